From an optimization exercise on the open Yosys and OpenROAD flow, aimed at small area; shortcuts taken in it are not production practice.
RTL that was checked went through simulation tests only; none was proved equivalent to the original.
Runs are listed by start time; runs that overlapped did not see each other's results, and the first one shown may already differ from the original design.
The series may have gaps, and a smaller design here may also do less where the tests do not look.
The RTL of runs 1 and 2 was laid out without a check of its function.
Power and IR drop assume default switching activity.

$ cat design.v
module apb_slave_mem #(
   parameter int MEM_DEPTH   = 64,
   parameter int WAIT_STATES = 0
) (
   input  logic        PCLK,
   input  logic        PRESETn,
   input  logic        PSELx,
   input  logic        PENABLE,
   input  logic        PWRITE,
   input  logic [31:0] PADDR,
   input  logic [31:0] PWDATA,
   output logic [31:0] PRDATA,
   output logic        PREADY,
   output logic        PSLVERR,
   output logic        dbg_state_o
);
   logic        state_q;
   logic [5:0]  addr_q;
   logic        wr_q;
   logic        err_q;
   logic        tog_q;
   logic        tog_d;
   logic [31:0] prdata_q;
   logic [31:0] prdata_d;
   logic [31:0] mem_q [64];
   logic [31:0] mem_d [64];
   logic        setup_hit;
   logic        setup_err;
   logic        wen;
   logic        rd_kill;
   logic [63:0] row_ld;
   logic [63:0] row_ld_n;
   logic [31:0] col_d;
   logic [63:0] rd_sel;
   assign setup_hit = !state_q && PSELx && !PENABLE;
   assign setup_err = (PADDR[1:0] != 2'b00) || (PADDR[31:8] != 24'd0);
   assign wen       = state_q && PSELx && PENABLE && wr_q && !err_q;
   assign tog_d     = PRESETn && !tog_q;
   assign PREADY      = state_q;
   assign PSLVERR     = state_q && err_q;
   assign PRDATA      = prdata_q;
   assign dbg_state_o = state_q;
   always_comb begin
      for (int i = 0; i < 64; i++) begin
         row_ld[i]   = !PRESETn || (wen && addr_q == 6'(i));
         row_ld_n[i] = !row_ld[i];
      end
      for (int j = 0; j < 32; j++) col_d[j] = !(tog_d ^ (PRESETn && PWDATA[j]));
      for (int i = 0; i < 64; i++) rd_sel[i] = (PADDR[7:2] == 6'(i));
   end
   for (genvar i = 0; i < 64; i++) begin : g_row
      for (genvar j = 0; j < 32; j++) begin : g_bit
         apb_mem_nxt u_nxt (
            .ld(row_ld[i]), .ld_n(row_ld_n[i]), .d_n(col_d[j]), .q(mem_q[i][j]), .y(mem_d[i][j])
         );
      end
   end
   always_ff @(posedge PCLK) begin
      for (int i = 0; i < 64; i++) mem_q[i] <= mem_d[i];
   end
   always_ff @(posedge PCLK) tog_q <= tog_d;
   assign rd_kill = !PRESETn || setup_err;
   for (genvar j = 0; j < 32; j++) begin : g_col
      logic [21:0] grp_n;
      for (genvar g = 0; g < 21; g++) begin : g_grp
         apb_rd_aoi3 u_aoi (
            .s0(rd_sel[3*g]),   .d0(mem_q[3*g][j]),
            .s1(rd_sel[3*g+1]), .d1(mem_q[3*g+1][j]),
            .s2(rd_sel[3*g+2]), .d2(mem_q[3*g+2][j]),
            .y(grp_n[g])
         );
      end
      assign grp_n[21] = !(rd_sel[63] && mem_q[63][j]);
      apb_rd_fin u_fin (.grp_n(grp_n), .tog(tog_q), .kill(rd_kill), .d(prdata_d[j]));
   end
   always_ff @(posedge PCLK) begin
      if (!PRESETn || (setup_hit && !PWRITE)) prdata_q <= prdata_d;
   end
   always_ff @(posedge PCLK) begin
      if (!PRESETn) state_q <= 1'b0;
      else          state_q <= setup_hit;
   end
   always_ff @(posedge PCLK) begin
      if (setup_hit) begin
         addr_q <= PADDR[7:2];
         wr_q   <= PWRITE;
         err_q  <= setup_err;
      end
   end
endmodule
module apb_mem_nxt (
   input  logic ld,
   input  logic ld_n,
   input  logic d_n,
   input  logic q,
   output logic y
);
   assign y = !((ld || q) && (ld_n || d_n));
endmodule
module apb_rd_aoi3 (
   input  logic s0, d0, s1, d1, s2, d2,
   output logic y
);
   assign y = !((s0 && d0) || (s1 && d1) || (s2 && d2));
endmodule
module apb_rd_fin (
   input  logic [21:0] grp_n,
   input  logic        tog,
   input  logic        kill,
   output logic        d
);
   assign d = !kill && ((!(&grp_n)) ^ tog);
endmodule
$ cat run.sh
#!/bin/bash
# synth_recipe.tcl (not shown) runs the flow's synth.tcl, then flattens the netlist and writes it again
# the make line also repeats each setting of config.mk as NAME=value (left out here)
make -C /OpenROAD-flow-scripts/flow DESIGN_CONFIG=/design/flow/config.mk WORK_HOME=/design/flow/orfs CLKGATE_MAP_FILE= SYNTH_SCRIPT=/design/flow/synth_recipe.tcl finish
$ cat config.mk
export PLATFORM = sky130hd
export DESIGN_NAME = apb_slave_mem
export DESIGN_NICKNAME = apb_slave_mem
export VERILOG_FILES = /design/flow/design.v
export SDC_FILE = /design/flow/constraint.sdc
export NUM_CORES = 4
export LEC_CHECK = 0
export CAP_MARGIN = 20
export CORE_MARGIN = 2
export CORE_UTILIZATION = 60
export SLEW_MARGIN = 20
export SYNTH_HIERARCHICAL = 1
$ cat constraint.sdc
create_clock -name core_clock -period 5.0 [get_ports {PCLK}]
set_input_delay 1.0000 -clock core_clock [delete_from_list [all_inputs] [get_ports {PCLK}]]
set_output_delay 1.0000 -clock core_clock [all_outputs]
set_load 0.01 [all_outputs]
==> results of run 1 <==
critical path, stage by stage:
cell and delay, ps:
clkdlybuf4s50_1 710, nor2b_1 320, nand3_1 350, nor2_2 290
buf_4 300, a222oi_1 350, nand4_1 680, or4_1 790
o31a_1 260, nor3_1 180
report_power, final:
group / switching [mW] / internal (mW) / total [mW]
registers: 1.11 / 18.8 / 19.9
clock network: 6.44 / 8.73 / 15.2
logic: 2.40 / 1.43 / 3.82
total: 9.94 / 28.9 / 38.9
worst max path at each step:
stage | slack, ps | cells after the start | startpoint | endpoint
after floorplan | 350 | 3 | PSELx | prdata_q[0]$_DFFE_PP_
after global placement | -140 | 10 | PADDR[4] | prdata_q[1]$_DFFE_PP_
after detailed placement | -120 | 11 | PADDR[4] | prdata_q[1]$_DFFE_PP_
after CTS | 690 | 11 | PADDR[4] | prdata_q[1]$_DFFE_PP_
after global routing | 420 | 11 | PADDR[5] | prdata_q[19]$_DFFE_PP_
final | 340 | 10 | PADDR[4] | prdata_q[1]$_DFFE_PP_
layout make-up:
type                            count  area, um2  share of cell area
Sequential cell                  2090      42240              0.5358
Timing Repair Buffer              468       4138             0.05248
Clock inverter                     69      768.2            0.009744
Multi-Input combinational cell   3399      24070              0.3053
Clock buffer                      289       5813             0.07373
Antenna cell                       13      32.53           0.0004126
Tap cell                         1414       1769             0.02244
Inverter                            2      7.507          0.00009522
sequential cells by signal, indices dropped and copies added (netlist names):
signal / count
err_q: 1
state_q: 1
mem_q: 2048
prdata_q: 32
tog_q: 1
addr_q: 6
wr_q: 1
cells in the final DEF, fill, tap and decap left out, types with 32 or more instances in the layout:
cell type / n
clkbuf_8: 42
nand4_1: 164
xnor2_1: 32
clkdlybuf4s50_1: 102
nand2_1: 84
dfxtp_1: 2049
or4_1: 33
nor4_1: 37
edfxtp_1: 40
o22ai_1: 2048
o21ai_2: 65
a222oi_1: 672
nor2_2: 59
clkbuf_1: 45
o21a_1: 39
buf_4: 336
o31a_1: 32
nor3_1: 32
clkinv_2: 38
clkbuf_16: 203
cells by family after synthesis:
logic type	share of synthesized area
compound gates	0.3130
simple gates	0.03890
xor+xnor	0.004253
buf+inv	0.002886
flops	0.6410
routing by layer:
metal	global-route usage	part of all wire	vias up
met5	0	0.0012	-
li1	-	-	25913
met1	0.6050	0.37	31038
met3	0.1581	0.15	922
met4	0.2731	0.066	40
met2	0.6531	0.41	4982
per-module statistics from Yosys, one instance, submodules excluded:
module         times used  flops+latches  cells
apb_slave_mem           1           2090   2496
apb_rd_fin             32              0     10
apb_mem_nxt          2048              0      1
apb_rd_aoi3           672              0      1
through the flow:
step | cells | util | hold WS (ps) | area [um2] | setup WS (ps)
after floorplan | 5536 | - | 433.2 | 65900 | 353.9
after global placement | 7373 | 0.6635 | 439.6 | 72220 | -143.2
after detailed placement | 7373 | 0.6635 | 446.5 | 72220 | -122.3
after CTS | 7731 | 0.7240 | 455.8 | 78810 | 692.5
after global routing | 7731 | 0.7240 | 463.8 | 78810 | 416.3
final | 7744 | 0.7243 | 454.6 | 78840 | 335.7
cell usage after synthesis, types with 7 or more instances:
| master | number | area (um2) |
|---|---|---|
| o21ai_0 | 65 | 325.3 |
| nor3_1 | 32 | 160.2 |
| nand3_1 | 13 | 65.06 |
| nand2_1 | 116 | 435.4 |
| buf_1 | 7 | 26.28 |
| nor2b_1 | 9 | 56.30 |
| a222oi_1 | 672 | 6726 |
| clkbuf_1 | 29 | 108.9 |
| buf_2 | 8 | 40.04 |
| nor4_1 | 37 | 231.5 |
| o21a_1 | 64 | 480.5 |
| nand4_1 | 164 | 1026 |
| dfxtp_1 | 2050 | 41040 |
| o22ai_1 | 2048 | 12810 |
| nor2_1 | 72 | 270.3 |
| or4_1 | 34 | 255.2 |
| o31a_1 | 32 | 280.3 |
| edfxtp_1 | 40 | 1201 |
| xnor2_1 | 32 | 280.3 |
==> key figures, run 1 <==
Detailed routing
  • ANT nets after route: 0
  • Wire length per cell: 34.67 um
  • DR vias: 62895
  • Iter 0 DRT Violations: 12806
  • Vias per cell: 8.122
  • WL final: 268500 um
  • Drt first pass iters: 11
  • Number of remaining DRC errors: 0

STA
  • Least-Margin Pin Slew: about 1200 ps
  • Final setup violation count: 0
  • RSZ-0062 raised after global routing: no
  • Clock Skews: 26.93 ps
  • Fin. Hold Viols: 0
  • Max-slew violations: 0
  • Setup total negative slack: 0 ps
  • Max_slew headroom: 0.1701
  • Tmin final: 4664 ps
  • Post-route clock period utilization: 0.9329
  • Max Clk Rate: 214.4 MHz

Synthesis
  • Predominant post-synthesis flop cell: dfxtp_1
  • Yosys cell types: 28
  • Avg Inst Size Synth: 11.90 um2
  • Post-synthesis register bit count: around 2100
  • Sequential area share after synthesis: 0.6410
  • Post-synthesis cell count: 5536
  • Ys async rst share: 0
  • Synth warnings: 10
  • Number of flops mapped to enable cells by yosys: 40
  • Post-Syn Area: 65900 um2

Place
  • RePlAce Congestion: 0.9927
  • Buffers on Ports: between 100 and 150
  • Hpwl dp: approximately 160000 um

CTS
  • Cts hold-fix bufs: 0
  • CTS resizes: 0
  • Clock sinks: 2090
  • Max clock buf depth: 3
  • CTS tree: done
  • Inserted Clock Buffers: 194
  • Clock latency (worst-skew pair): 820 ps
  • H-Tree Depth: 4
  • Reg clk slew, reported paths: 60 ps
  • Setup Buffers After CTS: 0
  • CTS root buf: clkbuf_16

Critical path
  • CP max FO: 16
  • Reg-to-reg setup timing slack: roughly 1700 ps
  • Crit Path Category: input port to flop
  • Critical Path RT: 5610 ps
  • Crit. End Element: flop
  • Worst r2r dst: mem_q[40][5]$_DFF_P_
  • Startpoint types: input port
  • Critical Path AT: 5280 ps
  • R2R Path Start: err_q$_DFFE_PN_
  • Worst r2r path cells: 5

Die
  • Rows: 121
  • DIE HEIGHT: ~340 um
  • Die ar.: 112500 um2
  • Starting Density: 0.6054
  • Die Width: 335.4 um
  • # IOs: roughly 100
  • Core Region: 108900 um2

GRT
  • Grt total ovfl: 0
  • GRT Total Usage: 0.4598
  • First-pass GRT wire length: ~390000 um
  • Vias in the first global route: 58092
  • Initial antenna violation count: 29
  • Largest net degree at the start of global routing: 65

Hold path
  • HP Class: flop to flop
  • Cell depth of the worst hold path: 1
  • Hold_sp: mem_q[16][28]$_DFF_P_
  • Hold Path Sink: mem_q[16][28]$_DFF_P_

Power and ir drop
  • Total chip power: 38.86 mW
  • Pwr per Cell Area: between 400 and 500 nW/um2
  • Maximum VDD drop: between 0.3 and 0.4 mV
  • Static Leak: 28.81 nW

Finish
  • Nets: 6224
  • Synth-to-layout area growth: 19.63%
  • # fillers: slightly below 8000
  • Share of cells above drive strength 1: 0.1374

Status
  • Outcome: complete, no violations

Job
  • Max Cap Viol: 0
==> run 2: changes to the inputs <==
--- a/config.mk
+++ b/config.mk
@@ -8,5 +8,6 @@
 export CAP_MARGIN = 20
 export CORE_MARGIN = 2
 export CORE_UTILIZATION = 60
+export CTS_BUF_LIST = sky130_fd_sc_hd__clkbuf_4 sky130_fd_sc_hd__clkbuf_8
 export SLEW_MARGIN = 20
 export SYNTH_HIERARCHICAL = 1
==> run 2 against run 1 <==
  * Final cell count is 2.8% higher
  * First-iteration DRC count is 1.5% higher
  * Die area is the same
  * Combinational power hardly changed
  * Critical path type unchanged
  * Largest power group unchanged
==> key figures, run 2 <==
STA
  • Worst hold slack: around 450 ps
  • Tmin final: 4521 ps
  • Max_slew headroom: 0.2216
  • Post-route clock period utilization: 0.9042
  • Clock Skews: 70.72 ps
  • RSZ-0062 raised after global routing: no
  • Max-slew violations: 0
  • Fin. Hold Viols: 0
  • Final setup violation count: 0
  • Least-Margin Pin Slew: 1163 ps
  • Max Clk Rate: 221.2 MHz

Power and ir drop
  • Total chip power: 38.62 mW
  • Maximum VDD drop: 0.3189 mV
  • Pwr per Cell Area: 488.4 nW/um2
  • Static Leak: 29.17 nW

Finish
  • Post-layout util: 0.7264
  • Share of cells above drive strength 1: 0.1715
  • Nets: 6360
  • Commonest non-fill, non-tap cell in the layout: dfxtp_1
  • Largest registers: mem_q (2048), prdata_q (32), addr_q (6)
  • Max reg flops: 2048
  • Most frequent cells in the layout: 2049 x dfxtp_1, 2048 x o22ai_1, 672 x a222oi_1
  • Reg with most FFs: mem_q
  • Finished Cell Area: 79070 um2
  • # fillers: 7887
  • Synth-to-layout area growth: 19.99%

Die
  • # IOs: 104
  • Die Width: 335.4 um
  • Starting Density: 0.6054
  • Core Region: 108900 um2
  • DIE HEIGHT: 335.4 um
  • Die ar.: approximately 110000 um2
  • Rows: around 120

CTS
  • CTS root buf: clkbuf_8
  • CTS resizes: 0
  • Setup Buffers After CTS: 0
  • Max clock buf depth: 4
  • Cts hold-fix bufs: 0
  • CTS tree: done
  • Clock sinks: 2090
  • Inserted Clock Buffers: 330
  • H-Tree Depth: 5
  • Clock latency (worst-skew pair): 980 ps
  • Reg clk slew, reported paths: roughly 60 ps

Synthesis
  • Yosys top cell area share: 0.6228
  • Top post-synthesis cells by count: 2050 x dfxtp_1, 2048 x o22ai_1, 672 x a222oi_1
  • Post-Syn Area: 65900 um2
  • Avg Inst Size Synth: 11.90 um2
  • Ys async rst share: 0
  • Predominant post-synthesis flop cell: dfxtp_1
  • Yosys cell types: 28
  • Ranking of synthesized cells by area: dfxtp_1 62%, o22ai_1 19%, a222oi_1 10%
  • Post-synthesis cell count: around 5500
  • Number of flops mapped to enable cells by yosys: 40
  • Synth warnings: 10
  • Post-synth top area cell: dfxtp_1
  • Post-synthesis register bit count: 2090
  • Sequential area share after synthesis: 0.6410
  • Most frequent cell after synthesis: dfxtp_1

Place
  • Placed Area: 72220 um2
  • Hpwl dp: 161700 um
  • Buffers on Ports: 103
  • RePlAce Congestion: 0.9927

Critical path
  • Critical Path AT: 5130 ps
  • Top delay family on crit path: simple AND/OR/NAND/NOR gates
  • Reg-to-reg setup timing slack: 1690 ps
  • CP cell instances: clkdlybuf4s50_1 > nor2b_1 > nand3_1 > nor2_2 > buf_4 > a222oi_1 > nand4_1 > or4_1 > nor4_1 > nor3_1
  • Crit Path Category: input port to flop
  • Crit. End Element: flop
  • Startpoint types: input port
  • CP max FO: 16
  • Critical Path RT: approximately 5600 ps
  • Crit-path slowest cell: clkdlybuf4s50_1
  • Buf+Inv Stages, Crit Path: 2
  • Max incr delay on CP: around 840 ps

Detailed routing
  • WL final: 270100 um
  • ANT nets after route: 0
  • DR vias: 63518
  • Wire length per cell: 33.94 um
  • Vias per cell: 7.981
  • Iter 0 DRT Violations: 13003
  • Drt first pass iters: 12
  • Number of remaining DRC errors: 0

GRT
  • Grt total ovfl: 0
  • First-pass GRT wire length: 390900 um
  • Vias in the first global route: 59061
  • GRT Total Usage: 0.4622
  • Initial antenna violation count: 36
  • Largest net degree at the start of global routing: 65

Status
  • Outcome: complete, no violations

Job
  • Max Cap Viol: 0

Hold path
  • HP Class: flop to flop
-- run 2: final cells by class --
cell class                 instances  area (um2)  share of cell area
tap                             1414        1769             0.02238
clock buffer                     513        6335             0.08012
clock inverter                    51       450.4            0.005697
inverter                           2       7.507          0.00009494
multi-input combinational       3399       24070              0.3044
sequential                      2090       42240              0.5343
antenna                           22       55.05           0.0006963
timing repair buffer             468        4138             0.05233
-- run 2: final timing paths --
check | to | depth (start not counted) | startpoint
min reg2reg | mem_q[15][6]$_DFF_P_ | 1 | mem_q[15][6]$_DFF_P_
max reg2reg | mem_q[40][28]$_DFF_P_ | 5 | err_q$_DFFE_PN_
max | prdata_q[1]$_DFFE_PP_ | 10 | PADDR[5]
min | mem_q[15][6]$_DFF_P_ | 1 | mem_q[15][6]$_DFF_P_
-- run 2: Yosys stat by module, one instance, submodules excluded --
module,times used,flops+latches
apb_mem_nxt,2048,0
apb_slave_mem,1,2090
apb_rd_fin,32,0
apb_rd_aoi3,672,0
-- run 2: power breakdown --
part | switching, mW | total (mW) | internal [mW]
clock | 6.58 | 14.9 | 8.34
sequential | 1.11 | 19.9 | 18.8
combinational | 2.40 | 3.82 | 1.43
total | 10.1 | 38.6 | 28.5
-- run 2: kinds of logic after synthesis --
kind of cell	count (synthesis)	share of synthesized area
buf+inv	47	0.002886
simple gates	486	0.03890
flops	2090	0.6410
compound gates	2881	0.3130
xor+xnor	32	0.004253
-- run 2: metrics by stage --
stage	setup WS [ps]	instances	TNS, ps
after global placement	-143.2	7373	-361.6
after CTS	856.3	7937	0
final	479.0	7959	0
after detailed placement	-122.3	7373	-278.7
after floorplan	353.9	5536	0
after global routing	587.2	7942	0
-- run 2: layer usage --
metal / up-vias / part of all wire / GRT usage
met1: 31133 / 0.37 / 0.6094
met4: 44 / 0.064 / 0.2785
met5: - / 0.0010 / 0
met2: 5167 / 0.41 / 0.6545
met3: 967 / 0.15 / 0.1577
li1: 26207 / - / -
==> run 3: changes to the inputs <==
==> design.v (replaced) <==
module apb_slave_mem #(
   parameter int MEM_DEPTH   = 64,
   parameter int WAIT_STATES = 0
) (
   input  logic        PCLK,
   input  logic        PRESETn,
   input  logic        PSELx,
   input  logic        PENABLE,
   input  logic        PWRITE,
   input  logic [31:0] PADDR,
   input  logic [31:0] PWDATA,
   output logic [31:0] PRDATA,
   output logic        PREADY,
   output logic        PSLVERR,
   output logic        dbg_state_o
);
   logic        state_q;
   logic [5:0]  addr_q;
   logic        wr_q;
   logic        err_q;
   logic [5:0]  rot_q;
   logic        rst_q;
   logic        pend_q;
   logic [31:0] pdata_q;
   logic [31:0] prdata_q;
   logic [31:0] prdata_d;
   logic [31:0] ring_q [64];
   logic [31:0] ring_d [64];
   logic        setup_hit;
   logic        setup_err;
   logic        wen;
   logic        clr;
   logic [5:0]  rd_pos;
   logic [5:0]  wr_pos;
   logic        wr_now;
   logic        ins;
   logic [31:0] ins_v;
   logic [31:0] col_a;
   logic [31:0] col_b;
   logic [31:0] ld;
   logic [31:0] ld_n;
   logic [63:0] rd_sel;
   logic        rd_kill;
   logic        rd_byp;
   assign setup_hit = !state_q && PSELx && !PENABLE;
   assign setup_err = (PADDR[1:0] != 2'b00) || (PADDR[31:8] != 24'd0);
   assign wen       = state_q && PSELx && PENABLE && wr_q && !err_q;
   assign clr       = !PRESETn || rst_q;
   assign PREADY      = state_q;
   assign PSLVERR     = state_q && err_q;
   assign PRDATA      = prdata_q;
   assign dbg_state_o = state_q;
   assign wr_pos = addr_q + rot_q;
   assign rd_pos = PADDR[7:2] + rot_q;
   assign wr_now = wen && wr_pos[0];
   assign ins    = wr_now || pend_q;
   assign ins_v  = clr ? 32'h0 : (pend_q ? pdata_q : PWDATA);
   assign col_a  = ~ins_v;
   assign col_b  = ins_v;
   always_comb begin
      logic [5:0] k;
      k = wr_pos + 6'd2;
      for (int e = 0; e < 32; e++) begin
         ld[e]   = clr || (ins && k[5:1] == 5'(e));
         ld_n[e] = !ld[e];
      end
      for (int i = 0; i < 64; i++) rd_sel[i] = (rd_pos == 6'(i));
   end
   for (genvar e = 0; e < 32; e++) begin : g_even
      for (genvar j = 0; j < 32; j++) begin : g_bit
         apb_mem_nxt u_nxt (
            .ld(ld[e]), .ld_n(ld_n[e]), .d_n(e[0] ? col_b[j] : col_a[j]),
            .q(ring_q[(2*e+63)%64][j]), .y(ring_d[2*e][j])
         );
      end
      assign ring_d[2*e+1] = ring_q[2*e];
   end
   always_ff @(posedge PCLK) begin
      for (int i = 0; i < 64; i++) ring_q[i] <= ring_d[i];
   end
   always_ff @(posedge PCLK) begin
      if (!PRESETn) rot_q <= '0;
      else          rot_q <= rot_q + 6'd1;
   end
   always_ff @(posedge PCLK) begin
      rst_q   <= !PRESETn;
      pend_q  <= PRESETn && wen && !wr_pos[0];
      pdata_q <= PWDATA;
   end
   assign rd_kill = !PRESETn || setup_err || (rst_q && rd_pos[0]);
   assign rd_byp  = pend_q && (PADDR[7:2] == addr_q);
   for (genvar j = 0; j < 32; j++) begin : g_col
      logic [21:0] grp_n;
      for (genvar g = 0; g < 21; g++) begin : g_grp
         apb_rd_aoi3 u_aoi (
            .s0(rd_sel[3*g]),   .d0(ring_q[3*g][j]),
            .s1(rd_sel[3*g+1]), .d1(ring_q[3*g+1][j]),
            .s2(rd_sel[3*g+2]), .d2(ring_q[3*g+2][j]),
            .y(grp_n[g])
         );
      end
      assign grp_n[21] = !(rd_sel[63] && ring_q[63][j]);
      apb_rd_fin u_fin (
         .grp_n(grp_n), .pol(rd_pos[1]), .kill(rd_kill), .byp(rd_byp), .bd(pdata_q[j]),
         .d(prdata_d[j])
      );
   end
   always_ff @(posedge PCLK) begin
      if (!PRESETn || (setup_hit && !PWRITE)) prdata_q <= prdata_d;
   end
   always_ff @(posedge PCLK) begin
      if (!PRESETn) state_q <= 1'b0;
      else          state_q <= setup_hit;
   end
   always_ff @(posedge PCLK) begin
      if (setup_hit) begin
         addr_q <= PADDR[7:2];
         wr_q   <= PWRITE;
         err_q  <= setup_err;
      end
   end
endmodule
module apb_mem_nxt (
   input  logic ld,
   input  logic ld_n,
   input  logic d_n,
   input  logic q,
   output logic y
);
   assign y = !((ld || q) && (ld_n || d_n));
endmodule
module apb_rd_aoi3 (
   input  logic s0, d0, s1, d1, s2, d2,
   output logic y
);
   assign y = !((s0 && d0) || (s1 && d1) || (s2 && d2));
endmodule
module apb_rd_fin (
   input  logic [21:0] grp_n,
   input  logic        pol,
   input  logic        kill,
   input  logic        byp,
   input  logic        bd,
   output logic        d
);
   assign d = !kill && (byp ? bd : ((!(&grp_n)) ^ pol));
endmodule
--- a/config.mk
+++ b/config.mk
@@ -8,6 +8,5 @@
 export CAP_MARGIN = 20
 export CORE_MARGIN = 2
 export CORE_UTILIZATION = 60
-export CTS_BUF_LIST = sky130_fd_sc_hd__clkbuf_4 sky130_fd_sc_hd__clkbuf_8
 export SLEW_MARGIN = 20
 export SYNTH_HIERARCHICAL = 1
==> run 3 against run 2 <==
  * Combinational power decreased by 6.8%
  * Sequential share of layout area increased by 0.86 points
  * Area after synthesis decreased by 6.4%
  * Largest power group unchanged
  * Wire length fell by 3.9%
  * Flip-flop and latch count increased by 39
  * Highest routed layer unchanged
==> key figures, run 3 <==
Critical path
  • Reg-to-reg setup timing slack: ~210 ps
  • Worst r2r dst: prdata_q[18]$_DFFE_PP_
  • Worst r2r path cells: 16
  • R2R Path Start: rot_q[0]$_SDFF_PN0_
  • Max incr delay on CP: 630 ps
  • Crit-path slowest cell: or4_4
  • Startpoint types: input port
  • Most frequent CP cell: buf_4
  • Critical Path AT: 5440 ps
  • CP max FO: 14
  • Critical Path RT: 5570 ps
  • Crit Path Category: input port to flop
  • CP cell instances: clkdlybuf4s50_1 > ha_1 > a21o_1 > a21oi_1 > xor2_1 > buf_4 > nand2b_1 > buf_4 > buf_12 > nor4_4 > buf_12 > a222oi_1 > nand4_1 > or4_4 > buf_4 > a211o_2
  • Crit. End Element: flop

CTS
  • Clock sinks: about 2100
  • CTS tree: done
  • H-Tree Depth: 4
  • Inserted Clock Buffers: approximately 190
  • Reg clk slew, reported paths: around 70 ps
  • Max clock buf depth: 3
  • CTS root buf: clkbuf_16
  • Clock latency (worst-skew pair): 830 ps

GRT
  • Vias in the first global route: 52291
  • GRT Total Usage: 0.4746
  • Initial antenna violation count: 10
  • First-pass GRT wire length: 366200 um
  • Largest net degree at the start of global routing: 97
  • Grt total ovfl: 0

STA
  • Final setup violation count: 0
  • Post-route clock period utilization: 0.9745
  • Worst setup margin: 127.7 ps
  • Clock Skews: 27.99 ps
  • Max Clk Rate: 205.2 MHz
  • RSZ-0062 raised after global routing: no
  • Max-slew violations: 0
  • Tmin final: 4872 ps
  • Fin. Hold Viols: 0
  • Max_slew headroom: 0.1372
  • Least-Margin Pin Slew: 1294 ps

Finish
  • Most frequent cells in the layout: 2088 x dfxtp_1, 1025 x o22ai_1, 672 x a222oi_1
  • Post-layout util: 0.7778
  • Largest registers: ring_q (2048), pdata_q (32), prdata_q (32)
  • Fin cells: 7266
  • Finished Cell Area: 79250 um2
  • Commonest non-fill, non-tap cell in the layout: dfxtp_1
  • Synth-to-layout area growth: 28.53%
  • Share of cells above drive strength 1: 0.2205
  • Max reg flops: 2048
  • Nets: 5815
  • Reg with most FFs: ring_q
  • Area occupied by multi-input gates: around 20000 um2
  • FF/Latch Area: 43020 um2
  • # fillers: 6514

Detailed routing
  • Wire length per cell: between 30 and 40 um
  • Vias per cell: 7.604
  • Number of remaining DRC errors: 0
  • DR vias: between 50000 and 60000
  • WL final: 259600 um
  • Iter 0 DRT Violations: 13154
  • ANT nets after route: 0
  • Drt first pass iters: 11

Synthesis
  • Yosys cell types: 48
  • Yosys top cell area share: 0.6783
  • Avg Inst Size Synth: 13.06 um2
  • Post-synthesis cell count: roughly 4700
  • Post-synthesis register bit count: 2129
  • Predominant post-synthesis flop cell: dfxtp_1
  • Sequential area share after synthesis: 0.6978
  • Most frequent cell after synthesis: dfxtp_1
  • Ranking of synthesized cells by area: dfxtp_1 68%, a222oi_1 11%, o22ai_1 10%
  • Ys async rst share: 0
  • Post-synth top area cell: dfxtp_1
  • Top post-synthesis cells by count: 2089 x dfxtp_1, 1025 x o22ai_1, 672 x a222oi_1
  • Synth warnings: 11
  • Number of flops mapped to enable cells by yosys: 40
  • Post-Syn Area: 61660 um2

Place
  • Post-placement cell count: around 7000
  • Hpwl dp: 175900 um
  • RePlAce Congestion: 0.9851
  • Buffers on Ports: 103
  • Placed Area: 72690 um2
  • Pre-CTS setup slack: -960.1 ps

Hold path
  • Hold Path Sink: ring_q[53][2]$_DFF_P_
  • Hold_sp: ring_q[52][2]$_DFF_P_
  • Cell depth of the worst hold path: 0
  • HP Class: flop to flop

Die
  • Die Width: 324.6 um
  • Rows: 117
  • DIE HEIGHT: 324.6 um
  • # IOs: between 100 and 150
  • Die ar.: 105300 um2
  • Starting Density: 0.6051
  • Core Region: a little over 100000 um2

Power and ir drop
  • Maximum VDD drop: 0.4356 mV
  • Pwr per Cell Area: 472.5 nW/um2
  • Static Leak: 30.74 nW

Status
  • Outcome: complete, no violations

Job
  • Max Cap Viol: 0
==> run 3: cell types whose count changed after synthesis, moves of 34 or more <==
cell	delta
nor3_1	+52
inv_1	+34
dfxtp_1	+39
o22ai_1	-1023
o21a_1	-64
nor2_1	-56
==> run 3: logic make-up after synthesis <==
group / count (synthesis) / synth area share
DFF: 2129 / 0.6978
AOI/OAI and AO/OA: 1877 / 0.2327
and+or+nand+nor: 564 / 0.05189
buffers and inverters: 83 / 0.005418
muxes: 32 / 0.005844
xor gates and xnor gates: 24 / 0.003531
adders and majority gates: 13 / 0.002882
==> run 3: per-module statistics from Yosys (local to each module, per instance) <==
| module | copies in the design | cell area [um2] |
|---|---|---|
| apb_slave_mem | 1 | 45760 |
| apb_rd_fin | 32 | 86.33 |
| apb_rd_aoi3 | 672 | 10.01 |
| apb_mem_nxt | 1024 | 6.256 |
==> run 3: worst max path at each step <==
stage | slack (ps) | depth (start not counted) | end | start
after floorplan | 10 | 10 | prdata_q[0]$_DFFE_PP_ | PADDR[2]
after global placement | -970 | 17 | prdata_q[18]$_DFFE_PP_ | PADDR[2]
after detailed placement | -960 | 18 | prdata_q[18]$_DFFE_PP_ | PADDR[2]
after CTS | 30 | 18 | prdata_q[18]$_DFFE_PP_ | PADDR[2]
after global routing | 40 | 18 | prdata_q[18]$_DFFE_PP_ | PADDR[4]
final | 130 | 16 | prdata_q[18]$_DFFE_PP_ | PADDR[4]
==> run 3: layout make-up <==
| class | count | share of cell area |
|---|---|---|
| multi-input cells | 2510 | 0.2532 |
| flip-flops and latches | 2129 | 0.5429 |
| well taps | 1368 | 0.02160 |
| clock buffers | 299 | 0.07121 |
| clock inverters | 53 | 0.008652 |
| inverters | 37 | 0.001753 |
| diodes | 8 | 0.0002526 |
| repair buffers | 862 | 0.1005 |
==> run 3: worst max-delay path, delay by kind of cell <==
kind            cells  cell delay, ps
buf+inv             6            1350
simple gates        4            1230
compound gates      4            1200
fa+ha+maj           1             370
xor+xnor            1             250
==> run 3: layer usage <==
layer	wire length (um)	GRT usage
met5	50	0
met4	14490	0.2238
met3	46760	0.2120
met2	102300	0.6500
met1	96000	0.6390
==> run 3: where the power goes <==
group	total, mW	switching (mW)	internal [mW]	leakage (nW)
registers	19.1	0.795	18.3	17.8
clock network	14.8	6.53	8.27	3.09
logic	3.56	2.31	1.25	9.88
==> run 3: what timing repair did <==
action                     4_1_cts  5_1_grt
setup endpoints to repair        5       27
pin swaps                        6       15
hold buffers                     0        0
setup buffers                    2        5
gates cloned                     0        0
resized for setup                2       12
==> run 3: metrics by stage <==
stage	total power, mW	hold slack (ps)	setup TNS [ps]
after floorplan	20.50	329.8	0
after global placement	22.56	330.4	-25070
after CTS	37.06	336.6	0
final	37.45	337.0	0
after detailed placement	22.64	334.8	-22620
after global routing	38.15	341.9	0
==> run 4: changes to the inputs <==
--- a/design.v
+++ b/design.v
@@ -42,6 +42,8 @@
    logic [63:0] rd_sel;
    logic        rd_kill;
    logic        rd_byp;
+   logic        rd_on;
+   logic        rd_inv;
    assign setup_hit = !state_q && PSELx && !PENABLE;
    assign setup_err = (PADDR[1:0] != 2'b00) || (PADDR[31:8] != 24'd0);
    assign wen       = state_q && PSELx && PENABLE && wr_q && !err_q;
@@ -64,8 +66,8 @@
          ld[e]   = clr || (ins && k[5:1] == 5'(e));
          ld_n[e] = !ld[e];
       end
-      for (int i = 0; i < 64; i++) rd_sel[i] = (rd_pos == 6'(i));
-   end
+   end
+   apb_rd_dec u_rd_dec (.p(rd_pos), .sel(rd_sel));
    for (genvar e = 0; e < 32; e++) begin : g_even
       for (genvar j = 0; j < 32; j++) begin : g_bit
          apb_mem_nxt u_nxt (
@@ -88,21 +90,40 @@
       pdata_q <= PWDATA;
    end
    assign rd_kill = !PRESETn || setup_err || (rst_q && rd_pos[0]);
-   assign rd_byp  = pend_q && (PADDR[7:2] == addr_q);
+   assign rd_byp  = pend_q && (PADDR[7:2] == addr_q) && !rd_kill;
+   assign rd_on   = !rd_kill && !rd_byp;
+   apb_pos1 u_pos1 (.a(PADDR[3:2]), .r(rot_q[1:0]), .p1(rd_inv));
    for (genvar j = 0; j < 32; j++) begin : g_col
-      logic [21:0] grp_n;
-      for (genvar g = 0; g < 21; g++) begin : g_grp
-         apb_rd_aoi3 u_aoi (
-            .s0(rd_sel[3*g]),   .d0(ring_q[3*g][j]),
-            .s1(rd_sel[3*g+1]), .d1(ring_q[3*g+1][j]),
-            .s2(rd_sel[3*g+2]), .d2(ring_q[3*g+2][j]),
-            .y(grp_n[g])
-         );
-      end
-      assign grp_n[21] = !(rd_sel[63] && ring_q[63][j]);
+      logic [10:0] c0_n;
+      logic [10:0] c1_n;
+      for (genvar g = 0; g < 11; g++) begin : g_grp
+         localparam int M0 = 3*g, M1 = 3*g+1, M2 = 3*g+2;
+         if (g < 10) begin : g_full
+            apb_rd_aoi3 u_aoi0 (
+               .s0(rd_sel[4*(M0/2)+M0%2]), .d0(ring_q[4*(M0/2)+M0%2][j]),
+               .s1(rd_sel[4*(M1/2)+M1%2]), .d1(ring_q[4*(M1/2)+M1%2][j]),
+               .s2(rd_sel[4*(M2/2)+M2%2]), .d2(ring_q[4*(M2/2)+M2%2][j]),
+               .y(c0_n[g])
+            );
+            apb_rd_aoi3 u_aoi1 (
+               .s0(rd_sel[4*(M0/2)+2+M0%2]), .d0(ring_q[4*(M0/2)+2+M0%2][j]),
+               .s1(rd_sel[4*(M1/2)+2+M1%2]), .d1(ring_q[4*(M1/2)+2+M1%2][j]),
+               .s2(rd_sel[4*(M2/2)+2+M2%2]), .d2(ring_q[4*(M2/2)+2+M2%2][j]),
+               .y(c1_n[g])
+            );
+         end else begin : g_last
+            apb_rd_aoi2 u_aoi0 (
+               .s0(rd_sel[60]), .d0(ring_q[60][j]), .s1(rd_sel[61]), .d1(ring_q[61][j]),
+               .y(c0_n[g])
+            );
+            apb_rd_aoi2 u_aoi1 (
+               .s0(rd_sel[62]), .d0(ring_q[62][j]), .s1(rd_sel[63]), .d1(ring_q[63][j]),
+               .y(c1_n[g])
+            );
+         end
+      end
       apb_rd_fin u_fin (
-         .grp_n(grp_n), .pol(rd_pos[1]), .kill(rd_kill), .byp(rd_byp), .bd(pdata_q[j]),
-         .d(prdata_d[j])
+         .c0_n(c0_n), .c1_n(c1_n), .inv(rd_inv), .on(rd_on), .byp(rd_byp), .bd(pdata_q[j]), .d(prdata_d[j])
       );
    end
    always_ff @(posedge PCLK) begin
@@ -118,6 +139,32 @@
          wr_q   <= PWRITE;
          err_q  <= setup_err;
       end
+   end
+endmodule
+module apb_rd_dec (
+   input  logic [5:0]  p,
+   output logic [63:0] sel
+);
+   logic [7:0] lo_n, hi_n;
+   apb_dec3n u_dlo (.a(p[2:0]), .y_n(lo_n));
+   apb_dec3n u_dhi (.a(p[5:3]), .y_n(hi_n));
+   for (genvar i = 0; i < 64; i++) begin : g_sel
+      assign sel[i] = !(hi_n[i/8] || lo_n[i%8]);
+   end
+endmodule
+module apb_pos1 (
+   input  logic [1:0] a,
+   input  logic [1:0] r,
+   output logic       p1
+);
+   assign p1 = a[1] ^ r[1] ^ (a[0] && r[0]);
+endmodule
+module apb_dec3n (
+   input  logic [2:0] a,
+   output logic [7:0] y_n
+);
+   for (genvar k = 0; k < 8; k++) begin : g_k
+      assign y_n[k] = (a != 3'(k));
    end
 endmodule
 module apb_mem_nxt (
@@ -135,13 +182,20 @@
 );
    assign y = !((s0 && d0) || (s1 && d1) || (s2 && d2));
 endmodule
+module apb_rd_aoi2 (
+   input  logic s0, d0, s1, d1,
+   output logic y
+);
+   assign y = !((s0 && d0) || (s1 && d1));
+endmodule
 module apb_rd_fin (
-   input  logic [21:0] grp_n,
-   input  logic        pol,
-   input  logic        kill,
+   input  logic [10:0] c0_n,
+   input  logic [10:0] c1_n,
+   input  logic        inv,
+   input  logic        on,
    input  logic        byp,
    input  logic        bd,
    output logic        d
 );
-   assign d = !kill && (byp ? bd : ((!(&grp_n)) ^ pol));
-endmodule
+   assign d = (on && (!(&c0_n) || (inv && (&c1_n)))) || (byp && bd);
+endmodule
==> flow/run.sh (new file) <==
#!/bin/bash
# Standard ORFS layout (standard.sh, so the standard synthesis) with these changes:
#  - floorplan removes synthesis buffers instead of sizing cells up for timing
#    before placement (REMOVE_ABC_BUFFERS),
#  - port buffers are buf_1 instead of the default delay-buffer cell,
#  - before global placement, place_pre.tcl buffers each high-fanout net once,
#  - the placement repair (resize step) may only use small cells (resize_pre.tcl),
#  - CTS uses clkbuf_8 with sink clusters of at most 12 and no dummy loads.
# ORFS writes each step's log under orfs/logs; make's own output goes to
# standard_make.log.
set -euo pipefail
F="$PWD/flow"
export REMOVE_ABC_BUFFERS=1
export BUFFER_PORTS_ARGS="-buffer_cell sky130_fd_sc_hd__buf_1"
export PRE_GLOBAL_PLACE_TCL="$F/place_pre.tcl"
export PRE_RESIZE_TCL="$F/resize_pre.tcl"
export CTS_ARGS="-sink_clustering_enable -repair_clock_nets -buf_list {sky130_fd_sc_hd__clkbuf_8} -sink_clustering_size 12 -sink_clustering_max_diameter 50 -dont_use_dummy_load"
bash standard.sh finish > "$PWD/standard_make.log" 2>&1
==> flow/place_pre.tcl (new file) <==
# Runs before global placement (on the placement made without the pins).
# Buffer each high-fanout signal net once: one buffer at the centre of its
# loads (buf_4 for 24 loads and up, else buf_2). Global placement then places
# the buffers with everything else, and the resize step's repair only fixes
# what is left.
set nbuf 0
foreach net [[ord::get_db_block] getNets] {
  set t [$net getSigType]
  if {$t eq "POWER" || $t eq "GROUND" || $t eq "CLOCK"} continue
  set loads {}
  set has_drv 0
  foreach it [$net getITerms] {
    if {[$it isOutputSignal]} { set has_drv 1 } elseif {[$it isInputSignal]} { lappend loads $it }
  }
  if {!$has_drv || [llength $loads] < 12 || [llength [$net getBTerms]] > 0} continue
  set sx 0; set sy 0
  foreach it $loads {
    set b [[$it getInst] getBBox]
    set sx [expr {$sx + ([$b xMin] + [$b xMax]) / 2}]
    set sy [expr {$sy + ([$b yMin] + [$b yMax]) / 2}]
  }
  set n [llength $loads]
  set x [expr {$sx / $n / 1000.0}]
  set y [expr {$sy / $n / 1000.0}]
  set cell [expr {$n >= 24 ? "sky130_fd_sc_hd__buf_4" : "sky130_fd_sc_hd__buf_2"}]
  insert_buffer -net [$net getName] -buffer_cell $cell -location [list $x $y]
  incr nbuf
}
puts "place_pre.tcl: inserted $nbuf fanout buffers"

==> flow/resize_pre.tcl (new file) <==
# Runs before the placement repair (resize step).
# Keep the repair to small cells: no drive 4 and up, no bufbuf.
set big {}
foreach lc [get_lib_cells sky130_fd_sc_hd__*] {
  set name [get_name $lc]
  if {[regexp {_(4|6|8|12|16)$} $name] || [string match "*bufbuf*" $name]} { lappend big $name }
}
set_dont_use $big
puts "resize_pre.tcl: dont_use [llength $big] cells"
==> standard.sh (new file) <==
#!/bin/bash
# synth_recipe.tcl (not shown) runs the flow's synth.tcl, then flattens the netlist and writes it again
# the make line also repeats each setting of config.mk as NAME=value (left out here)
make -C /OpenROAD-flow-scripts/flow DESIGN_CONFIG=/design/flow/config.mk WORK_HOME=/design/flow/orfs CLKGATE_MAP_FILE= SYNTH_SCRIPT=/design/flow/synth_recipe.tcl "${@:-finish}"
--- a/config.mk
+++ b/config.mk
@@ -5,8 +5,10 @@
 export SDC_FILE = /design/flow/constraint.sdc
 export NUM_CORES = 4
 export LEC_CHECK = 0
-export CAP_MARGIN = 20
+export CAP_MARGIN = 10
 export CORE_MARGIN = 2
-export CORE_UTILIZATION = 60
-export SLEW_MARGIN = 20
+export CORE_UTILIZATION = 50
+export GPL_TIMING_DRIVEN = 0
+export SETUP_SLACK_MARGIN = 0.3
+export SLEW_MARGIN = 10
 export SYNTH_HIERARCHICAL = 1
removed: run.sh
==> run 4 against run 3 <==
  * Die area rose by 19%
  * Count of clock-buffer cells in the layout decreased by 98
  * Final cell count is 7.9% lower
  * Fmax up 6.3%
  * Still clean
  * Flip-flop and latch count stayed put
  * First-iteration DRC count is 5.7% lower
==> key figures, run 4 <==
Hold path
  • Cell depth of the worst hold path: 1
  • HP Class: input port to flop
  • Hold_sp: PWDATA[5]
  • Hold Path Sink: pdata_q[5]$_DFF_P_

Detailed routing
  • ANT nets after route: 0
  • Iter 0 DRT Violations: 12402
  • DR vias: about 53000
  • WL final: 290700 um
  • Number of remaining DRC errors: 0
  • Vias per cell: 7.897
  • Wire length per cell: 43.45 um
  • Drt first pass iters: 13

STA
  • Least-Margin Pin Slew: roughly 1300 ps
  • Clock Skews: ~96 ps
  • Max_slew headroom: 0.1520
  • Max-slew violations: 0
  • Fin. Hold Viols: 0
  • Max Clk Rate: ~220 MHz
  • Worst setup margin: 415.6 ps
  • Final setup violation count: 0
  • Tmin final: 4584 ps
  • RSZ-0062 raised after global routing: no
  • Post-route clock period utilization: 0.9169

Critical path
  • Crit-path slowest cell: a222oi_1
  • Reg-to-reg setup timing slack: just over 400 ps
  • Worst r2r path cells: 13
  • Crit. End Element: flop
  • Startpoint types: flop
  • Crit Path Category: flop to flop
  • Critical Path AT: 5270 ps
  • R2R Path Start: rot_q[1]$_SDFF_PN0_
  • CP max FO: 32
  • Top delay family on crit path: compound AO/OA/AOI/OAI gates
  • Worst r2r dst: prdata_q[3]$_DFFE_PP_
  • CP cell instances: ha_1 > a21o_1 > a21oi_1 > o21bai_1 > a21oi_1 > xnor2_1 > or3b_1 > nor2_1 > buf_4 > a222oi_1 > nand4_1 > or3_1 > a221o_1
  • Buf+Inv Stages, Crit Path: 1
  • Critical Path RT: between 5000 and 6000 ps
  • Most frequent CP cell: a21oi_1
  • Max incr delay on CP: between 700 and 800 ps

Finish
  • Commonest non-fill, non-tap cell in the layout: dfxtp_1
  • Finished Cell Area: 67510 um2
  • Share of cells above drive strength 1: 0.1014
  • Post-layout util: 0.5554
  • Max reg flops: 2048
  • Largest registers: ring_q (2048), pdata_q (32), prdata_q (32)
  • Synth-to-layout area growth: 10.34%
  • Most frequent cells in the layout: 2089 x dfxtp_1, 1025 x o22ai_1, 640 x a222oi_1
  • Reg with most FFs: ring_q
  • Nets: 5143
  • Fin cells: 6692

Die
  • # IOs: 104
  • DIE HEIGHT: 353.8 um
  • Rows: ~130
  • Core Region: 121600 um2
  • Die ar.: 125200 um2
  • Starting Density: 0.5033
  • Die Width: 353.8 um

GRT
  • Vias in the first global route: 49169
  • GRT Total Usage: 0.4436
  • Grt total ovfl: 0
  • First-pass GRT wire length: 385800 um
  • Initial antenna violation count: 9
  • Largest net degree at the start of global routing: 65

Synthesis
  • Number of flops mapped to enable cells by yosys: 40
  • Ranking of synthesized cells by area: dfxtp_1 68%, o22ai_1 10%, a222oi_1 10%
  • Post-synth top area cell: dfxtp_1
  • Post-Syn Area: 61180 um2
  • Post-synthesis register bit count: between 2000 and 2500
  • Ys async rst share: 0
  • Yosys cell types: 48
  • Avg Inst Size Synth: between 10 and 15 um2
  • Most frequent cell after synthesis: dfxtp_1
  • Top post-synthesis cells by count: 2089 x dfxtp_1, 1025 x o22ai_1, 640 x a222oi_1
  • Post-synthesis cell count: 4592
  • Yosys top cell area share: 0.6836
  • Synth warnings: 11
  • Predominant post-synthesis flop cell: dfxtp_1
  • Sequential area share after synthesis: 0.7032

CTS
  • H-Tree Depth: 4
  • Reg clk slew, reported paths: 80 ps
  • Max clock buf depth: 3
  • Clock sinks: 2129
  • CTS root buf: clkbuf_8
  • CTS tree: done
  • Cts hold-fix bufs: 0
  • Clock latency (worst-skew pair): 960 ps
  • Inserted Clock Buffers: 201

Power and ir drop
  • Static Leak: ~25 nW
  • Maximum VDD drop: 0.3042 mV
  • Pwr per Cell Area: 453.4 nW/um2

Place
  • Buffers on Ports: 103
  • Hpwl dp: 132900 um
  • Post-placement cell count: 6482
  • RePlAce Congestion: 0.8630
  • Placed Area: 64690 um2
  • Pre-CTS setup slack: -295.2 ps

Status
  • Outcome: complete, no violations

Job
  • Max Cap Viol: 0
run 4: cell types whose count changed after synthesis, moves of 33 or more:
cell     previous run  this run
a22oi_2             0        64
nor3_1             84         6
nor2_1             16        79
nand4_1           164       131
nand2_1           107        72
o21ai_0            71         5
or3_1               3        37
run 4: how the worst max path moves through the flow:
stage / from / endpoint / slack (ps) / cells after the start
6_report: rot_q[1]$_SDFF_PN0_ / prdata_q[3]$_DFFE_PP_ / 420 / 13
5_1_grt: rot_q[0]$_SDFF_PN0_ / prdata_q[4]$_DFFE_PP_ / 320 / 14
4_1_cts: rot_q[0]$_SDFF_PN0_ / prdata_q[15]$_DFFE_PP_ / 460 / 14
3_5_place_dp: PADDR[2] / prdata_q[15]$_DFFE_PP_ / -300 / 15
3_3_place_gp: PADDR[2] / prdata_q[15]$_DFFE_PP_ / -280 / 15
2_1_floorplan: PADDR[15] / prdata_q[0]$_DFFE_PP_ / -850 / 7
run 4: report_power, final:
part / internal, mW / switching [mW] / total [mW] / leakage, nW
Clock: 3.56 / 5.58 / 9.14 / 1.45
Combinational: 0.659 / 1.85 / 2.51 / 5.70
Sequential: 18.3 / 0.689 / 19.0 / 17.8
run 4: through the flow:
step,power [mW],hold WS [ps],setup TNS (ps)
finish,30.61,162.6,0
CTS,30.29,101.7,0
global route,31.26,133.9,0
global placement,21.54,332.2,-4419
detailed placement,21.57,334.8,-5232
floorplan,20.27,329.8,-68700
run 4: final cells by class:
| cell class | instances | area [um2] |
|---|---|---|
| Timing Repair Buffer | 308 | 1762 |
| Fill cell | 10366 | 54050 |
| Multi-Input combinational cell | 2379 | 17750 |
| Clock buffer | 201 | 2766 |
| Sequential cell | 2129 | 43020 |
| Tap cell | 1625 | 2033 |
| Antenna cell | 8 | 20.02 |
| Inverter | 42 | 157.7 |
run 4: what timing repair did:
item / in CTS / in global routing
setup buffers: 0 / 1
endpoints found under the setup margin: 0 / 23
resized for setup: 0 / 5
run 4: kinds of logic (layout without fill, tap and decap cells):
group                    count (synthesis)  after routing  synth area share
other                                    0              8                 0
AND/OR/NAND/NOR                        469            469           0.04086
XOR/XNOR                                23             23          0.003293
multiplexers                            32             32          0.005890
AO/OA/AOI/OAI                         1842           1842            0.2368
buffers and inverters                   84            551          0.007015
adder cells (fa/ha/maj)                 13             13          0.002904
flip-flops                            2129           2129            0.7032
run 4: Yosys stat by module (local to each module, per instance):
module	flip-flops and latches	cells
apb_rd_fin	0	10
apb_rd_dec	0	80
apb_dec3n	0	8
apb_rd_aoi3	0	1
apb_mem_nxt	0	1
apb_slave_mem	2129	2445
apb_rd_aoi2	0	1
apb_pos1	0	3
run 4: layer usage:
layer,global-route usage,share of wire
met1,0.5801,0.36
met3,0.1932,0.17
met2,0.6032,0.39
met5,0.002642,0.00071
met4,0.2635,0.070
==> run 5: changes to the inputs <==
==> flow/run.sh (replaced) <==
#!/bin/bash
# Standard ORFS layout (standard.sh, so the standard synthesis) with these changes:
#  - floorplan removes synthesis buffers instead of sizing cells up for timing
#    before placement (REMOVE_ABC_BUFFERS),
#  - port buffers are buf_1 instead of the default delay-buffer cell,
#  - before global placement, place_pre.tcl buffers each high-fanout net once,
#  - the placement repair (resize step) may only use small cells (resize_pre.tcl),
#  - CTS uses clkbuf_16 with sink clusters of at most 15 and no dummy loads.
# ORFS writes each step's log under orfs/logs; make's own output goes to
# standard_make.log.
set -euo pipefail
F="$PWD/flow"
export REMOVE_ABC_BUFFERS=1
export BUFFER_PORTS_ARGS="-buffer_cell sky130_fd_sc_hd__buf_1"
export PRE_GLOBAL_PLACE_TCL="$F/place_pre.tcl"
export PRE_RESIZE_TCL="$F/resize_pre.tcl"
export CTS_ARGS="-sink_clustering_enable -repair_clock_nets -buf_list {sky130_fd_sc_hd__clkbuf_16} -sink_clustering_size 15 -sink_clustering_max_diameter 60 -dont_use_dummy_load"
bash standard.sh finish > "$PWD/standard_make.log" 2>&1
--- a/config.mk
+++ b/config.mk
@@ -9,6 +9,6 @@
 export CORE_MARGIN = 2
 export CORE_UTILIZATION = 50
 export GPL_TIMING_DRIVEN = 0
-export SETUP_SLACK_MARGIN = 0.3
+export SETUP_SLACK_MARGIN = 0.5
 export SLEW_MARGIN = 10
 export SYNTH_HIERARCHICAL = 1
==> run 5 against run 4 <==
  * Core utilization increased by 1.1 points
  * Clock skew is 14 ps lower
  * Worst setup slack gained 150 ps
  * Combinational power about the same
  * Global-route usage is 0.061 points lower
  * Sequential power hardly changed
  * Sequential share of layout area is 1.2 points lower
  * Non-clock buffer count grew 2
  * Count of clock-buffer cells in the layout decreased by 40
  * Synthesized cell count stayed put
  * First-iteration DRC count decreased by 1.2%
  * Critical path type is now input port to flop
  * Largest cell class unchanged
  * Largest power group unchanged
==> key figures, run 5 <==
Power and ir drop
  • Seq pwr share: 0.576
  • Switching power of the nets: about 8.3 mW
  • Pwr per Cell Area: 478.4 nW/um2
  • Power Internal: 24.61 mW
  • Static Leak: roughly 25 nW
  • Maximum VDD drop: 0.3671 mV
  • Clock network fraction of total power: 0.348
  • Net switching share of the total power: 0.2527
  • Total chip power: 32.93 mW
  • Logic pwr share: 0.077

Synthesis
  • Predominant post-synthesis flop cell: dfxtp_1
  • Yosys cell types: 48
  • Ranking of synthesized cells by area: dfxtp_1 68%, o22ai_1 10%, a222oi_1 10%
  • Top post-synthesis cells by count: 2089 x dfxtp_1, 1025 x o22ai_1, 640 x a222oi_1
  • Most frequent cell after synthesis: dfxtp_1
  • Post-synthesis cell count: approximately 4600
  • Sequential area share after synthesis: 0.7032
  • Post-synthesis register bit count: 2129
  • Avg Inst Size Synth: 13.32 um2
  • Ys async rst share: 0
  • Post-synth top area cell: dfxtp_1
  • Yosys top cell area share: 0.6836
  • Post-Syn Area: 61180 um2
  • Number of flops mapped to enable cells by yosys: 40
  • Synth warnings: 11

Status
  • Outcome: complete, no violations

Critical path
  • Critical Path RT: 5510 ps
  • Reg-to-reg setup timing slack: 620 ps
  • Startpoint types: input port
  • Worst r2r dst: prdata_q[21]$_DFFE_PP_
  • Worst r2r path cells: 14
  • CP max FO: 32
  • R2R Path Start: rot_q[0]$_SDFF_PN0_
  • Crit Path Category: input port to flop
  • Critical Path AT: slightly below 5000 ps
  • Crit. End Element: flop

Finish
  • Reg with most FFs: ring_q
  • FF/Latch Area: ~43000 um2
  • Nets: 5105
  • Most frequent cells in the layout: 2089 x dfxtp_1, 1025 x o22ai_1, 640 x a222oi_1
  • Share of cells above drive strength 1: 0.09540
  • Largest registers: ring_q (2048), pdata_q (32), prdata_q (32)
  • Commonest non-fill, non-tap cell in the layout: dfxtp_1
  • Max reg flops: 2048
  • Synth-to-layout area growth: 12.52%
  • # fillers: 10172
  • Area occupied by multi-input gates: 17770 um2

Hold path
  • Hold Path Sink: ring_q[21][5]$_DFF_P_
  • HP Class: flop to flop
  • Hold_sp: ring_q[20][5]$_DFF_P_
  • Cell depth of the worst hold path: 0

STA
  • Max_slew headroom: 0.1089
  • Setup total negative slack: 0 ps
  • Tmin final: about 4400 ps
  • Clock Skews: ~81 ps
  • Least-Margin Pin Slew: 1337 ps
  • Fin. Hold Viols: 0
  • Max Clk Rate: 225.6 MHz
  • Final setup violation count: 0
  • RSZ-0062 raised after global routing: yes
  • Post-route clock period utilization: 0.8864
  • Max-slew violations: 0

GRT
  • First-pass GRT wire length: 384900 um
  • M3 GR Usage: 0.1929
  • Grt total ovfl: 0
  • Grt met2 use: 0.6054
  • Busiest metal layer after global routing: met2
  • Initial antenna violation count: 10
  • GRT Total Usage: 0.4430
  • Largest net degree at the start of global routing: 65
  • Vias in the first global route: 49108
  • Met1 Use GR: 0.5786

CTS
  • CTS tree: done
  • Max clock buf depth: 3
  • CTS root buf: clkbuf_16
  • Reg clk slew, reported paths: 70 ps
  • H-Tree Depth: 4
  • Clock sinks: 2129
  • Inserted Clock Buffers: 161
  • Clock latency (worst-skew pair): 790 ps

Place
  • Buffers on Ports: 103
  • RePlAce Congestion: 0.8630
  • Hpwl dp: 132900 um

Die
  • Starting Density: 0.5033
  • Core Region: 121600 um2
  • Die Width: between 300 and 400 um
  • # IOs: 104
  • DIE HEIGHT: 353.8 um
  • Rows: 128
  • Die ar.: 125200 um2

Detailed routing
  • Wire length per cell: around 44 um
  • Iter 0 DRT Violations: around 12000
  • Number of remaining DRC errors: 0
  • Drt first pass iters: 13
  • DR vias: between 50000 and 60000
  • ANT nets after route: 0
  • WL final: ~290000 um
  • Vias per cell: 7.932

Job
  • Max Cap Viol: 0
run 5: how the worst max path moves through the flow:
stage                        start                      to  cells after the start
3_3_place_gp              PADDR[2]  prdata_q[15]$_DFFE_PP_                     15
2_1_floorplan            PADDR[15]   prdata_q[0]$_DFFE_PP_                      7
4_1_cts        rot_q[1]$_SDFF_PN0_   prdata_q[1]$_DFFE_PP_                     13
5_1_grt        rot_q[0]$_SDFF_PN0_  prdata_q[15]$_DFFE_PP_                     14
6_report                  PADDR[3]  prdata_q[17]$_DFFE_PP_                     14
3_5_place_dp              PADDR[2]  prdata_q[15]$_DFFE_PP_                     15
run 5: layout make-up:
class                      instances  area share
timing repair buffer             310     0.02619
inverter                          42    0.002290
clock buffer                     161     0.05853
tap                             1625     0.02954
multi-input combinational       2379      0.2582
sequential                      2129      0.6250
antenna                            9   0.0003272
run 5: per-module statistics from Yosys, one instance, submodules excluded:
module	area [um2]	flip-flops and latches
apb_dec3n	60.06	0
apb_mem_nxt	6.256	0
apb_pos1	21.27	0
apb_rd_aoi2	12.51	0
apb_rd_aoi3	10.01	0
apb_rd_dec	397.9	0
apb_rd_fin	61.31	0
apb_slave_mem	45070	2129
run 5: stage by stage:
step,worst slack (ps),hold slack (ps),cells,utilization,instance area [um2]
final,568.0,309.7,6655,0.5663,68840
after global routing,466.8,312.4,6646,0.5661,68810
after CTS,592.5,299.0,6643,0.5654,68730
after detailed placement,-295.2,334.8,6482,0.5322,64690
after global placement,-284.1,332.2,6480,0.5321,64680
after floorplan,-846.5,329.8,4550,-,60910
run 5: timing repair:
action                     in CTS  in global routing
setup endpoints to repair       1                 32
resized for setup               1                 15
hold buffers                    0                  0
setup buffers                   0                  3
pin swaps                       1                  9
run 5: critical path: stages:
cell and delay, ps:
buf_1 250, ha_1 290, a21o_1 180, a21oi_1 240
o21bai_1 100, a21oi_1 240, xnor2_2 220, or3b_1 510
nor2_1 130, buf_4 740, a222oi_1 290, nand4_1 210
nor4_1 110, a221o_1 330
run 5: power groups by stage:
stage | Sequential (mW) | Combinational [mW] | Clock [mW]
floorplan | 19.1 | 1.18 | 0
global placement | 19.3 | 2.27 | 0
detailed placement | 19.3 | 2.29 | 0
CTS | 18.9 | 2.30 | 11.4
global route | 19.1 | 2.48 | 12.0
finish | 19.0 | 2.52 | 11.4
run 5: per-layer routing:
metal,wire length [um],part of all wire
met1,104700,0.36
met2,114900,0.40
met3,50470,0.17
met4,20100,0.069
met5,122,0.00042
run 5: cells by family after synthesis:
| group | count (synthesis) | share of synthesized area |
|---|---|---|
| AOI/OAI and AO/OA | 1842 | 0.2368 |
| xor gates and xnor gates | 23 | 0.003293 |
| adders and majority gates | 13 | 0.002904 |
| buffers and inverters | 84 | 0.007015 |
| DFF | 2129 | 0.7032 |
| muxes | 32 | 0.005890 |
| and+or+nand+nor | 469 | 0.04086 |
==> run 6: changes to the inputs <==
==> flow/run.sh (replaced) <==
#!/bin/bash
# Standard ORFS layout (standard.sh, so the standard synthesis) with these changes:
#  - floorplan removes synthesis buffers instead of sizing cells up for timing
#    before placement (REMOVE_ABC_BUFFERS),
#  - port buffers are buf_1 instead of the default delay-buffer cell,
#  - before global placement, place_pre.tcl buffers each high-fanout net once,
#  - the placement repair (resize step) may only use small cells (resize_pre.tcl),
# ORFS writes each step's log under orfs/logs; make's own output goes to
# standard_make.log.
set -euo pipefail
F="$PWD/flow"
export REMOVE_ABC_BUFFERS=1
export BUFFER_PORTS_ARGS="-buffer_cell sky130_fd_sc_hd__buf_1"
export PRE_GLOBAL_PLACE_TCL="$F/place_pre.tcl"
export PRE_RESIZE_TCL="$F/resize_pre.tcl"
bash standard.sh finish > "$PWD/standard_make.log" 2>&1
--- a/config.mk
+++ b/config.mk
@@ -9,6 +9,6 @@
 export CORE_MARGIN = 2
 export CORE_UTILIZATION = 50
 export GPL_TIMING_DRIVEN = 0
-export SETUP_SLACK_MARGIN = 0.5
+export SETUP_SLACK_MARGIN = 0.3
 export SLEW_MARGIN = 10
 export SYNTH_HIERARCHICAL = 1
==> run 6 against run 5 <==
  * Count of clock-buffer cells in the layout up 151
  * Hold slack worse by 32 ps
  * Non-clock buffer count down 3
  * Sequential share of layout area down 2.3 points
==> key figures, run 6 <==
Status
  • Outcome: complete, no violations

CTS
  • CTS tree: done
  • Clock sinks: roughly 2100
  • Reg clk slew, reported paths: around 70 ps
  • Max clock buf depth: 3
  • Inserted Clock Buffers: 199
  • Cts hold-fix bufs: 0
  • Clock latency (worst-skew pair): 850 ps
  • H-Tree Depth: 4
  • CTS root buf: clkbuf_16
  • CTS resizes: 0
  • Setup Buffers After CTS: 0

Detailed routing
  • Drt first pass iters: 12
  • Iter 0 DRT Violations: 12346
  • Vias per cell: 7.808
  • Number of remaining DRC errors: 0
  • WL final: 292600 um
  • ANT nets after route: 0
  • DR vias: roughly 54000
  • Wire length per cell: 42.70 um

Finish
  • Commonest non-fill, non-tap cell in the layout: dfxtp_1
  • Synth-to-layout area growth: 16.83%
  • Largest registers: ring_q (2048), pdata_q (32), prdata_q (32)
  • Reg with most FFs: ring_q
  • # fillers: 9931
  • Fin cells: 6853
  • Most frequent cells in the layout: 2089 x dfxtp_1, 1025 x o22ai_1, 640 x a222oi_1
  • Share of cells above drive strength 1: 0.1204
  • Max reg flops: between 2000 and 2500
  • Nets: 5140

STA
  • Clock Skews: 27.92 ps
  • Max_slew headroom: 0.1242
  • Tmin final: 4594 ps
  • Max-slew violations: 0
  • RSZ-0062 raised after global routing: no
  • Worst hold slack: 278.0 ps
  • Fin. Hold Viols: 0
  • Max Clk Rate: 217.7 MHz
  • Least-Margin Pin Slew: 1314 ps
  • Final setup violation count: 0
  • Worst setup margin: 406.4 ps
  • Post-route clock period utilization: 0.9187

Critical path
  • Crit. End Element: flop
  • Crit Path Category: flop to flop
  • R2R Path Start: rot_q[1]$_SDFF_PN0_
  • Worst r2r path cells: 13
  • Worst r2r dst: prdata_q[27]$_DFFE_PP_
  • Worst Setup SP: rot_q[1]$_SDFF_PN0_
  • Crit path to: prdata_q[27]$_DFFE_PP_
  • Critical Path RT: 5690 ps
  • Startpoint types: flop
  • CP max FO: 32
  • Critical Path AT: 5280 ps
  • Reg-to-reg setup timing slack: 410 ps

GRT
  • Initial antenna violation count: 9
  • First-pass GRT wire length: 388000 um
  • Largest net degree at the start of global routing: 65
  • GRT Total Usage: 0.4464
  • Grt total ovfl: 0
  • Vias in the first global route: 49416

Place
  • Buffers on Ports: 103
  • Hpwl dp: between 100000 and 150000 um
  • Post-placement cell count: 6482
  • RePlAce Congestion: between 0.8 and 0.9
  • Pre-CTS setup slack: -295.2 ps

Job
  • Max Cap Viol: 0

Synthesis
  • Ranking of synthesized cells by area: dfxtp_1 68%, o22ai_1 10%, a222oi_1 10%
  • Avg Inst Size Synth: 13.32 um2
  • Post-Syn Area: 61180 um2
  • Sequential area share after synthesis: 0.7032
  • Top post-synthesis cells by count: 2089 x dfxtp_1, 1025 x o22ai_1, 640 x a222oi_1
  • Post-synthesis cell count: 4592
  • Synth warnings: 11
  • Post-synthesis register bit count: 2129
  • Yosys cell types: 48
  • Most frequent cell after synthesis: dfxtp_1
  • Yosys top cell area share: 0.6836
  • Post-synth top area cell: dfxtp_1
  • Predominant post-synthesis flop cell: dfxtp_1
  • Number of flops mapped to enable cells by yosys: 40
  • Ys async rst share: 0

Hold path
  • HP Class: input port to flop
  • Cell depth of the worst hold path: 1

Die
  • Core Region: 121600 um2
  • # IOs: 104
  • Die Width: 353.8 um
  • DIE HEIGHT: 353.8 um
  • Starting Density: 0.5033
  • Die ar.: 125200 um2
  • Rows: between 100 and 150

Power and ir drop
  • Static Leak: approximately 27 nW
  • Maximum VDD drop: about 0.38 mV
  • Pwr per Cell Area: 520.2 nW/um2
[run 6: cell count changes in the layout (fill, tap and decap cells not counted), moves of 2 or more]
cell / change
or3b_1: +3
buf_4: +5
inv_6: +4
or3b_4: -3
clkbuf_1: +45
clkinv_2: +32
xnor2_1: +2
clkbuf_16: +45
clkinvlp_4: +5
buf_6: -8
xnor2_2: -2
diode_2: -4
bufinv_16: +10
clkbuf_8: +61
[run 6: final cells by class]
type,instances,area (um2),share of cell area
multi-input combinational,2379,17740,0.2482
inverter,42,157.7,0.002206
timing repair buffer,307,1750,0.02449
clock inverter,54,599.3,0.008385
clock buffer,312,6163,0.08623
sequential,2129,43020,0.6019
antenna,5,12.51,0.0001751
tap,1625,2033,0.02845
[run 6: critical path, stage by stage, from the launching register on]
cell	delay, ps
dfxtp_1	480
ha_1	290
a21o_1	180
a21oi_1	240
o21bai_1	100
a21oi_1	170
xnor2_1	300
or3b_1	390
nor2_1	80
buf_4	390
a222oi_1	490
nand4_1	180
nor4_1	860
a221o_1	240
[run 6: metal layers]
metal / wire length, um / track usage / vias up
met4: 20570 / 0.2729 / 10
met5: 86 / 0 / -
li1: - / - / 20586
met3: 51720 / 0.1962 / 1235
met2: 115000 / 0.6047 / 5529
met1: 105200 / 0.5818 / 26148
[run 6: through the flow]
step	instance area (um2)	power, mW	utilization	TNS (ps)
after floorplan	60910	20.27	-	-68700
after global placement	64680	21.54	0.5321	-4419
after detailed placement	64690	21.57	0.5322	-5232
after CTS	71450	36.84	0.5878	0
after global routing	71460	37.82	0.5879	0
final	71470	37.18	0.5880	0
[run 6: kinds of logic (layout without fill, tap and decap cells)]
| kind of cell | after synthesis | after routing | synth area share |
|---|---|---|---|
| flops | 2129 | 2129 | 0.7032 |
| compound gates | 1842 | 1842 | 0.2368 |
| simple gates | 469 | 469 | 0.04086 |
| buf+inv | 84 | 715 | 0.007015 |
| mux | 32 | 32 | 0.005890 |
| xor+xnor | 23 | 23 | 0.003293 |
| fa+ha+maj | 13 | 13 | 0.002904 |
| other cells | 0 | 5 | 0 |
[run 6: worst min path at each step]
stage / start / end / slack [ps]
after detailed placement: ring_q[22][21]$_DFF_P_ / ring_q[23][21]$_DFF_P_ / 330
after global placement: ring_q[22][1]$_DFF_P_ / ring_q[23][1]$_DFF_P_ / 330
final: PWDATA[0] / pdata_q[0]$_DFF_P_ / 280
after floorplan: ring_q[12][0]$_DFF_P_ / ring_q[13][0]$_DFF_P_ / 330
after global routing: PWDATA[29] / pdata_q[29]$_DFF_P_ / 280
after CTS: PWDATA[7] / pdata_q[7]$_DFF_P_ / 250
[run 6: power breakdown]
part	total (mW)	internal, mW	switching, mW	leakage [nW]
clock	15.7	8.97	6.72	3.34
sequential	19.0	18.3	0.692	17.8
combinational	2.52	0.656	1.86	5.69
[run 6: Yosys stat by module, one instance, submodules excluded]
module | cells inside | cell area, um2 | times used
apb_dec3n | 8 | 60.06 | 2
apb_rd_fin | 10 | 61.31 | 32
apb_pos1 | 3 | 21.27 | 1
apb_rd_aoi3 | 1 | 10.01 | 640
apb_slave_mem | 2445 | 45070 | 1
apb_rd_dec | 80 | 397.9 | 1
apb_mem_nxt | 1 | 6.256 | 1024
apb_rd_aoi2 | 1 | 12.51 | 64
==> run 7: changes to the inputs <==
--- a/design.v
+++ b/design.v
@@ -94,34 +94,27 @@
    assign rd_on   = !rd_kill && !rd_byp;
    apb_pos1 u_pos1 (.a(PADDR[3:2]), .r(rot_q[1:0]), .p1(rd_inv));
    for (genvar j = 0; j < 32; j++) begin : g_col
-      logic [10:0] c0_n;
-      logic [10:0] c1_n;
-      for (genvar g = 0; g < 11; g++) begin : g_grp
+      logic [11:0] c0_n;
+      logic [11:0] c1_n;
+      for (genvar g = 0; g < 10; g++) begin : g_grp
          localparam int M0 = 3*g, M1 = 3*g+1, M2 = 3*g+2;
-         if (g < 10) begin : g_full
-            apb_rd_aoi3 u_aoi0 (
-               .s0(rd_sel[4*(M0/2)+M0%2]), .d0(ring_q[4*(M0/2)+M0%2][j]),
-               .s1(rd_sel[4*(M1/2)+M1%2]), .d1(ring_q[4*(M1/2)+M1%2][j]),
-               .s2(rd_sel[4*(M2/2)+M2%2]), .d2(ring_q[4*(M2/2)+M2%2][j]),
-               .y(c0_n[g])
-            );
-            apb_rd_aoi3 u_aoi1 (
-               .s0(rd_sel[4*(M0/2)+2+M0%2]), .d0(ring_q[4*(M0/2)+2+M0%2][j]),
-               .s1(rd_sel[4*(M1/2)+2+M1%2]), .d1(ring_q[4*(M1/2)+2+M1%2][j]),
-               .s2(rd_sel[4*(M2/2)+2+M2%2]), .d2(ring_q[4*(M2/2)+2+M2%2][j]),
-               .y(c1_n[g])
-            );
-         end else begin : g_last
-            apb_rd_aoi2 u_aoi0 (
-               .s0(rd_sel[60]), .d0(ring_q[60][j]), .s1(rd_sel[61]), .d1(ring_q[61][j]),
-               .y(c0_n[g])
-            );
-            apb_rd_aoi2 u_aoi1 (
-               .s0(rd_sel[62]), .d0(ring_q[62][j]), .s1(rd_sel[63]), .d1(ring_q[63][j]),
-               .y(c1_n[g])
-            );
-         end
+         apb_rd_aoi3 u_aoi0 (
+            .s0(rd_sel[4*(M0/2)+M0%2]), .d0(ring_q[4*(M0/2)+M0%2][j]),
+            .s1(rd_sel[4*(M1/2)+M1%2]), .d1(ring_q[4*(M1/2)+M1%2][j]),
+            .s2(rd_sel[4*(M2/2)+M2%2]), .d2(ring_q[4*(M2/2)+M2%2][j]),
+            .y(c0_n[g])
+         );
+         apb_rd_aoi3 u_aoi1 (
+            .s0(rd_sel[4*(M0/2)+2+M0%2]), .d0(ring_q[4*(M0/2)+2+M0%2][j]),
+            .s1(rd_sel[4*(M1/2)+2+M1%2]), .d1(ring_q[4*(M1/2)+2+M1%2][j]),
+            .s2(rd_sel[4*(M2/2)+2+M2%2]), .d2(ring_q[4*(M2/2)+2+M2%2][j]),
+            .y(c1_n[g])
+         );
       end
+      apb_rd_nand2 u_n60 (.s(rd_sel[60]), .d(ring_q[60][j]), .y(c0_n[10]));
+      apb_rd_nand2 u_n61 (.s(rd_sel[61]), .d(ring_q[61][j]), .y(c0_n[11]));
+      apb_rd_nand2 u_n62 (.s(rd_sel[62]), .d(ring_q[62][j]), .y(c1_n[10]));
+      apb_rd_nand2 u_n63 (.s(rd_sel[63]), .d(ring_q[63][j]), .y(c1_n[11]));
       apb_rd_fin u_fin (
          .c0_n(c0_n), .c1_n(c1_n), .inv(rd_inv), .on(rd_on), .byp(rd_byp), .bd(pdata_q[j]), .d(prdata_d[j])
       );
@@ -182,15 +175,15 @@
 );
    assign y = !((s0 && d0) || (s1 && d1) || (s2 && d2));
 endmodule
-module apb_rd_aoi2 (
-   input  logic s0, d0, s1, d1,
+module apb_rd_nand2 (
+   input  logic s, d,
    output logic y
 );
-   assign y = !((s0 && d0) || (s1 && d1));
+   assign y = !(s && d);
 endmodule
 module apb_rd_fin (
-   input  logic [10:0] c0_n,
-   input  logic [10:0] c1_n,
+   input  logic [11:0] c0_n,
+   input  logic [11:0] c1_n,
    input  logic        inv,
    input  logic        on,
    input  logic        byp,
==> flow/run.sh (replaced) <==
#!/bin/bash
# Standard ORFS layout (standard.sh, so the standard synthesis) with these changes:
#  - floorplan removes synthesis buffers instead of sizing cells up for timing
#    before placement (REMOVE_ABC_BUFFERS),
#  - port buffers are buf_1 instead of the default delay-buffer cell,
#  - before global placement, place_pre.tcl buffers each high-fanout net once
#    (or upsizes its inverter or nand2 driver),
#  - the placement repair (resize step) may only use small cells (resize_pre.tcl),
#  - CTS uses clkbuf_8 with sink clusters of at most 12 and no dummy loads.
# ORFS writes each step's log under orfs/logs; make's own output goes to
# standard_make.log.
set -euo pipefail
F="$PWD/flow"
export REMOVE_ABC_BUFFERS=1
export BUFFER_PORTS_ARGS="-buffer_cell sky130_fd_sc_hd__buf_1"
export PRE_GLOBAL_PLACE_TCL="$F/place_pre.tcl"
export PRE_RESIZE_TCL="$F/resize_pre.tcl"
export CTS_ARGS="-sink_clustering_enable -repair_clock_nets -buf_list {sky130_fd_sc_hd__clkbuf_8} -sink_clustering_size 12 -sink_clustering_max_diameter 50 -dont_use_dummy_load"
bash standard.sh finish > "$PWD/standard_make.log" 2>&1
==> flow/place_pre.tcl (replaced) <==
# Runs before global placement (on the placement made without the pins).
# Buffer each high-fanout signal net once: one buffer at the centre of its
# loads (buf_4 for 24 loads and up, else buf_2). For fewer than 24 loads an
# inv_1 or nand2_1 driver is instead swapped for its drive-2 version. Global
# placement then places the buffers with everything else, and the resize
# step's repair only fixes what is left.
set nbuf 0
set nswap 0
foreach net [[ord::get_db_block] getNets] {
  set t [$net getSigType]
  if {$t eq "POWER" || $t eq "GROUND" || $t eq "CLOCK"} continue
  set loads {}
  set has_drv 0
  foreach it [$net getITerms] {
    if {[$it isOutputSignal]} { set has_drv 1; set drv [$it getInst] } elseif {[$it isInputSignal]} { lappend loads $it }
  }
  if {!$has_drv || [llength $loads] < 12 || [llength [$net getBTerms]] > 0} continue
  set sx 0; set sy 0
  foreach it $loads {
    set b [[$it getInst] getBBox]
    set sx [expr {$sx + ([$b xMin] + [$b xMax]) / 2}]
    set sy [expr {$sy + ([$b yMin] + [$b yMax]) / 2}]
  }
  set n [llength $loads]
  set dm [[$drv getMaster] getName]
  if {$n < 24 && ($dm eq "sky130_fd_sc_hd__inv_1" || $dm eq "sky130_fd_sc_hd__nand2_1")} {
    replace_cell [$drv getName] [string map {_1 _2} $dm]
    incr nswap
    continue
  }
  set x [expr {$sx / $n / 1000.0}]
  set y [expr {$sy / $n / 1000.0}]
  set cell [expr {$n >= 24 ? "sky130_fd_sc_hd__buf_4" : "sky130_fd_sc_hd__buf_2"}]
  insert_buffer -net [$net getName] -buffer_cell $cell -location [list $x $y]
  incr nbuf
}
puts "place_pre.tcl: inserted $nbuf fanout buffers, upsized $nswap drivers"

==> run 7 against run 6 <==
  * Die area decreased by 0.19%
  * Count of clock-buffer cells in the layout decreased by 111
  * Clock skew increased by 65 ps
  * Largest cell class unchanged
  * Total power decreased by 18%
  * Register-to-register slack about the same
  * Worst setup slack improved by 13 ps
  * Fmax increased by 0.29%
  * Area after synthesis decreased by 0.20%
  * Combinational power about the same
  * Synthesized cell count increased by 2.8%
  * Wire length decreased by 3.8%
  * Critical path type unchanged
==> key figures, run 7 <==
Status
  • Outcome: complete, no violations

Finish
  • Share of cells above drive strength 1: 0.08730
  • Largest registers: ring_q (2048), pdata_q (32), prdata_q (32)
  • Most frequent cells in the layout: 2089 x dfxtp_1, 1025 x o22ai_1, 640 x a222oi_1
  • Post-layout util: 0.5524
  • Synth-to-layout area growth: 9.965%
  • Fin cells: 6749
  • Reg with most FFs: ring_q
  • Max reg flops: 2048
  • Commonest non-fill, non-tap cell in the layout: dfxtp_1
  • Nets: 5204
  • Finished Cell Area: roughly 67000 um2

Synthesis
  • Ranking of synthesized cells by area: dfxtp_1 68%, o22ai_1 11%, a222oi_1 10%
  • Post-synthesis register bit count: roughly 2100
  • Sequential area share after synthesis: 0.7046
  • Predominant post-synthesis flop cell: dfxtp_1
  • Most frequent cell after synthesis: dfxtp_1
  • Avg Inst Size Synth: roughly 13 um2
  • Post-Syn Area: 61060 um2
  • Top post-synthesis cells by count: 2089 x dfxtp_1, 1025 x o22ai_1, 640 x a222oi_1
  • Number of flops mapped to enable cells by yosys: 40
  • Post-synthesis cell count: 4720
  • Yosys top cell area share: 0.6849
  • Post-synth top area cell: dfxtp_1
  • Yosys cell types: 46
  • Ys async rst share: 0
  • Synth warnings: 11

CTS
  • Max clock buf depth: 3
  • Clock sinks: 2129
  • Inserted Clock Buffers: around 200
  • Cts hold-fix bufs: 0
  • H-Tree Depth: 4
  • CTS tree: done
  • Reg clk slew, reported paths: 80 ps
  • CTS root buf: clkbuf_8
  • Clock latency (worst-skew pair): 970 ps

GRT
  • GRT Total Usage: 0.4306
  • Vias in the first global route: 49756
  • Largest net degree at the start of global routing: 65
  • First-pass GRT wire length: 379300 um
  • Grt total ovfl: 0
  • Initial antenna violation count: 5

Die
  • Die ar.: ~120000 um2
  • Starting Density: 0.5023
  • Rows: 128
  • Die Width: around 350 um
  • Core Region: 121600 um2
  • DIE HEIGHT: 353.5 um
  • # IOs: 104

Hold path
  • Hold Path Sink: pdata_q[2]$_DFF_P_
  • HP Class: input port to flop
  • Hold_sp: PWDATA[2]
  • Cell depth of the worst hold path: 1

Place
  • Post-placement cell count: 6544
  • RePlAce Congestion: around 0.85
  • Hpwl dp: 131000 um
  • Buffers on Ports: 103
  • Placed Area: 64320 um2

STA
  • RSZ-0062 raised after global routing: yes
  • Setup total negative slack: 0 ps
  • Post-route clock period utilization: 0.9160
  • Max Clk Rate: 218.3 MHz
  • Fin. Hold Viols: 0
  • Least-Margin Pin Slew: 1209 ps
  • Clock Skews: around 93 ps
  • Worst hold slack: 150.0 ps
  • Max_slew headroom: 0.1943
  • Max-slew violations: 0
  • Tmin final: approximately 4600 ps
  • Final setup violation count: 0

Power and ir drop
  • Static Leak: 24.63 nW
  • Pwr per Cell Area: 456.0 nW/um2
  • Maximum VDD drop: 0.3196 mV

Critical path
  • Worst Setup SP: rot_q[1]$_SDFF_PN0_
  • Max incr delay on CP: ~550 ps
  • CP cell instances: ha_1 > a21o_1 > a21oi_1 > o21bai_1 > a21oi_1 > xnor2_1 > or3b_1 > nor2_1 > buf_4 > a222oi_1 > nand4_1 > or4_1 > a31oi_2
  • Worst r2r dst: prdata_q[21]$_DFFE_PP_
  • Crit. End Element: flop
  • Crit-path slowest cell: or4_1
  • Crit Path Category: flop to flop
  • Stages on worst setup path: 13
  • R2R Path Start: rot_q[1]$_SDFF_PN0_
  • Critical Path RT: 5690 ps
  • CP max FO: 32
  • Critical Path AT: 5270 ps
  • Most frequent CP cell: a21oi_1
  • Buf+Inv Stages, Crit Path: 1
  • Reg-to-reg setup timing slack: ~420 ps
  • Worst r2r path cells: 13
  • Startpoint types: flop
  • Top delay family on crit path: compound AO/OA/AOI/OAI gates

Detailed routing
  • DR vias: 52869
  • Vias per cell: 7.834
  • Drt first pass iters: 14
  • Wire length per cell: around 42 um
  • Number of remaining DRC errors: 0
  • ANT nets after route: 0
  • WL final: 281400 um
  • Iter 0 DRT Violations: 11566

Job
  • Max Cap Viol: 0
==> run 7: cell types whose count changed in the layout (fill, tap and decap cells not counted), moves of 45 or more <==
cell	change
a21oi_1	+64
a22oi_2	-64
buf_2	-66
clkbuf_1	-45
clkbuf_16	-206
clkbuf_8	+140
nand2_1	+96
==> run 7: report_power, final <==
| group | switching, mW | internal (mW) | leakage [nW] |
|---|---|---|---|
| sequential | 0.678 | 18.3 | 17.8 |
| clock | 5.57 | 3.56 | 1.45 |
| combinational | 1.86 | 0.683 | 5.41 |
==> run 7: cell type report <==
class                           instances  area (um2)
Fill cell                           10548       54410
Sequential cell                      2129       43020
Multi-Input combinational cell       2507       17730
Clock buffer                          201        2766
Tap cell                             1625        2033
Timing Repair Buffer                  241        1424
Inverter                               42       157.7
Antenna cell                            4       10.01
==> run 7: Yosys stat by module, one instance, submodules excluded <==
module | cells | cell area, um2 | flops+latches
apb_rd_fin | 12 | 67.56 | 0
apb_slave_mem | 2445 | 45070 | 2129
apb_rd_nand2 | 1 | 3.754 | 0
apb_rd_dec | 80 | 397.9 | 0
apb_pos1 | 3 | 21.27 | 0
apb_mem_nxt | 1 | 6.256 | 0
apb_rd_aoi3 | 1 | 10.01 | 0
apb_dec3n | 8 | 60.06 | 0
==> run 7: logic make-up (layout without fill, tap and decap cells) <==
family / count (synthesis) / after routing / synth area share
adders and majority gates: 13 / 13 / 0.002910
buffers and inverters: 84 / 484 / 0.007029
DFF: 2129 / 2129 / 0.7046
xor gates and xnor gates: 23 / 23 / 0.003299
AOI/OAI and AO/OA: 1842 / 1842 / 0.2275
muxes: 32 / 32 / 0.005902
and+or+nand+nor: 597 / 597 / 0.04881
other: 0 / 4 / 0
==> run 7: worst max-delay path by stage <==
stage	end	slack [ps]
floorplan	ring_q[0][0]$_DFF_P_	-330
global route	prdata_q[21]$_DFFE_PP_	290
CTS	prdata_q[26]$_DFFE_PP_	310
detailed placement	prdata_q[26]$_DFFE_PP_	-480
global placement	prdata_q[26]$_DFFE_PP_	-440
finish	prdata_q[21]$_DFFE_PP_	420
==> run 7: through the flow <==
step                      setup WS, ps  power (mW)
final                            419.8       30.62
after global placement          -443.6       21.58
after CTS                        307.3       30.36
after detailed placement        -475.9       21.63
after global routing             286.9       31.30
after floorplan                 -325.1       20.30
==> run 7: timing repair <==
action / in CTS / in global routing
gates resized for setup: 0 / 6
endpoints found under the setup margin: 0 / 17
setup buffers: 0 / 0
==> run 7: layer usage <==
metal | GRT usage | wire (um) | share of wire
met2 | 0.6086 | 113800 | 0.40
met1 | 0.5593 | 101500 | 0.36
met4 | 0.2528 | 19490 | 0.069
met3 | 0.1651 | 46460 | 0.17
met5 | 0.004528 | 108 | 0.00038
==> run 7: worst reg2reg max path, delay by kind of cell (launching register included) <==
| kind | cells | cell delay (ps) |
|---|---|---|
| compound gates | 6 | 1730 |
| buf+inv | 1 | 390 |
| fa+ha+maj | 1 | 280 |
| flops | 1 | 460 |
| xor+xnor | 1 | 330 |
| simple gates | 4 | 1170 |
==> run 8: changes to the inputs <==
==> flow/run.sh (replaced) <==
#!/bin/bash
# Standard ORFS layout (standard.sh, so the standard synthesis) with these changes:
#  - floorplan removes synthesis buffers instead of sizing cells up for timing
#    before placement (REMOVE_ABC_BUFFERS),
#  - port buffers are buf_1 instead of the default delay-buffer cell,
#  - before global placement, place_pre.tcl buffers each high-fanout net once
#    (or upsizes its inverter or nand2 driver),
#  - the placement repair (resize step) may only use small cells (resize_pre.tcl),
#  - CTS uses clkbuf_8 with sink clusters of at most 15 and no dummy loads.
# ORFS writes each step's log under orfs/logs; make's own output goes to
# standard_make.log.
set -euo pipefail
F="$PWD/flow"
export REMOVE_ABC_BUFFERS=1
export BUFFER_PORTS_ARGS="-buffer_cell sky130_fd_sc_hd__buf_1"
export PRE_GLOBAL_PLACE_TCL="$F/place_pre.tcl"
export PRE_RESIZE_TCL="$F/resize_pre.tcl"
export CTS_ARGS="-sink_clustering_enable -repair_clock_nets -buf_list {sky130_fd_sc_hd__clkbuf_8} -sink_clustering_size 15 -sink_clustering_max_diameter 50 -dont_use_dummy_load"
bash standard.sh finish > "$PWD/standard_make.log" 2>&1
==> run 8 against run 7 <==
  * Core utilization is 0.29 points lower
  * Register-to-register slack hardly changed
  * Wire length is 0.13% lower
  * Sequential share of layout area is 0.34 points higher
  * Total power is 1.8% lower
  * Highest routed layer unchanged
==> key figures, run 8 <==
Status
  • Outcome: complete, no violations

STA
  • Clock Skews: 110.5 ps
  • RSZ-0062 raised after global routing: yes
  • Max Clk Rate: between 200 and 250 MHz
  • Fin. Hold Viols: 0
  • Least-Margin Pin Slew: between 1000 and 1500 ps
  • Worst hold slack: 143.5 ps
  • Worst setup margin: approximately 430 ps
  • Setup total negative slack: 0 ps
  • Max-slew violations: 0
  • Max_slew headroom: 0.2066
  • Post-route clock period utilization: 0.9144
  • Final setup violation count: 0
  • Tmin final: roughly 4600 ps

Critical path
  • Worst r2r path cells: 13
  • CP max FO: 32
  • Crit-path slowest cell: a222oi_1
  • Crit Path Category: flop to flop
  • Startpoint types: flop
  • Crit. End Element: flop
  • CP cell instances: ha_1 > a21o_1 > a21oi_1 > o21bai_1 > a21oi_1 > xnor2_1 > or3b_1 > nor2_1 > buf_4 > a222oi_1 > nand4_1 > or4_1 > a31oi_2
  • Most frequent CP cell: a21oi_1
  • Max incr delay on CP: 540 ps
  • Critical Path RT: 5680 ps
  • Critical Path AT: 5250 ps

Finish
  • Nets: 5178
  • # fillers: between 10000 and 15000
  • Reg with most FFs: ring_q
  • Commonest non-fill, non-tap cell in the layout: dfxtp_1
  • Most frequent cells in the layout: 2089 x dfxtp_1, 1025 x o22ai_1, 640 x a222oi_1
  • FF/Latch Area: 43020 um2
  • Max reg flops: between 2000 and 2500
  • Largest registers: ring_q (2048), pdata_q (32), prdata_q (32)
  • Share of cells above drive strength 1: 0.08265
  • Fin cells: 6728
  • Synth-to-layout area growth: 9.385%
  • Area occupied by multi-input gates: 17720 um2

CTS
  • Clock latency (worst-skew pair): 990 ps
  • Reg clk slew, reported paths: roughly 90 ps
  • Max clock buf depth: 3
  • CTS tree: done
  • H-Tree Depth: 4
  • Setup Buffers After CTS: 0
  • Inserted Clock Buffers: around 180
  • Clock sinks: 2129
  • CTS root buf: clkbuf_8

Detailed routing
  • Drt first pass iters: 15
  • ANT nets after route: 0
  • Iter 0 DRT Violations: approximately 12000
  • WL final: 281000 um
  • Wire length per cell: 41.77 um
  • Vias per cell: 7.840
  • Number of remaining DRC errors: 0
  • DR vias: roughly 53000

Synthesis
  • Synth warnings: 11
  • Post-synth top area cell: dfxtp_1
  • Predominant post-synthesis flop cell: dfxtp_1
  • Ys async rst share: 0
  • Yosys cell types: 46
  • Number of flops mapped to enable cells by yosys: 40
  • Most frequent cell after synthesis: dfxtp_1
  • Sequential area share after synthesis: 0.7046
  • Avg Inst Size Synth: 12.94 um2
  • Post-synthesis register bit count: 2129
  • Post-synthesis cell count: 4720
  • Post-Syn Area: approximately 60000 um2
  • Yosys top cell area share: 0.6849
  • Top post-synthesis cells by count: 2089 x dfxtp_1, 1025 x o22ai_1, 640 x a222oi_1
  • Ranking of synthesized cells by area: dfxtp_1 68%, o22ai_1 11%, a222oi_1 10%

GRT
  • GRT Total Usage: 0.4308
  • First-pass GRT wire length: 378500 um
  • Largest net degree at the start of global routing: 65
  • Grt total ovfl: 0
  • Met1 Use GR: 0.5572
  • Initial antenna violation count: 5
  • Grt met2 use: 0.6031
  • Busiest metal layer after global routing: met2
  • Vias in the first global route: 49325
  • M3 GR Usage: 0.1727

Hold path
  • Cell depth of the worst hold path: 1
  • HP Class: input port to flop

Power and ir drop
  • Static Leak: about 24 nW
  • Total chip power: ~30 mW
  • Maximum VDD drop: between 0.3 and 0.4 mV
  • Pwr per Cell Area: 450.1 nW/um2

Place
  • Post-placement cell count: roughly 6500
  • Hpwl dp: 131000 um
  • Pre-CTS setup slack: -475.9 ps
  • Buffers on Ports: around 100
  • RePlAce Congestion: approximately 0.85

Job
  • Max Cap Viol: 0

Die
  • # IOs: 104
  • DIE HEIGHT: approximately 350 um
  • Rows: 128
  • Die Width: 353.5 um
  • Core Region: ~120000 um2
  • Starting Density: 0.5023
  • Die ar.: 124900 um2
-- run 8: per-stage QoR --
stage / cell area (um2) / utilization
floorplan: 60790 / -
global placement: 64320 / 0.5292
detailed placement: 64320 / 0.5292
CTS: 66730 / 0.5490
global route: 66780 / 0.5494
finish: 66790 / 0.5495
-- run 8: logic make-up after synthesis --
| family | count (synthesis) | share of synthesized area |
|---|---|---|
| flops | 2129 | 0.7046 |
| compound gates | 1842 | 0.2275 |
| simple gates | 597 | 0.04881 |
| buf+inv | 84 | 0.007029 |
| mux | 32 | 0.005902 |
| xor+xnor | 23 | 0.003299 |
| fa+ha+maj | 13 | 0.002910 |
-- run 8: layout make-up --
type | count | area share
inverters | 42 | 0.002360
flip-flops and latches | 2129 | 0.6441
multi-input cells | 2507 | 0.2654
well taps | 1625 | 0.03044
clock buffers | 175 | 0.03606
diodes | 9 | 0.0003372
repair buffers | 241 | 0.02132
-- run 8: per-module statistics from Yosys, one instance, submodules excluded --
module,area (um2),cells inside,flip-flops and latches,times used
apb_rd_dec,397.9,80,0,1
apb_pos1,21.27,3,0,1
apb_rd_nand2,3.754,1,0,128
apb_dec3n,60.06,8,0,2
apb_mem_nxt,6.256,1,0,1024
apb_slave_mem,45070,2445,2129,1
apb_rd_aoi3,10.01,1,0,640
apb_rd_fin,67.56,12,0,32
-- run 8: timing repair --
| item | in CTS | in global routing |
|---|---|---|
| endpoints found under the setup margin | 0 | 15 |
| hold buffers | 0 | 0 |
| gates resized for setup | 0 | 5 |
-- run 8: metal layers --
| metal | wire [um] | vias to the layer above |
|---|---|---|
| li1 | - | 20483 |
| met1 | 100800 | 25859 |
| met2 | 113600 | 5213 |
| met3 | 47120 | 1182 |
| met4 | 19330 | 9 |
| met5 | 206 | - |
-- run 8: final timing paths --
path                                          endpoint                   start  slack (ps)
worst max-delay path            prdata_q[21]$_DFFE_PP_     rot_q[1]$_SDFF_PN0_         430
worst min register to register  ring_q[57][30]$_DFF_P_  ring_q[56][30]$_DFF_P_         300
worst min-delay path               pdata_q[13]$_DFF_P_              PWDATA[13]         140
worst max register to register  prdata_q[21]$_DFFE_PP_     rot_q[1]$_SDFF_PN0_         430
-- run 8: critical path, delay by kind of cell, from the launching register on --
| family | cells | cell delay, ps |
|---|---|---|
| simple gates | 4 | 1150 |
| fa+ha+maj | 1 | 280 |
| buf+inv | 1 | 430 |
| xor+xnor | 1 | 320 |
| compound gates | 6 | 1700 |
| flops | 1 | 460 |
-- run 8: power by group --
| group | internal [mW] | switching [mW] | total, mW |
|---|---|---|---|
| Sequential | 18.3 | 0.679 | 18.9 |
| Clock | 3.12 | 5.45 | 8.57 |
| Combinational | 0.683 | 1.87 | 2.55 |
| Total | 22.1 | 8.00 | 30.1 |
==> run 9: changes to the inputs <==
--- a/config.mk
+++ b/config.mk
@@ -7,7 +7,7 @@
 export LEC_CHECK = 0
 export CAP_MARGIN = 10
 export CORE_MARGIN = 2
-export CORE_UTILIZATION = 50
+export CORE_UTILIZATION = 55
 export GPL_TIMING_DRIVEN = 0
 export SETUP_SLACK_MARGIN = 0.3
 export SLEW_MARGIN = 10
==> run 9 against run 8 <==
  * Combinational power barely moved
  * Worst setup slack improved by 6.2 ps
  * Core utilization rose by 5.4 points
  * Area after synthesis did not move
  * Critical path depth did not move
  * First-iteration DRC count fell by 2.4%
  * Hold slack improved by 54 ps
==> key figures, run 9 <==
STA
  • Tmin final: approximately 4600 ps
  • Worst hold slack: 197.1 ps
  • Max-slew violations: 0
  • Max Clk Rate: around 220 MHz
  • Post-route clock period utilization: 0.9131
  • Setup total negative slack: 0 ps
  • RSZ-0062 raised after global routing: no
  • Final setup violation count: 0
  • Fin. Hold Viols: 0
  • Least-Margin Pin Slew: approximately 1200 ps
  • Worst setup margin: 434.4 ps
  • Clock Skews: 109.0 ps
  • Max_slew headroom: 0.1701

CTS
  • H-Tree Depth: 4
  • CTS resizes: 0
  • Clock latency (worst-skew pair): 930 ps
  • Inserted Clock Buffers: 175
  • Max clock buf depth: 3
  • Cts hold-fix bufs: 0
  • Reg clk slew, reported paths: around 90 ps
  • CTS root buf: clkbuf_8
  • Setup Buffers After CTS: 0
  • CTS tree: done
  • Clock sinks: 2129

Critical path
  • Most frequent CP cell: a21oi_1
  • Crit Path Category: flop to flop
  • CP max FO: 32
  • Crit-path slowest cell: or4_1
  • Max incr delay on CP: ~530 ps
  • Worst r2r path cells: 13
  • Crit. End Element: flop
  • Startpoint types: flop
  • Worst Setup SP: rot_q[1]$_SDFF_PN0_
  • R2R Path Start: rot_q[1]$_SDFF_PN0_
  • Crit path to: prdata_q[31]$_DFFE_PP_
  • CP cell instances: ha_1 > a21o_1 > a21oi_1 > o21bai_1 > a21oi_1 > xnor2_1 > or3b_1 > nor2_1 > buf_4 > a222oi_1 > nand4_1 > or4_1 > a31oi_1
  • Critical Path RT: around 5600 ps
  • Critical Path AT: 5190 ps
  • Reg-to-reg setup timing slack: 430 ps
  • Worst r2r dst: prdata_q[31]$_DFFE_PP_

Detailed routing
  • Wire length per cell: 43.32 um
  • Drt first pass iters: 12
  • ANT nets after route: 0
  • Vias per cell: 8.066
  • DR vias: 53148
  • WL final: about 290000 um
  • Iter 0 DRT Violations: approximately 12000
  • Number of remaining DRC errors: 0

Finish
  • # fillers: 9195
  • Share of cells above drive strength 1: 0.08261
  • Most frequent cells in the layout: 2089 x dfxtp_1, 1025 x o22ai_1, 640 x a222oi_1
  • Commonest non-fill, non-tap cell in the layout: dfxtp_1
  • Max reg flops: 2048
  • Area occupied by multi-input gates: between 15000 and 20000 um2
  • Nets: 5180
  • FF/Latch Area: ~43000 um2
  • Largest registers: ring_q (2048), pdata_q (32), prdata_q (32)
  • Post-layout util: 0.6035
  • Reg with most FFs: ring_q
  • Synth-to-layout area growth: 9.074%

Die
  • DIE HEIGHT: ~340 um
  • Die ar.: 113700 um2
  • Core Region: 110400 um2
  • Starting Density: 0.5533
  • Rows: 122
  • # IOs: 104
  • Die Width: 337.2 um

Synthesis
  • Post-synth top area cell: dfxtp_1
  • Post-synthesis cell count: 4720
  • Yosys top cell area share: 0.6849
  • Avg Inst Size Synth: 12.94 um2
  • Synth warnings: 11
  • Post-synthesis simple-gate area fraction: 0.04881
  • Xor/xnor share of the synthesized area: 0.003299
  • Adder-cell share of the synthesized area: 0.002910
  • Sequential area share after synthesis: 0.7046
  • Mux share of post-synthesis cell area: 0.005902
  • Number of flops mapped to enable cells by yosys: 40
  • Most frequent cell after synthesis: dfxtp_1
  • Top post-synthesis cells by count: 2089 x dfxtp_1, 1025 x o22ai_1, 640 x a222oi_1
  • Ys async rst share: 0
  • Post-synthesis register bit count: 2129
  • Yosys cell types: between 40 and 50
  • Largest family of logic cells by synthesized area: compound AO/OA/AOI/OAI gates
  • Ranking of synthesized cells by area: dfxtp_1 68%, o22ai_1 11%, a222oi_1 10%
  • Post-synthesis compound-gate area fraction: 0.2275
  • Predominant post-synthesis flop cell: dfxtp_1
  • Post-Syn Area: 61060 um2

Power and ir drop
  • Clock network fraction of total power: 0.284
  • Logic pwr share: 0.086
  • Switching power of the nets: 7.978 mW
  • Power Internal: 22.07 mW
  • Seq pwr share: 0.631
  • Pwr per Cell Area: 451.2 nW/um2
  • Net switching share of the total power: 0.2655
  • Maximum VDD drop: 0.2879 mV
  • Static Leak: 24.45 nW

GRT
  • GRT Total Usage: 0.4888
  • Largest net degree at the start of global routing: 65
  • Grt total ovfl: 0
  • Vias in the first global route: around 50000
  • Initial antenna violation count: 10
  • First-pass GRT wire length: 385800 um

Status
  • Outcome: complete, no violations

Job
  • Max Cap Viol: 0

Place
  • Pre-CTS setup slack: -402.3 ps
  • Hpwl dp: ~130000 um
  • Buffers on Ports: 103
  • RePlAce Congestion: between 0.8 and 0.9

Hold path
  • HP Class: input port to flop
## run 9: changes by cell type in the layout (fill, tap and decap cells not counted)
cell     delta
or3_4       +1
a31oi_1     +2
a31oi_2     -2
xnor2_1     +1
or3_1       -1
buf_4       +1
xnor2_2     -1
buf_2       +2
buf_6       -1
diode_2     -4
## run 9: cells by family after synthesis
family	count (synthesis)
multiplexers	32
XOR/XNOR	23
buffers and inverters	84
AO/OA/AOI/OAI	1842
flip-flops	2129
adder cells (fa/ha/maj)	13
AND/OR/NAND/NOR	597
## run 9: power by group through the flow
stage | Combinational (mW) | Sequential (mW) | Clock (mW)
after floorplan | 1.22 | 19.1 | 0
after global placement | 2.34 | 19.3 | 0
after detailed placement | 2.37 | 19.3 | 0
after CTS | 2.37 | 18.9 | 8.44
after global routing | 2.54 | 19.1 | 9.10
final | 2.58 | 18.9 | 8.52
## run 9: worst min-delay path by stage
stage,start,end,slack (ps),cells past startpoint
after floorplan,ring_q[12][0]$_DFF_P_,ring_q[13][0]$_DFF_P_,330,0
after global placement,ring_q[50][28]$_DFF_P_,ring_q[51][28]$_DFF_P_,330,0
after detailed placement,ring_q[38][15]$_DFF_P_,ring_q[39][15]$_DFF_P_,330,0
after CTS,PWDATA[8],pdata_q[8]$_DFF_P_,160,1
after global routing,PWDATA[24],pdata_q[24]$_DFF_P_,170,1
final,PWDATA[8],pdata_q[8]$_DFF_P_,200,1
## run 9: cell type report
type	instances	share of cell area
sequential	2129	0.6460
inverter	42	0.002367
multi-input combinational	2507	0.2659
tap	1488	0.02795
antenna	5	0.0001879
timing repair buffer	243	0.02147
clock buffer	175	0.03616
## run 9: metal layers
layer | up-vias | routed length, um | part of all wire | GRT usage
met5 | - | 59 | 0.00021 | 0.003830
met4 | 4 | 23780 | 0.083 | 0.3439
met3 | 1459 | 45920 | 0.16 | 0.2013
met2 | 5195 | 115100 | 0.40 | 0.6877
met1 | 25984 | 100600 | 0.35 | 0.6059
li1 | 20506 | - | - | -
## run 9: modules after synthesis (local to each module, per instance)
module	cells inside	flip-flops and latches	cell area (um2)
apb_slave_mem	2445	2129	45070
apb_rd_dec	80	0	397.9
apb_rd_fin	12	0	67.56
apb_dec3n	8	0	60.06
apb_pos1	3	0	21.27
apb_rd_aoi3	1	0	10.01
apb_mem_nxt	1	0	6.256
apb_rd_nand2	1	0	3.754
## run 9: critical path, delay by kind of cell, from the launching register on
kind	cells	cell delay, ps
AO/OA/AOI/OAI	6	1670
XOR/XNOR	1	300
adder cells (fa/ha/maj)	1	300
buffers and inverters	1	410
flip-flops	1	490
AND/OR/NAND/NOR	4	1160
## run 9: stage by stage
step / area (um2) / power, mW / instances
6_report: 66600 / 30.05 / 6589
3_3_place_gp: 64150 / 21.61 / 6407
4_1_cts: 66570 / 29.72 / 6584
5_1_grt: 66590 / 30.69 / 6585
3_5_place_dp: 64160 / 21.64 / 6409
2_1_floorplan: 60790 / 20.30 / 4678

what the ideal ports hide:
No port has a modelled driver above. Below, the same layouts with a new extraction and two added sets of constraints.
Step 1 assumes that a clkbuf_16 drives the clock port and a buf_2 every other input.
Step 2, shift: input delay + t, output delay - t, t = (earliest + latest rising clock arrival at the registers) / 2. This alone moves slack from input paths to output paths.
a / b / c = ideal ports / drivers / drivers and shift; a / b = the first two.
run | t, ns | setup slack, ns | worst data-port slew with drivers (ns) | cell pins on the clock port's net
run 1 | 0.895 | 0.336 / 0.368 / -0.527 | 0.15 | 1
run 2 | 1.034 | 0.479 / 0.517 / -0.518 | 0.15 | 1
run 3 | 0.889 | 0.128 / 0.180 / -0.709 | 0.05 | 1
run 4 | 0.986 | 0.416 / 0.416 / -0.368 | 0.08 | 1
run 5 | 0.826 | 0.568 / 0.615 / -0.201 | 0.07 | 1
run 6 | 0.909 | 0.406 / 0.406 / -0.403 | 0.08 | 1
run 7 | 0.992 | 0.420 / 0.420 / -0.420 | 0.07 | 1
run 8 | 1.002 | 0.428 / 0.428 / -0.417 | 0.07 | 1
run 9 | 0.952 | 0.434 / 0.434 / -0.406 | 0.05 | 1
Met with ideal ports but missed after step 2: setup timing in every run listed. For run 2, which loses most, drivers alone change the setup slack by +0.038 ns; drivers and shift together by -0.997 ns.
